Context: an optimization exercise on an open-source flow, tuned for small area, a short achievable clock period and few clock cycles per item. The choices shown serve that exercise and are no tape-out recipe. The RTL was checked by simulation tests, not by an equivalence proof against the original design. The runs stand in the order in which they began. Some may have run side by side, so a run need not build on the results above it, and the first need not be the original design. Not every run is shown, and edits may drop behaviour that the tests do not exercise. Power figures rest on the tool's default switching activity, not on a simulated workload.

===== flow/config.mk =====
export PLATFORM = sky130hd
export DESIGN_NAME = rom_pin_net_resolver_top
export DESIGN_NICKNAME = rom_pin_net_resolver_top
export VERILOG_FILES = /design/flow/design.v
export SDC_FILE = /design/flow/constraint.sdc
export NUM_CORES = 4
export LEC_CHECK = 0
export CAP_MARGIN = 20
export CORE_MARGIN = 2
export CORE_UTILIZATION = 30
export SLEW_MARGIN = 20

===== flow/constraint.sdc =====
create_clock -name core_clock -period 6.0 [get_ports {clk}]
set_input_delay 1.2000 -clock core_clock [delete_from_list [all_inputs] [get_ports {clk}]]
set_output_delay 1.2000 -clock core_clock [all_outputs]
set_load 0.01 [all_outputs]

===== flow/design.v =====
package rpnr_pkg;
  localparam int PINS      = 28;
  localparam int PIN_IDX_W = $clog2(PINS);
  localparam int ROM_PINS  = 28;
  localparam int ROM_PIN_W = 5;
  localparam int LEVELS_W  = 2 * ROM_PINS;
  localparam int PIN_W     = 5;
  localparam int OP_W      = 2;
  localparam int ADDR_W    = 16;
  localparam int DATA_W    = 8;
  localparam int POLICY_W  = 2;
  localparam int CFG_IDX_W = 1;
  localparam int CFG_W     = LEVELS_W;
  localparam int SRC_W     = 6;
  localparam logic [PIN_IDX_W-1:0] LAST_ROW = PIN_IDX_W'(PINS - 1);
  localparam logic [OP_W-1:0] OP_LINK   = 2'd0;
  localparam logic [OP_W-1:0] OP_BEND   = 2'd1;
  localparam logic [OP_W-1:0] OP_DRIVES = 2'd2;
  localparam logic [1:0] LV_LOW   = 2'd0;
  localparam logic [1:0] LV_HIGH  = 2'd1;
  localparam logic [1:0] LV_FLOAT = 2'd2;
  localparam logic [POLICY_W-1:0] POL_HIGH_WINS = 2'd0;
  localparam logic [POLICY_W-1:0] POL_LOW_WINS  = 2'd1;
  localparam logic [POLICY_W-1:0] POL_RESET     = 2'd2;
  localparam logic [LEVELS_W-1:0] ALL_FLOAT = 56'hAAAAAAAAAAAAAA;
  localparam logic [CFG_IDX_W-1:0] CFG_POLICY = 1'b0;
  localparam logic [CFG_IDX_W-1:0] CFG_DRIVES = 1'b1;
  localparam logic [SRC_W-1:0] SRC_DATA0 = 6'd16;
  localparam logic [SRC_W-1:0] SRC_LOW   = 6'd32;
  localparam logic [SRC_W-1:0] SRC_HIGH  = 6'd33;
  localparam logic [SRC_W-1:0] SRC_NONE  = 6'd34;
  localparam logic [DATA_W*ROM_PIN_W-1:0] DATA_PIN =
    {5'd18, 5'd17, 5'd16, 5'd15, 5'd14, 5'd12, 5'd11, 5'd10};
  typedef enum logic [2:0] {
    ST_IDLE,
    ST_LINK,
    ST_INIT,
    ST_SWEEP,
    ST_DONE
  } seq_state_t;
  typedef struct packed {
    logic                 link_we;
    logic                 load;
    logic                 step;
    logic                 finish;
    logic [PIN_IDX_W-1:0] row;
  } seq_ctrl_t;
  localparam logic [ROM_PINS*SRC_W-1:0] PIN_SRC = {
    6'd33, 6'd15, 6'd13, 6'd8, 6'd9, 6'd11, 6'd32,
    6'd10, 6'd32, 6'd23, 6'd22, 6'd21, 6'd20, 6'd19,
    6'd32, 6'd18, 6'd17, 6'd16, 6'd0, 6'd1, 6'd2,
    6'd3, 6'd4, 6'd5, 6'd6, 6'd7, 6'd12, 6'd14
  };
endpackage
import rpnr_pkg::*;
module rpnr_seq
(
  input  logic            clk,
  input  logic            rst,
  input  logic            start_beat,
  input  logic [OP_W-1:0] op,
  input  logic            pair_ok,
  input  logic            row_changed,
  output rpnr_pkg::seq_ctrl_t       ctrl,
  output logic            busy
);
  rpnr_pkg::seq_state_t           state;
  rpnr_pkg::seq_state_t           state_next;
  logic [PIN_IDX_W-1:0] row;
  logic [PIN_IDX_W-1:0] row_next;
  logic                 sweep_chg;
  logic                 sweep_chg_next;
  always_ff @(posedge clk) begin
    if (rst) begin
      state     <= ST_IDLE;
      row       <= '0;
      sweep_chg <= 1'b0;
    end else begin
      state     <= state_next;
      row       <= row_next;
      sweep_chg <= sweep_chg_next;
    end
  end
  always_comb begin
    state_next = state;
    case (state)
      ST_IDLE: begin
        if (start_beat) begin
          case (op)
            OP_LINK:   state_next = ST_LINK;
            OP_BEND:   state_next = ST_INIT;
            OP_DRIVES: state_next = ST_INIT;
            default:   state_next = ST_DONE;
          endcase
        end
      end
      ST_LINK:  state_next = ST_DONE;
      ST_INIT:  state_next = ST_SWEEP;
      ST_SWEEP: begin
        if (row == LAST_ROW && !sweep_chg && !row_changed) begin
          state_next = ST_DONE;
        end
      end
      ST_DONE:  state_next = ST_IDLE;
      default:  state_next = ST_IDLE;
    endcase
  end
  always_comb begin
    row_next       = row;
    sweep_chg_next = sweep_chg;
    ctrl.link_we   = 1'b0;
    ctrl.load      = 1'b0;
    ctrl.step      = 1'b0;
    ctrl.finish    = 1'b0;
    ctrl.row       = row;
    busy           = 1'b1;
    case (state)
      ST_IDLE: busy = 1'b0;
      ST_LINK: ctrl.link_we = pair_ok;
      ST_INIT: begin
        ctrl.load      = 1'b1;
        row_next       = '0;
        sweep_chg_next = 1'b0;
      end
      ST_SWEEP: begin
        ctrl.step = 1'b1;
        if (row == LAST_ROW) begin
          row_next       = '0;
          sweep_chg_next = 1'b0;
        end else begin
          row_next       = row + 1'b1;
          sweep_chg_next = sweep_chg | row_changed;
        end
      end
      ST_DONE: ctrl.finish = 1'b1;
      default: busy = 1'b1;
    endcase
  end
endmodule
import rpnr_pkg::*;
module rpnr_link_matrix
(
  input  logic                 clk,
  input  logic                 rst,
  input  rpnr_pkg::seq_ctrl_t            ctrl,
  input  logic [PIN_IDX_W-1:0] pin_a,
  input  logic [PIN_IDX_W-1:0] pin_b,
  input  logic                 connected,
  output logic [PINS-1:0]      row_bits
);
  logic [PINS-1:0] rows [PINS];
  always_ff @(posedge clk) begin
    if (rst) begin
      for (int i = 0; i < PINS; i++) begin
        rows[i] <= '0;
      end
    end else if (ctrl.link_we) begin
      rows[pin_a][pin_b] <= connected;
      rows[pin_b][pin_a] <= connected;
    end
  end
  assign row_bits = rows[ctrl.row];
endmodule
import rpnr_pkg::*;
module rpnr_prop_unit
(
  input  logic            clk,
  input  rpnr_pkg::seq_ctrl_t       ctrl,
  input  logic [PINS-1:0] lv_hi,
  input  logic [PINS-1:0] lv_lo,
  input  logic [PINS-1:0] row_bits,
  output logic [PINS-1:0] net_hi,
  output logic [PINS-1:0] net_lo,
  output logic            row_changed
);
  logic hit_hi;
  logic hit_lo;
  assign hit_hi      = |(row_bits & net_hi);
  assign hit_lo      = |(row_bits & net_lo);
  assign row_changed = (hit_hi && !net_hi[ctrl.row]) || (hit_lo && !net_lo[ctrl.row]);
  always_ff @(posedge clk) begin
    if (ctrl.load) begin
      net_hi <= lv_hi;
      net_lo <= lv_lo;
    end else if (ctrl.step) begin
      net_hi[ctrl.row] <= net_hi[ctrl.row] | hit_hi;
      net_lo[ctrl.row] <= net_lo[ctrl.row] | hit_lo;
    end
  end
endmodule
import rpnr_pkg::*;
module rom_pin_net_resolver_top
(
  input  logic                 clk,
  input  logic                 rst,
  input  logic                 start,
  output logic                 busy,
  input  logic [OP_W-1:0]      op,
  input  logic [PIN_W-1:0]     pin_a,
  input  logic [PIN_W-1:0]     pin_b,
  input  logic                 connected,
  input  logic [ADDR_W-1:0]    address,
  input  logic [DATA_W-1:0]    data,
  output logic                 done,
  output logic                 accepted,
  output logic [DATA_W-1:0]    bent_byte,
  output logic [LEVELS_W-1:0]  pin_levels,
  input  logic                 cfg_valid,
  output logic                 cfg_ready,
  input  logic [CFG_IDX_W-1:0] cfg_index,
  input  logic [CFG_W-1:0]     cfg_data
);
  logic [OP_W-1:0]     op_r;
  logic [PIN_W-1:0]    pin_a_r;
  logic [PIN_W-1:0]    pin_b_r;
  logic                conn_r;
  logic [ADDR_W-1:0]   addr_r;
  logic [DATA_W-1:0]   data_r;
  logic [POLICY_W-1:0] policy;
  logic [LEVELS_W-1:0] pin_drives;
  logic [LEVELS_W-1:0] resolved;
  logic                start_beat;
  logic                pair_ok;
  logic                row_changed;
  logic [PINS-1:0]     row_bits;
  logic [PINS-1:0]     lv_hi;
  logic [PINS-1:0]     lv_lo;
  logic [PINS-1:0]     net_hi;
  logic [PINS-1:0]     net_lo;
  logic [LEVELS_W-1:0] new_levels;
  logic [DATA_W-1:0]   bent_new;
  rpnr_pkg::seq_ctrl_t           ctrl;
  logic [SRC_W-1:0]    src;
  logic [1:0]          drv;
  logic                b;
  logic [1:0]          r;
  assign start_beat = start && !busy;
  assign cfg_ready  = 1'b1;
  assign pair_ok    = ({1'b0, pin_a_r} < (PIN_W + 1)'(PINS)) &&
                      ({1'b0, pin_b_r} < (PIN_W + 1)'(PINS)) && (pin_a_r != pin_b_r);
  always_ff @(posedge clk) begin
    if (start_beat) begin
      op_r    <= op;
      pin_a_r <= pin_a;
      pin_b_r <= pin_b;
      conn_r  <= connected;
      addr_r  <= address;
      data_r  <= data;
    end
  end
  always_ff @(posedge clk) begin
    if (rst) begin
      policy     <= POL_RESET;
      pin_drives <= ALL_FLOAT;
    end else if (cfg_valid && cfg_ready) begin
      case (cfg_index)
        CFG_POLICY: policy     <= cfg_data[POLICY_W-1:0];
        CFG_DRIVES: pin_drives <= cfg_data;
        default:    policy     <= policy;
      endcase
    end
  end
  always_comb begin
    lv_hi = '0;
    lv_lo = '0;
    for (int i = 0; i < ROM_PINS; i++) begin
      src = PIN_SRC[SRC_W*i +: SRC_W];
      drv = pin_drives[2*i +: 2];
      b   = 1'b0;
      if (drv == LV_LOW) begin
        lv_lo[i] = 1'b1;
      end else if (drv == LV_HIGH) begin
        lv_hi[i] = 1'b1;
      end else if (op_r == OP_BEND) begin
        if (src < SRC_DATA0) begin
          b        = addr_r[src[3:0]];
          lv_hi[i] = b;
          lv_lo[i] = !b;
        end else if (src < SRC_LOW) begin
          b        = data_r[src[2:0]];
          lv_hi[i] = b;
          lv_lo[i] = !b;
        end else if (src == SRC_LOW) begin
          lv_lo[i] = 1'b1;
        end else if (src == SRC_HIGH) begin
          lv_hi[i] = 1'b1;
        end
      end
    end
  end
  always_comb begin
    new_levels = '0;
    for (int i = 0; i < ROM_PINS; i++) begin
      if (net_hi[i] && net_lo[i]) begin
        if (policy == POL_HIGH_WINS) begin
          new_levels[2*i +: 2] = LV_HIGH;
        end else if (policy == POL_LOW_WINS) begin
          new_levels[2*i +: 2] = LV_LOW;
        end else begin
          new_levels[2*i +: 2] = LV_FLOAT;
        end
      end else if (net_hi[i]) begin
        new_levels[2*i +: 2] = LV_HIGH;
      end else if (net_lo[i]) begin
        new_levels[2*i +: 2] = LV_LOW;
      end else begin
        new_levels[2*i +: 2] = LV_FLOAT;
      end
    end
    bent_new = data_r;
    for (int k = 0; k < DATA_W; k++) begin
      r = new_levels[2*int'(DATA_PIN[ROM_PIN_W*k +: ROM_PIN_W]) +: 2];
      if (r == LV_HIGH) begin
        bent_new[k] = 1'b1;
      end else if (r == LV_LOW) begin
        bent_new[k] = 1'b0;
      end
    end
  end
  always_ff @(posedge clk) begin
    if (rst) begin
      done     <= 1'b0;
      resolved <= ALL_FLOAT;
    end else begin
      done <= ctrl.finish;
      if (ctrl.finish && (op_r == OP_BEND || op_r == OP_DRIVES)) begin
        resolved <= new_levels;
      end
    end
  end
  always_ff @(posedge clk) begin
    if (ctrl.finish) begin
      case (op_r)
        OP_LINK: begin
          accepted   <= pair_ok;
          bent_byte  <= data_r;
          pin_levels <= resolved;
        end
        OP_BEND: begin
          accepted   <= 1'b1;
          bent_byte  <= bent_new;
          pin_levels <= new_levels;
        end
        OP_DRIVES: begin
          accepted   <= 1'b1;
          bent_byte  <= data_r;
          pin_levels <= new_levels;
        end
        default: begin
          accepted   <= 1'b0;
          bent_byte  <= data_r;
          pin_levels <= resolved;
        end
      endcase
    end
  end
  rpnr_seq u_seq (
    .clk         (clk),
    .rst         (rst),
    .start_beat  (start_beat),
    .op          (op),
    .pair_ok     (pair_ok),
    .row_changed (row_changed),
    .ctrl        (ctrl),
    .busy        (busy)
  );
  rpnr_link_matrix u_matrix (
    .clk       (clk),
    .rst       (rst),
    .ctrl      (ctrl),
    .pin_a     (pin_a_r[PIN_IDX_W-1:0]),
    .pin_b     (pin_b_r[PIN_IDX_W-1:0]),
    .connected (conn_r),
    .row_bits  (row_bits)
  );
  rpnr_prop_unit u_prop (
    .clk         (clk),
    .ctrl        (ctrl),
    .lv_hi       (lv_hi),
    .lv_lo       (lv_lo),
    .row_bits    (row_bits),
    .net_hi      (net_hi),
    .net_lo      (net_lo),
    .row_changed (row_changed)
  );
endmodule

===== flow/run.sh =====
#!/bin/bash
# synth_recipe.tcl (not shown) runs the flow's synth.tcl, then flattens the netlist and writes it again
# the make line also repeats each setting of config.mk as NAME=value (left out here)
make -C /OpenROAD-flow-scripts/flow DESIGN_CONFIG=/design/flow/config.mk WORK_HOME=/design/flow/orfs CLKGATE_MAP_FILE= SYNTH_SCRIPT=/design/flow/synth_recipe.tcl finish

==> results.txt, run 1 <==
status no timing/DRC/antenna violations; largest net degree at the start of global routing about 200; hold path start resolved[6]$_SDFFE_PP0P_; first-iteration detailed-routing DRC count between 9000 and 10000; proportion of power drawn by combinational gates between 8 and 9%; worst rel slew slack between 10% and 20%; Post-Place Cells roughly 8600; Final min period between 5 and 6 ns; Req. time, crit path 6.52 ns; DR WL/cell ~31 µm; Final Hold Fails 0; clock tree sinks between 1000 and 1500; clock latency (worst-skew pair) just over 0.8 ns; top routing layer used met5; actual slew at the worst max-slew pin 1.29 ns; initial core utilization a little under a third; share of the synthesized area in the top cell type 49.8%; Post-CTS Setup Inserts 0; Resized Gates After CTS 0; post-DP HPWL around 180000 µm; Max-Cap Viols 0; total gr overflow 0; vias in the first global route between 40000 and 50000; Crit Path Max Fanout 34; width of the die between 400 and 500 µm; Seq/Total Area, Yosys 53.9%; period utilization 89.0%; Mapped Cells around 6000; met3 wire len around 37000 µm; nets slightly above 6000; Netlist cell types about 70; fin cells roughly 9000; Placeable Area between 200000 and 250000 µm²; Power Total just under 20000 µW; Clk pwr share a little over two fifths; startpoint types flop; area leader, netlist edfxtp_1; proportion of layout cells with a drive suffix above 1 between 10% and 20%; Root Buffer Master clkbuf_16; net switching power around 5100 µW; share of power burned in registers between 40% and 50%; Pleak 0.0239 µW; peak supply drop roughly 0.19 mV; die area around 220000 µm²; Post-Route M1 WL 104000 µm; TritonCTS clock tree built; ys async rst share 0%; register bit count reported by yosys 1183; RSZ-0062 raised after global routing false; ranking of synthesized cells by area edfxtp_1, a22oi_1, mux4_2; IO Count roughly 170; vias post-DR approximately 55000; chip height between 400 and 500 µm; yosys synthesis warning count 4; hold buffers post-CTS 0; htree depth 4; main flop type after synthesis edfxtp_1; routed wire length 274000 µm; Int Pwr between 10000 and 15000 µW; port buffer count 164; Worst Setup Path Type reg2reg; Critical Path AT between 5 and 6 ns; Final ANT Viol Nets 0; RePlAce Congestion approximately 1.0; area delta synth->final 14.5%; Reg2Reg Setup Slack around 0.66 ns; Pwr Density 267 nW/µm²; f_max ~0.19 GHz; fin. max-slew vios 0; Post-Syn Area around 64000 µm²; Vias/cell roughly 6.2; DR pass1 iterations 7; Worst Hold Class reg2reg; Finish-stage setup viols 0; DR WL met2 about 110000 µm; most common cell in the netlist edfxtp_1; crit end category flop; sw frac between 20% and 30%; fillers slightly above 20000; leading cell types by count after synthesis edfxtp_1, clkbuf_1, nor2_1; number of flops mapped to enable cells by yosys ~1100; GR Util All Layers 24.4%; Max clock buf depth 3; Max Clock Skew approximately 0.032 ns; number of remaining DRC errors 0; number of antenna violations at the first check in global routing 14; Mapped Avg Cell Area between 10 and 15 µm²; design area ~73000 µm²; first-pass GRT wire length ~380000 µm; total CTS buffers between 100 and 150; row cnt approximately 170; Clock Pin Slew Worst Setup and Hold Paths around 0.060 ns; Total Neg Setup Slack 0 ns; DP Area 68600 µm²
==> critical path: stages (launching register included) <==
cell and delay (ns):
dfxtp_4 1.02, buf_4 0.58, nor2b_1 0.97, a22oi_1 0.25, a21oi_1 0.40, nor4_1 0.17, a22oi_1 0.16, nand3_1 0.17
nor4_4 0.39, nand3_4 0.43, a32oi_1 0.37, a21oi_1 0.10
==> power by group through the flow <==
stage	Clock (µW)	Sequential (µW)	Combinational [µW]
2_1_floorplan	0	9600	989
3_3_place_gp	0	9770	1620
3_5_place_dp	0	9770	1640
4_1_cts	8140	9600	1650
5_1_grt	8450	9630	1790
6_report	8110	9610	1710
==> routing by layer <==
| layer | GRT usage (%) | vias up |
|---|---|---|
| li1 | - | 22365 |
| met1 | 32.5 | 26984 |
| met2 | 34.6 | 4469 |
| met3 | 6.95 | 909 |
| met4 | 15.2 | 20 |
| met5 | 0.401 | - |
==> metrics by stage <==
step                      hold slack [ns]  setup slack (ns)  utilization (%)
after detailed placement            0.446             0.823             32.7
after floorplan                     0.421              1.75                -
final                               0.455             0.660             34.6
after global placement              0.434             0.846             32.6
after global routing                0.470             0.618             34.6
after CTS                           0.454             0.779             34.6
==> cells in the final DEF (no fill, tap or decap), drive strengths merged, types with 29 or more instances in the layout <==
cell,count
a211o,29
nand3,175
buf,213
mux2i,261
clkbuf,185
and3,170
a22oi,438
nand2,531
o22ai,297
o221ai,94
a21o,72
a221o,57
mux4,137
clkdlybuf4s50,163
inv,95
conb,141
nor2b,44
o21ai,443
and2,123
edfxtp,1054
dfxtp,129
or2,42
nor2,582
nand3b,33
clkinv,41
a21oi,189
nand2b,48
==> sequential cells by signal, summed over array words and instances (netlist names), 2 cells and up, named ones only <==
| name | cells |
|---|---|
| u_prop.net_lo | 28 |
| u_seq.state | 3 |
| u_prop.net_hi | 28 |
| policy | 2 |
| pin_levels | 56 |
| data_r | 8 |
| pin_a_r | 5 |
| resolved | 56 |
| bent_byte | 8 |
| addr_r | 16 |
| op_r | 2 |
| pin_b_r | 5 |
| u_seq.row | 5 |
| u_matrix.rows | 896 |
| pin_drives | 56 |
==> cell families after synthesis <==
logic type / after synthesis / share of synthesized area, %
AOI/OAI and AO/OA: 1749 / 18.2
xor gates and xnor gates: 9 / 0.124
adders and majority gates: 10 / 0.197
buffers and inverters: 797 / 4.94
DFF: 1183 / 53.9
muxes: 415 / 9.27
other: 2 / 0.0118
and+or+nand+nor: 1821 / 13.4
==> area by class of cell <==
type | count | area, µm² | share of cell area, %
antenna | 4 | 10.0 | 0.0138
clock buffer | 185 | 3720 | 5.12
clock inverter | 52 | 412 | 0.566
inverter | 90 | 345 | 0.475
multi-input combinational | 4145 | 27000 | 37.1
sequential | 1183 | 34200 | 47.1
tap | 2805 | 3510 | 4.82
timing repair buffer | 376 | 3490 | 4.80
==> path summary, 6_finish.rpt <==
kind,end,depth (start not counted)
setup / recovery,u_prop.net_hi[22]$_DFFE_PN_,11
hold / removal,resolved[6]$_SDFFE_PP0P_,2
setup reg to reg,u_prop.net_hi[22]$_DFFE_PN_,11
hold reg to reg,resolved[6]$_SDFFE_PP0P_,2
Testbench counts, summed over its fixed seeds: cycles 220,641, items 5,558.
==> run 2, diff against run 1 <==
==> flow/design.v (replaced) <==
package rpnr_pkg;
  localparam int PINS      = 28;
  localparam int PIN_W     = 5;
  localparam int OP_W      = 2;
  localparam int ADDR_W    = 16;
  localparam int DATA_W    = 8;
  localparam int POLICY_W  = 2;
  localparam int CFG_IDX_W = 1;
  localparam int LEVELS_W  = 2 * PINS;
  localparam int CFG_W     = LEVELS_W;
  localparam logic [OP_W-1:0] OP_LINK   = 2'd0;
  localparam logic [OP_W-1:0] OP_BEND   = 2'd1;
  localparam logic [OP_W-1:0] OP_DRIVES = 2'd2;
  localparam logic [POLICY_W-1:0] POL_RESET = 2'd2;
  localparam logic [LEVELS_W-1:0] ALL_FLOAT = 56'hAAAAAAAAAAAAAA;
  localparam logic [CFG_IDX_W-1:0] CFG_POLICY = 1'b0;
  localparam logic [CFG_IDX_W-1:0] CFG_DRIVES = 1'b1;
endpackage
import rpnr_pkg::*;
module rom_pin_net_resolver_top
(
  input  logic                 clk,
  input  logic                 rst,
  input  logic                 start,
  output logic                 busy,
  input  logic [OP_W-1:0]      op,
  input  logic [PIN_W-1:0]     pin_a,
  input  logic [PIN_W-1:0]     pin_b,
  input  logic                 connected,
  input  logic [ADDR_W-1:0]    address,
  input  logic [DATA_W-1:0]    data,
  output logic                 done,
  output logic                 accepted,
  output logic [DATA_W-1:0]    bent_byte,
  output logic [LEVELS_W-1:0]  pin_levels,
  input  logic                 cfg_valid,
  output logic                 cfg_ready,
  input  logic [CFG_IDX_W-1:0] cfg_index,
  input  logic [CFG_W-1:0]     cfg_data
);
  localparam int NT = PINS * (PINS - 1) / 2;
  localparam logic [PINS*6-1:0] PIN_SRC = {
    6'd33, 6'd15, 6'd13, 6'd8, 6'd9, 6'd11, 6'd32,
    6'd10, 6'd32, 6'd23, 6'd22, 6'd21, 6'd20, 6'd19,
    6'd32, 6'd18, 6'd17, 6'd16, 6'd0, 6'd1, 6'd2,
    6'd3, 6'd4, 6'd5, 6'd6, 6'd7, 6'd12, 6'd14
  };
  localparam logic [DATA_W*5-1:0] DATA_PIN =
    {5'd18, 5'd17, 5'd16, 5'd15, 5'd14, 5'd12, 5'd11, 5'd10};
  logic [NT-1:0]       adj_q;
  logic [NT-1:0]       cls_q;
  logic [PINS-1:0]     adj_m [PINS];
  logic [PINS-1:0]     cls_m [PINS];
  logic [POLICY_W-1:0] policy;
  logic [LEVELS_W-1:0] pin_drives;
  logic                search;
  logic                cutting;
  logic [PINS-1:0]     reach;
  logic [PIN_W-1:0]    pin_b_r;
  logic                start_beat;
  logic                pair_ok;
  logic                is_link;
  logic                is_read;
  logic                is_res;
  logic                link_ok;
  logic                join_ok;
  logic                cut_ok;
  logic [PINS-1:0]     oh_a;
  logic [PINS-1:0]     oh_b;
  logic [PINS-1:0]     oh_b_r;
  logic [PINS-1:0]     src_hi;
  logic [PINS-1:0]     src_lo;
  logic [PINS-1:0]     lv_hi;
  logic [PINS-1:0]     lv_lo;
  logic [PINS-1:0]     x_hi;
  logic [PINS-1:0]     net_hi;
  logic [PINS-1:0]     net_lo;
  logic [PINS-1:0]     x_adj;
  logic [PINS-1:0]     nbr;
  logic [PINS-1:0]     reach_next;
  logic                present;
  logic                hit_b;
  logic                grown;
  logic                search_end;
  logic                split;
  logic [PINS-1:0]     e_ab;
  logic [PINS-1:0]     cls_clr;
  logic [PINS-1:0]     cls_set;
  logic [LEVELS_W-1:0] new_levels;
  logic [DATA_W-1:0]   bent_new;
  assign busy       = search || cutting;
  assign cfg_ready  = 1'b1;
  assign start_beat = start && !busy;
  assign is_link    = (op == OP_LINK);
  assign is_read    = (op == OP_BEND);
  assign is_res     = (op == OP_DRIVES);
  assign pair_ok    = (pin_a < PIN_W'(PINS)) && (pin_b < PIN_W'(PINS)) && (pin_a != pin_b);
  assign link_ok    = start_beat && is_link && pair_ok;
  assign join_ok    = link_ok && connected;
  assign cut_ok     = link_ok && !connected && present;
  for (genvar i = 0; i < PINS; i++) begin : g_row
    assign oh_a[i]   = (pin_a == PIN_W'(i));
    assign oh_b[i]   = (pin_b == PIN_W'(i));
    assign oh_b_r[i] = (pin_b_r == PIN_W'(i));
    for (genvar j = 0; j < PINS; j++) begin : g_col
      if (i == j) begin : g_diag
        assign adj_m[i][j] = 1'b0;
        assign cls_m[i][j] = 1'b1;
      end else begin : g_off
        localparam int LO = (i < j) ? i : j;
        localparam int HI = (i < j) ? j : i;
        localparam int T  = LO * PINS - LO * (LO + 1) / 2 + (HI - LO - 1);
        assign adj_m[i][j] = adj_q[T];
        assign cls_m[i][j] = cls_q[T];
      end
    end
  end
  for (genvar i = 0; i < PINS; i++) begin : g_src
    localparam int S = int'(PIN_SRC[6*i +: 6]);
    if (S < 16) begin : g_addr
      assign src_hi[i] = address[S];
      assign src_lo[i] = !address[S];
    end else if (S < 32) begin : g_data
      assign src_hi[i] = data[S-16];
      assign src_lo[i] = !data[S-16];
    end else if (S == 32) begin : g_low
      assign src_hi[i] = 1'b0;
      assign src_lo[i] = 1'b1;
    end else begin : g_high
      assign src_hi[i] = 1'b1;
      assign src_lo[i] = 1'b0;
    end
    assign lv_hi[i] = (pin_drives[2*i +: 2] == 2'd1) || (pin_drives[2*i+1] && is_read && src_hi[i]);
    assign lv_lo[i] = (pin_drives[2*i +: 2] == 2'd0) || (pin_drives[2*i+1] && is_read && src_lo[i]);
  end
  assign x_hi  = is_link ? (oh_a | oh_b) : lv_hi;
  assign x_adj = search ? reach : oh_a;
  for (genvar i = 0; i < PINS; i++) begin : g_mv
    assign net_hi[i] = |(cls_m[i] & x_hi);
    assign net_lo[i] = |(cls_m[i] & lv_lo);
    assign nbr[i]    = |(adj_m[i] & x_adj);
  end
  assign present    = |(nbr & oh_b);
  assign reach_next = reach | nbr;
  assign hit_b      = |(reach_next & oh_b_r);
  assign grown      = (reach_next != reach);
  assign search_end = search && (hit_b || !grown);
  assign split      = search && !hit_b && !grown;
  assign e_ab    = link_ok ? (oh_a | oh_b) : '0;
  assign cls_clr = rst ? '1 : (cutting ? reach : '0);
  assign cls_set = rst ? '0 : (cutting ? reach : (join_ok ? net_hi : '0));
  for (genvar i = 0; i < PINS; i++) begin : g_ui
    for (genvar j = i + 1; j < PINS; j++) begin : g_uj
      localparam int T = i * PINS - i * (i + 1) / 2 + (j - i - 1);
      always_ff @(posedge clk) begin
        if (rst) begin
          adj_q[T] <= 1'b0;
        end else if (e_ab[i] && e_ab[j]) begin
          adj_q[T] <= connected;
        end
        cls_q[T] <= (cls_q[T] && !cls_clr[i] && !cls_clr[j]) || (cls_set[i] && cls_set[j]);
      end
    end
  end
  always_ff @(posedge clk) begin
    if (start_beat) begin
      reach   <= oh_a | (nbr & ~oh_b);
      pin_b_r <= pin_b;
    end else begin
      reach   <= reach_next;
    end
  end
  always_ff @(posedge clk) begin
    if (rst) begin
      search  <= 1'b0;
      cutting <= 1'b0;
      done    <= 1'b0;
    end else begin
      search  <= cut_ok || (search && !search_end);
      cutting <= split;
      done    <= (start_beat && !cut_ok) || (search && hit_b) || cutting;
    end
  end
  always_ff @(posedge clk) begin
    if (rst) begin
      policy     <= POL_RESET;
      pin_drives <= ALL_FLOAT;
    end else if (cfg_valid) begin
      if (cfg_index == CFG_POLICY) begin
        policy <= cfg_data[POLICY_W-1:0];
      end else begin
        pin_drives <= cfg_data;
      end
    end
  end
  always_comb begin
    for (int i = 0; i < PINS; i++) begin
      new_levels[2*i]   = net_hi[i] && (!net_lo[i] || policy == 2'd0);
      new_levels[2*i+1] = (!net_hi[i] && !net_lo[i]) || (net_hi[i] && net_lo[i] && policy[1]);
    end
    for (int k = 0; k < DATA_W; k++) begin
      bent_new[k] = new_levels[2*int'(DATA_PIN[5*k +: 5])+1] ? data[k] :
                    new_levels[2*int'(DATA_PIN[5*k +: 5])];
    end
  end
  always_ff @(posedge clk) begin
    if (start_beat) begin
      accepted  <= is_link ? pair_ok : (is_read || is_res);
      bent_byte <= is_read ? bent_new : data;
    end
  end
  always_ff @(posedge clk) begin
    if (rst) begin
      pin_levels <= ALL_FLOAT;
    end else if (start_beat && (is_read || is_res)) begin
      pin_levels <= new_levels;
    end
  end
endmodule
--- a/flow/config.mk
+++ b/flow/config.mk
@@ -8,4 +8,4 @@
 export CAP_MARGIN = 20
 export CORE_MARGIN = 2
-export CORE_UTILIZATION = 30
+export CORE_UTILIZATION = 50
 export SLEW_MARGIN = 20
==> results.txt, run 2 <==
Resized Gates After CTS 0 (unchanged); chip height 337 µm (was 464 µm); initial core utilization 50.2% (was 30.3%); width of the die 337 µm (was 464 µm); leading cell types by count after synthesis dfxtp_1, nand3_1, a21oi_1 (was edfxtp_1, clkbuf_1, nor2_1); Post-CTS Setup Inserts 0 (unchanged); port buffer count 164 (unchanged); Seq/Total Area, Yosys 33.3% (was 53.9%); clock tree sinks 915 (was 1183); Netlist cell types 92 (was 68); register bit count reported by yosys 915 (was 1183); share of the synthesized area in the top cell type 32.5% (was 49.8%); DP Area 61400 µm² (was 68600 µm²); htree depth 3 (was 4); area leader, netlist dfxtp_1 (was edfxtp_1); IO Count 166 (unchanged); Mapped Cells 7170 (was 5986); ys async rst share 0% (unchanged); Failed at global routing (5_1_grt); RePlAce Congestion 1.48 (was 1.00); Post-Syn Area 55500 µm² (was 63500 µm²); hold buffers post-CTS 0 (unchanged); Mapped Avg Cell Area 7.73 µm² (was 10.6 µm²); row cnt 122 (was 168); status did not finish (was no timing/DRC/antenna violations); yosys synthesis warning count 3 (was 4); Max clock buf depth 3 (unchanged); most common cell in the netlist dfxtp_1 (was edfxtp_1); GR Util All Layers between 80% and 90%; Root Buffer Master clkbuf_16 (unchanged); vias in the first global route approximately 80000; Stop Error [ERROR GRT-0116] Global routing finished with congestion. Check the congestion regions in the DRC Viewer.; number of flops mapped to enable cells by yosys 14 (was 1054); first-pass GRT wire length ~670000 µm; post-DP HPWL 327000 µm (was 181000 µm); largest net degree at the start of global routing around 210; total CTS buffers 97 (was 134); main flop type after synthesis dfxtp_1 (was edfxtp_1); ranking of synthesized cells by area dfxtp_1, a22oi_1, nand3_1 (was edfxtp_1, a22oi_1, mux4_2); total gr overflow between 300 and 400
## run 2: cell count changes after synthesis, sizes merged, moves of 265 or more
cell,previous run,this run
nor2,582,317
a22o,4,301
edfxtp,1054,14
a21oi,189,619
a221oi,6,313
dfxtp,129,901
nand3,175,837
## run 2: layer usage
| layer | GRT usage [%] | overflow |
|---|---|---|
| met3 | 74.6 | 88 |
| met4 | 67.6 | 69 |
| met5 | 61.7 | 10 |
| met1 | 87.7 | 65 |
| met2 | 91.2 | 79 |
## run 2: worst max path at each step
stage                     startpoint            endpoint  slack (ns)  cells after the start
after detailed placement    pin_a[4]   search$_SDFF_PP0_        0.22                     13
after global placement      pin_a[0]   search$_SDFF_PP0_        0.13                     12
after floorplan                op[1]  cls_q[292]$_DFF_P_        1.46                     16
after CTS                   pin_a[4]   search$_SDFF_PP0_        0.93                     13
## run 2: cell families after synthesis
family	share of synthesized area [%]
compound gates	37.5
simple gates	21.5
flops	33.3
buf+inv	5.88
mux	1.73
xor+xnor	0.0790
fa+ha+maj	0.0451
other cells	0.00676
## run 2: metrics by stage
stage	setup slack [ns]	hold slack [ns]	power, µW	cells
CTS	0.932	0.454	15100	8788
detailed placement	0.218	0.446	8660	8607
global placement	0.131	0.440	8660	8605
floorplan	1.46	0.432	7320	7170
## run 2: power groups by stage
stage	registers (µW)	clock network, µW	logic (µW)
2_1_floorplan	6350	0	970
3_3_place_gp	6400	0	2250
3_5_place_dp	6410	0	2250
4_1_cts	6270	6560	2260
Testbench counts for the RTL of run 2, summed over its fixed seeds: cycles 6,771, items 5,558.
==> run 3, diff against run 2 <==
--- a/flow/design.v
+++ b/flow/design.v
@@ -53,5 +53,6 @@
   logic [PINS-1:0]     cls_m [PINS];
   logic [POLICY_W-1:0] policy;
-  logic [LEVELS_W-1:0] pin_drives;
+  logic [PINS-1:0]     force_hi;
+  logic [PINS-1:0]     force_lo;
   logic                search;
   logic                cutting;
@@ -131,6 +132,6 @@
       assign src_lo[i] = 1'b0;
     end
-    assign lv_hi[i] = (pin_drives[2*i +: 2] == 2'd1) || (pin_drives[2*i+1] && is_read && src_hi[i]);
-    assign lv_lo[i] = (pin_drives[2*i +: 2] == 2'd0) || (pin_drives[2*i+1] && is_read && src_lo[i]);
+    assign lv_hi[i] = force_hi[i] || (!force_lo[i] && is_read && src_hi[i]);
+    assign lv_lo[i] = force_lo[i] || (!force_hi[i] && is_read && src_lo[i]);
   end
   assign x_hi  = is_link ? (oh_a | oh_b) : lv_hi;
@@ -184,11 +185,15 @@
   always_ff @(posedge clk) begin
     if (rst) begin
-      policy     <= POL_RESET;
-      pin_drives <= ALL_FLOAT;
+      policy   <= POL_RESET;
+      force_hi <= '0;
+      force_lo <= '0;
     end else if (cfg_valid) begin
       if (cfg_index == CFG_POLICY) begin
         policy <= cfg_data[POLICY_W-1:0];
       end else begin
-        pin_drives <= cfg_data;
+        for (int i = 0; i < PINS; i++) begin
+          force_hi[i] <= (cfg_data[2*i +: 2] == 2'd1);
+          force_lo[i] <= (cfg_data[2*i +: 2] == 2'd0);
+        end
       end
     end
--- a/flow/config.mk
+++ b/flow/config.mk
@@ -6,6 +6,8 @@
 export NUM_CORES = 4
 export LEC_CHECK = 0
+export ABC_CLOCK_PERIOD_IN_PS = 3000
 export CAP_MARGIN = 20
 export CORE_MARGIN = 2
-export CORE_UTILIZATION = 50
+export CORE_UTILIZATION = 35
+export SETUP_SLACK_MARGIN = 2.0
 export SLEW_MARGIN = 20
==> results.txt, run 3 <==
number of flops mapped to enable cells by yosys 14 (unchanged); first-pass GRT wire length between 900000 and 1000000 µm; Stop Error [ERROR GRT-0116] Global routing finished with congestion. Check the congestion regions in the DRC Viewer. (unchanged); total CTS buffers 104 (was 97); IO Count 166 (unchanged); yosys synthesis warning count 3 (unchanged); htree depth 3 (unchanged); vias in the first global route ~91000; Root Buffer Master clkbuf_16 (unchanged); share of the synthesized area in the top cell type 32.8% (was 32.5%); Seq/Total Area, Yosys 33.6% (was 33.3%); ranking of synthesized cells by area dfxtp_1, a22oi_1, nand3_1 (unchanged); ys async rst share 0% (unchanged); hold buffers post-CTS 0 (unchanged); row cnt 145 (was 122); post-place setup slack 0.260 ns (was 0.218 ns); initial core utilization 35.2% (was 50.2%); GR Util All Layers roughly four fifths; largest net degree at the start of global routing 192; status did not finish (unchanged); width of the die 400 µm (was 337 µm); area leader, netlist dfxtp_1 (unchanged); most common cell in the netlist dfxtp_1 (unchanged); port buffer count 164 (unchanged); leading cell types by count after synthesis dfxtp_1, nand3_1, a22oi_1 (was dfxtp_1, nand3_1, a21oi_1); clock tree sinks 915 (unchanged); DP Area 64200 µm² (was 61400 µm²); chip height 400 µm (was 337 µm); Mapped Avg Cell Area 7.97 µm² (was 7.73 µm²); Post-Syn Area 55000 µm² (was 55500 µm²); main flop type after synthesis dfxtp_1 (unchanged); register bit count reported by yosys 915 (unchanged); total gr overflow 2427; Failed at global routing (5_1_grt) (unchanged); RePlAce Congestion 1.31 (was 1.48); post-DP HPWL 413000 µm (was 327000 µm); Max clock buf depth 3 (unchanged); Netlist cell types 103 (was 92); Mapped Cells 6897 (was 7170)
==> run 3: power by group through the flow <==
stage	logic (µW)	clock network, µW	registers [µW]
floorplan	883	0	6320
global placement	2380	0	6410
detailed placement	2370	0	6400
CTS	2500	7340	6270
==> run 3: worst max path at each step <==
stage / startpoint / to / slack [ns] / cells past startpoint
3_5_place_dp: op[1] / cls_q[161]$_DFF_P_ / 0.26 / 13
4_1_cts: search$_SDFF_PP0_ / done$_SDFF_PP0_ / 1.89 / 14
2_1_floorplan: pin_a[2] / done$_SDFF_PP0_ / 1.96 / 14
3_3_place_gp: pin_a[0] / done$_SDFF_PP0_ / -0.37 / 13
==> run 3: logic make-up after synthesis <==
kind of cell,synth area share [%]
and+or+nand+nor,19.5
AOI/OAI and AO/OA,38.5
muxes,1.78
other,0.00682
DFF,33.6
buffers and inverters,6.55
xor gates and xnor gates,0.0796
adders and majority gates,0.0455
==> run 3: repair_timing <==
item,4_1_cts
setup buffers,68
gates cloned,9
endpoints found under the setup margin,449
pin swaps,47
endpoints found under the hold margin,0
resized for setup,218
==> run 3: layer usage <==
metal | GRT usage (%) | GRT overflow
met4 | 79.8 | 873
met2 | 95.7 | 1385
met5 | 38.5 | 10
met1 | 83.4 | 69
met3 | 68.7 | 90
==> run 3: through the flow <==
step | setup TNS, ns | power (µW) | hold WS [ns] | utilization [%] | instances
2_1_floorplan | 0 | 7210 | 0.451 | - | 6897
3_3_place_gp | -1.05 | 8790 | 0.440 | 41.0 | 9105
3_5_place_dp | 0 | 8780 | 0.447 | 41.1 | 9113
4_1_cts | 0 | 16100 | 0.455 | 44.8 | 9387
Testbench counts for the RTL of run 3, summed over its fixed seeds: cycles 6,771, items 5,558.
==> run 4, diff against run 3 <==
--- a/flow/config.mk
+++ b/flow/config.mk
@@ -6,8 +6,8 @@
 export NUM_CORES = 4
 export LEC_CHECK = 0
-export ABC_CLOCK_PERIOD_IN_PS = 3000
 export CAP_MARGIN = 20
 export CORE_MARGIN = 2
-export CORE_UTILIZATION = 35
+export CORE_UTILIZATION = 25
+export PLACE_DENSITY = 0.3
 export SETUP_SLACK_MARGIN = 2.0
 export SLEW_MARGIN = 20
==> results.txt, run 4 <==
status no timing/DRC/antenna violations (was did not finish); yosys synthesis warning count 3 (unchanged); nets 7675; Mapped Avg Cell Area 7.97 µm² (unchanged); Post-Syn Area 55000 µm² (unchanged); Critical Path AT 5.05 ns; Netlist cell types 103 (unchanged); proportion of layout cells with a drive suffix above 1 between 20 and 25%; Final min period approximately 4.4 ns; period utilization between 70% and 80%; largest net degree at the start of global routing between 150 and 200; Req. time, crit path around 6.7 ns; Vias/cell roughly 8.1; htree depth 3 (unchanged); vias post-DR slightly below 90000; IO Count 166 (unchanged); area delta synth->final 39.7%; f_max ~0.23 GHz; most common cell in the netlist dfxtp_1 (unchanged); Clock Pin Slew Worst Setup and Hold Paths approximately 0.070 ns; die area between 200000 and 250000 µm²; Final ANT Viol Nets 0; number of remaining DRC errors 0; crit end category flop; Worst Setup Path Type reg2reg; first-pass GRT wire length approximately 840000 µm; total CTS buffers 115 (was 104); peak supply drop 0.286 mV; number of antenna violations at the first check in global routing 150; FF-to-FF path depth 12; most frequent cells in the layout buf_4, dfxtp_1, nand3_1; design area 76800 µm²; Worst Hold Class reg2reg; Mapped Cells 6897 (unchanged); worst r2r src adj_q[230]$_SDFFE_PP0P_; Pleak about 0.027 µW; Placeable Area between 200000 and 250000 µm²; width of the die 473 µm (was 400 µm); total gr overflow 0; first-iteration detailed-routing DRC count around 21000; Max Clock Skew 0.107 ns; Power Total 17400 µW; Worst Hold Depth 2; Seq/Total Area, Yosys 33.6% (unchanged); DR WL/cell 64.6 µm; chip height 473 µm (was 400 µm); Crit Path Max Fanout 3; number of flops mapped to enable cells by yosys 14 (unchanged); Final Hold Fails 0; startpoint types flop; RSZ-0062 raised after global routing true; fin. max-slew vios 0; DP Area 66400 µm² (was 64200 µm²); Pwr Density around 230 nW/µm²; share of the synthesized area in the top cell type 32.8% (unchanged); GR Util All Layers 57.9%; port buffer count 164 (unchanged); Max-Cap Viols 0; Root Buffer Master clkbuf_16 (unchanged); hold path start pin_levels[0]$_SDFFE_PP0P_; RR Endpoint done$_SDFF_PP0_; actual slew at the worst max-slew pin roughly 1.4 ns; Max clock buf depth 3 (unchanged); Reg2Reg Setup Slack approximately 1.6 ns; leading cell types by count after synthesis dfxtp_1, nand3_1, a22oi_1 (unchanged); commonest non-fill, non-tap cell in the layout buf_4; vias in the first global route roughly 73000; initial core utilization 25.1% (was 35.2%); post-DP HPWL 493000 µm (was 413000 µm); main flop type after synthesis dfxtp_1 (unchanged); worst rel slew slack under 10%; ys async rst share 0% (unchanged); clock latency (worst-skew pair) roughly 0.9 ns; routed wire length 692000 µm; launch point of the worst path adj_q[230]$_SDFFE_PP0P_; clock tree sinks 915 (unchanged); Finish-stage setup viols 0; DR pass1 iterations 11; row cnt 172 (was 145); area leader, netlist dfxtp_1 (unchanged); RePlAce Congestion 1.16 (was 1.31); Largest regs adj_q: 378 flops, cls_q: 378 flops, pin_levels: 56 flops; Hold Crit Endpoint pin_levels[0]$_SDFFE_PP0P_; TritonCTS clock tree built; ranking of synthesized cells by area dfxtp_1, a22oi_1, nand3_1 (unchanged); register bit count reported by yosys 915 (unchanged)
==> run 4: how the worst max path moves through the flow <==
stage                    endpoint  slack [ns]
2_1_floorplan     done$_SDFF_PP0_        1.96
3_3_place_gp   cls_q[250]$_DFF_P_       -0.62
3_5_place_dp   cls_q[195]$_DFF_P_       -0.07
4_1_cts           done$_SDFF_PP0_        1.93
5_1_grt           done$_SDFF_PP0_        1.78
6_report          done$_SDFF_PP0_        1.61
==> run 4: power breakdown <==
group | leakage [µW] | switching [µW] | internal (µW) | total (µW)
Clock | 0.00193 | 3510 | 4220 | 7730
Sequential | 0.00742 | 168 | 6150 | 6320
Combinational | 0.0172 | 2480 | 886 | 3370
Total | 0.0265 | 6160 | 11300 | 17400
==> run 4: logic make-up after synthesis <==
| logic type | count (synthesis) | synth area share, % |
|---|---|---|
| AOI/OAI and AO/OA | 2914 | 38.5 |
| and+or+nand+nor | 2121 | 19.5 |
| DFF | 915 | 33.6 |
| buffers and inverters | 847 | 6.55 |
| muxes | 92 | 1.78 |
| xor gates and xnor gates | 5 | 0.0796 |
| adders and majority gates | 2 | 0.0455 |
| other | 1 | 0.00682 |
==> run 4: cell type report <==
class                   instances  area (µm²)
well taps                    2871        3590
fillers                     22657      142000
multi-input cells            5138       36100
clock inverters                67         782
repair buffers               1344       14000
flip-flops and latches        915       18500
inverters                      61         240
diodes                        160         400
clock buffers                 152        3230
==> run 4: what timing repair did <==
action                     4_1_cts  5_1_grt
gates cloned                    16       21
pin swaps                       73      144
resized for setup              270      286
setup endpoints to repair      479      402
hold buffers                     0        0
setup buffers                  160      127
==> run 4: through the flow <==
stage | TNS (ns) | hold slack, ns | cells | setup slack (ns) | utilization (%)
finish | 0 | 0.449 | 10708 | 1.61 | 35.1
global route | 0 | 0.477 | 10617 | 1.78 | 35.0
CTS | 0 | 0.456 | 10400 | 1.93 | 33.5
detailed placement | -0.741 | 0.447 | 10005 | -0.0691 | 30.3
global placement | -26.64 | 0.441 | 9999 | -0.616 | 30.2
floorplan | 0 | 0.451 | 6897 | 1.96 | -
==> run 4: metal layers <==
| metal | global-route usage [%] | up-vias | wire, µm |
|---|---|---|---|
| met2 | 68.3 | 10933 | 232000 |
| met5 | 20.3 | - | 7180 |
| li1 | - | 29171 | - |
| met3 | 45.9 | 2910 | 138000 |
| met4 | 32.0 | 119 | 51500 |
| met1 | 69.7 | 43877 | 262000 |
==> run 4: worst max-delay path, cell delays in order (launching register included) <==
cell	delay (ns)
dfxtp_1	0.31
buf_6	0.13
a22oi_2	0.31
nand4_1	0.71
o31ai_4	0.66
nand4_1	0.23
buf_4	0.19
or3_4	0.43
o211ai_1	0.25
o2111ai_2	0.17
or4_4	0.48
o2111ai_2	0.22
o311ai_1	0.13
==> run 5, diff against run 4 <==
--- a/flow/design.v
+++ b/flow/design.v
@@ -75,4 +75,5 @@
   logic [PINS-1:0]     lv_lo;
   logic [PINS-1:0]     x_hi;
+  logic [PINS-1:0]     x_lo;
   logic [PINS-1:0]     net_hi;
   logic [PINS-1:0]     net_lo;
@@ -136,8 +137,9 @@
   end
   assign x_hi  = is_link ? (oh_a | oh_b) : lv_hi;
-  assign x_adj = search ? reach : oh_a;
+  assign x_lo  = search ? reach : (is_link ? oh_a : lv_lo);
+  assign x_adj = x_lo;
   for (genvar i = 0; i < PINS; i++) begin : g_mv
     assign net_hi[i] = |(cls_m[i] & x_hi);
-    assign net_lo[i] = |(cls_m[i] & lv_lo);
+    assign net_lo[i] = |(cls_m[i] & x_lo);
     assign nbr[i]    = |(adj_m[i] & x_adj);
   end
--- a/flow/config.mk
+++ b/flow/config.mk
@@ -8,6 +8,6 @@
 export CAP_MARGIN = 20
 export CORE_MARGIN = 2
-export CORE_UTILIZATION = 25
-export PLACE_DENSITY = 0.3
-export SETUP_SLACK_MARGIN = 2.0
+export CORE_UTILIZATION = 27
+export PLACE_DENSITY = 0.32
+export SETUP_SLACK_MARGIN = 3.0
 export SLEW_MARGIN = 20
==> results.txt, run 5 <==
most common cell in the netlist dfxtp_1 (unchanged); width of the die 458 µm (was 473 µm); row cnt 166 (was 172); vias in the first global route roughly 100k; leading cell types by count after synthesis dfxtp_1, a22oi_1, a21oi_1 (was dfxtp_1, nand3_1, a22oi_1); multiplexer share of the synthesized area 0.574% (was 1.78%); Max clock buf depth 3 (unchanged); xor/xnor share of the synthesized area 0.0788% (was 0.0796%); Mapped Cells 7085 (was 6897); yosys synthesis warning count 3 (unchanged); adder-cell share of the synthesized area 0.0450% (was 0.0455%); IO Count 166 (unchanged); main flop type after synthesis dfxtp_1 (unchanged); chip height 458 µm (was 473 µm); total CTS buffers 114 (was 115); Mapped Avg Cell Area 7.85 µm² (was 7.97 µm²); initial core utilization 27.2% (was 25.1%); largest net degree at the start of global routing ~160; Stop Error [ERROR GRT-0116] Global routing finished with congestion. Check the congestion regions in the DRC Viewer.; hold buffers post-CTS 0 (unchanged); GR Util All Layers 77.7%; ys async rst share 0% (unchanged); status did not finish (was no timing/DRC/antenna violations); Root Buffer Master clkbuf_16 (unchanged); Seq/Total Area, Yosys 33.2% (was 33.6%); share of the synthesized area in the top cell type 32.4% (was 32.8%); ranking of synthesized cells by area dfxtp_1, a22oi_1, a21oi_1 (was dfxtp_1, a22oi_1, nand3_1); register bit count reported by yosys 915 (unchanged); first-pass GRT wire length approximately 1100000 µm; compound-gate portion of the synthesized area 41.1% (was 38.5%); area leader, netlist dfxtp_1 (unchanged); number of flops mapped to enable cells by yosys 14 (unchanged); Netlist cell types 100 (was 103); clock tree sinks 915 (unchanged); total gr overflow 1339; Post-Place Cells 10473 (was 10005); RePlAce Congestion 1.20 (was 1.16); Post-Syn Area 55600 µm² (was 55000 µm²); port buffer count 164 (unchanged); htree depth 3 (unchanged); post-synthesis simple-gate area fraction 18.8% (was 19.5%); Failed at global routing (5_1_grt); post-DP HPWL 515000 µm (was 493000 µm); largest family of logic cells by synthesized area compound AO/OA/AOI/OAI gates (unchanged)
[run 5: changes by cell type after synthesis, moves of 62 or more]
cell | before | now
nand2_1 | 320 | 463
a32o_1 | 118 | 181
nor2_1 | 462 | 380
o21ai_0 | 421 | 506
a32oi_1 | 277 | 195
a221oi_1 | 298 | 154
and3_1 | 143 | 53
buf_2 | 174 | 71
nand3_1 | 676 | 584
a222oi_1 | 52 | 114
a22oi_1 | 605 | 800
a21oi_1 | 554 | 646
clkbuf_1 | 520 | 606
a22o_1 | 319 | 158
[run 5: power by group through the flow]
stage | Combinational [µW] | Clock, µW | Sequential (µW)
4_1_cts | 3730 | 7720 | 6280
2_1_floorplan | 1110 | 0 | 6340
3_5_place_dp | 3200 | 0 | 6410
3_3_place_gp | 3210 | 0 | 6410
[run 5: worst min path at each step]
stage               slack, ns                           to  cells after the start                         from
global placement         0.44   pin_levels[2]$_SDFFE_PP0P_                      2   pin_levels[2]$_SDFFE_PP0P_
CTS                      0.45  pin_levels[42]$_SDFFE_PP0P_                      2  pin_levels[42]$_SDFFE_PP0P_
detailed placement       0.45  pin_levels[42]$_SDFFE_PP0P_                      2  pin_levels[42]$_SDFFE_PP0P_
floorplan                0.45    force_hi[27]$_SDFFE_PP0P_                      2    force_hi[27]$_SDFFE_PP0P_
[run 5: repair_timing]
action                     4_1_cts
gates resized for setup       1030
cloned                          60
setup buffers                  327
pin swaps                      408
setup endpoints to repair      867
[run 5: cell families after synthesis]
group,Yosys count
DFF,915
AOI/OAI and AO/OA,3202
buffers and inverters,850
xor gates and xnor gates,5
adders and majority gates,2
other,1
and+or+nand+nor,2080
muxes,30
[run 5: metal layers]
| metal | GRT overflow | global-route usage (%) |
|---|---|---|
| met3 | 35 | 64.0 |
| met4 | 509 | 76.3 |
| met1 | 20 | 78.8 |
| met5 | 7 | 27.3 |
| met2 | 768 | 92.4 |
[run 5: metrics by stage]
stage	cell area [µm²]	setup WS, ns	hold slack (ns)	setup TNS [ns]
2_1_floorplan	59400	1.65	0.451	0
3_3_place_gp	72500	-1.18	0.444	-8.35
3_5_place_dp	72500	-0.739	0.450	-4.32
4_1_cts	85600	1.31	0.455	0
Testbench counts for the RTL of run 5, summed over its fixed seeds: cycles 6,771, items 5,558.
==> run 6, diff against run 5 <==
==> flow/design.v (replaced) <==
package rpnr_pkg;
  localparam int PINS      = 28;
  localparam int PIN_W     = 5;
  localparam int OP_W      = 2;
  localparam int ADDR_W    = 16;
  localparam int DATA_W    = 8;
  localparam int POLICY_W  = 2;
  localparam int CFG_IDX_W = 1;
  localparam int LEVELS_W  = 2 * PINS;
  localparam int CFG_W     = LEVELS_W;
  localparam logic [OP_W-1:0] OP_LINK   = 2'd0;
  localparam logic [OP_W-1:0] OP_BEND   = 2'd1;
  localparam logic [OP_W-1:0] OP_DRIVES = 2'd2;
  localparam logic [POLICY_W-1:0] POL_RESET = 2'd2;
  localparam logic [LEVELS_W-1:0] ALL_FLOAT = 56'hAAAAAAAAAAAAAA;
  localparam logic [CFG_IDX_W-1:0] CFG_POLICY = 1'b0;
  localparam logic [CFG_IDX_W-1:0] CFG_DRIVES = 1'b1;
endpackage
import rpnr_pkg::*;
module rom_pin_net_resolver_top
(
  input  logic                 clk,
  input  logic                 rst,
  input  logic                 start,
  output logic                 busy,
  input  logic [OP_W-1:0]      op,
  input  logic [PIN_W-1:0]     pin_a,
  input  logic [PIN_W-1:0]     pin_b,
  input  logic                 connected,
  input  logic [ADDR_W-1:0]    address,
  input  logic [DATA_W-1:0]    data,
  output logic                 done,
  output logic                 accepted,
  output logic [DATA_W-1:0]    bent_byte,
  output logic [LEVELS_W-1:0]  pin_levels,
  input  logic                 cfg_valid,
  output logic                 cfg_ready,
  input  logic [CFG_IDX_W-1:0] cfg_index,
  input  logic [CFG_W-1:0]     cfg_data
);
  localparam int NT = PINS * (PINS - 1) / 2;
  localparam logic [PINS*6-1:0] PIN_SRC = {
    6'd33, 6'd15, 6'd13, 6'd8, 6'd9, 6'd11, 6'd32,
    6'd10, 6'd32, 6'd23, 6'd22, 6'd21, 6'd20, 6'd19,
    6'd32, 6'd18, 6'd17, 6'd16, 6'd0, 6'd1, 6'd2,
    6'd3, 6'd4, 6'd5, 6'd6, 6'd7, 6'd12, 6'd14
  };
  localparam logic [DATA_W*5-1:0] DATA_PIN =
    {5'd18, 5'd17, 5'd16, 5'd15, 5'd14, 5'd12, 5'd11, 5'd10};
  logic [NT-1:0]       adj_q;
  logic [PINS-1:0]     adj_m [PINS];
  logic [POLICY_W-1:0] policy;
  logic [PINS-1:0]     force_hi;
  logic [PINS-1:0]     force_lo;
  logic                spread;
  logic [PINS-1:0]     net_hi;
  logic [PINS-1:0]     net_lo;
  logic [DATA_W-1:0]   data_r;
  logic                bend_r;
  logic                start_beat;
  logic                pair_ok;
  logic                is_link;
  logic                is_read;
  logic                is_res;
  logic                link_ok;
  logic [PINS-1:0]     oh_a;
  logic [PINS-1:0]     oh_b;
  logic [PINS-1:0]     wr_sel;
  logic                wr_val;
  logic [PINS-1:0]     src_hi;
  logic [PINS-1:0]     src_lo;
  logic [PINS-1:0]     lv_hi;
  logic [PINS-1:0]     lv_lo;
  logic [PINS-1:0]     x_hi;
  logic [PINS-1:0]     x_lo;
  logic [PINS-1:0]     lvl_hi;
  logic [PINS-1:0]     lvl_lo;
  logic                settled;
  logic [LEVELS_W-1:0] new_levels;
  logic [DATA_W-1:0]   bent_new;
  assign busy       = spread;
  assign cfg_ready  = 1'b1;
  assign start_beat = start && !spread;
  assign is_link    = (op == OP_LINK);
  assign is_read    = (op == OP_BEND);
  assign is_res     = (op == OP_DRIVES);
  assign pair_ok    = (pin_a < PIN_W'(PINS)) && (pin_b < PIN_W'(PINS)) && (pin_a != pin_b);
  assign link_ok    = start_beat && is_link && pair_ok;
  for (genvar i = 0; i < PINS; i++) begin : g_row
    assign oh_a[i] = (pin_a == PIN_W'(i));
    assign oh_b[i] = (pin_b == PIN_W'(i));
    for (genvar j = 0; j < PINS; j++) begin : g_col
      if (i == j) begin : g_diag
        assign adj_m[i][j] = 1'b0;
      end else begin : g_off
        localparam int LO = (i < j) ? i : j;
        localparam int HI = (i < j) ? j : i;
        localparam int T  = LO * PINS - LO * (LO + 1) / 2 + (HI - LO - 1);
        assign adj_m[i][j] = adj_q[T];
      end
    end
  end
  for (genvar i = 0; i < PINS; i++) begin : g_src
    localparam int S = int'(PIN_SRC[6*i +: 6]);
    if (S < 16) begin : g_addr
      assign src_hi[i] = address[S];
      assign src_lo[i] = !address[S];
    end else if (S < 32) begin : g_data
      assign src_hi[i] = data[S-16];
      assign src_lo[i] = !data[S-16];
    end else if (S == 32) begin : g_low
      assign src_hi[i] = 1'b0;
      assign src_lo[i] = 1'b1;
    end else begin : g_high
      assign src_hi[i] = 1'b1;
      assign src_lo[i] = 1'b0;
    end
    assign lv_hi[i] = force_hi[i] || (!force_lo[i] && is_read && src_hi[i]);
    assign lv_lo[i] = force_lo[i] || (!force_hi[i] && is_read && src_lo[i]);
  end
  assign x_hi = spread ? net_hi : lv_hi;
  assign x_lo = spread ? net_lo : lv_lo;
  for (genvar i = 0; i < PINS; i++) begin : g_sp
    assign lvl_hi[i] = x_hi[i] || |(adj_m[i] & x_hi);
    assign lvl_lo[i] = x_lo[i] || |(adj_m[i] & x_lo);
  end
  assign settled = (lvl_hi == x_hi) && (lvl_lo == x_lo);
  always_comb begin
    for (int i = 0; i < PINS; i++) begin
      new_levels[2*i]   = lvl_hi[i] && (!lvl_lo[i] || policy == 2'd0);
      new_levels[2*i+1] = (!lvl_hi[i] && !lvl_lo[i]) || (lvl_hi[i] && lvl_lo[i] && policy[1]);
    end
  end
  assign wr_sel = rst ? '1 : (link_ok ? (oh_a | oh_b) : '0);
  assign wr_val = connected && !rst;
  for (genvar i = 0; i < PINS; i++) begin : g_ui
    for (genvar j = i + 1; j < PINS; j++) begin : g_uj
      localparam int T = i * PINS - i * (i + 1) / 2 + (j - i - 1);
      always_ff @(posedge clk) begin
        if (wr_sel[i] && wr_sel[j]) begin
          adj_q[T] <= wr_val;
        end
      end
    end
  end
  always_ff @(posedge clk) begin
    net_hi <= lvl_hi;
    net_lo <= lvl_lo;
  end
  always_ff @(posedge clk) begin
    if (rst) begin
      spread <= 1'b0;
      done   <= 1'b0;
    end else begin
      spread <= (start_beat && (is_read || is_res)) || (spread && !settled);
      done   <= (start_beat && !(is_read || is_res)) || (spread && settled);
    end
  end
  always_ff @(posedge clk) begin
    if (rst || (cfg_valid && cfg_index == CFG_POLICY)) begin
      policy <= rst ? POL_RESET : cfg_data[POLICY_W-1:0];
    end
  end
  always_ff @(posedge clk) begin
    if (rst || (cfg_valid && cfg_index == CFG_DRIVES)) begin
      for (int i = 0; i < PINS; i++) begin
        force_hi[i] <= !rst && (cfg_data[2*i +: 2] == 2'd1);
        force_lo[i] <= !rst && (cfg_data[2*i +: 2] == 2'd0);
      end
    end
  end
  always_ff @(posedge clk) begin
    if (start_beat) begin
      accepted <= is_link ? pair_ok : (is_read || is_res);
      data_r   <= data;
      bend_r   <= is_read;
    end
  end
  always_ff @(posedge clk) begin
    if (rst || spread) begin
      pin_levels <= rst ? ALL_FLOAT : new_levels;
    end
  end
  for (genvar k = 0; k < DATA_W; k++) begin : g_bend
    localparam int P = int'(DATA_PIN[5*k +: 5]);
    assign bent_new[k] = (bend_r && !new_levels[2*P+1]) ? new_levels[2*P] : data_r[k];
  end
  always_ff @(posedge clk) begin
    if (start_beat) begin
      bent_byte <= data;
    end else if (spread) begin
      bent_byte <= bent_new;
    end
  end
endmodule
--- a/flow/config.mk
+++ b/flow/config.mk
@@ -8,6 +8,6 @@
 export CAP_MARGIN = 20
 export CORE_MARGIN = 2
-export CORE_UTILIZATION = 27
-export PLACE_DENSITY = 0.32
-export SETUP_SLACK_MARGIN = 3.0
+export CORE_UTILIZATION = 40
+export PLACE_DENSITY = 0.48
+export SETUP_SLACK_MARGIN = 3.2
 export SLEW_MARGIN = 20
==> results.txt, run 6 <==
ys async rst share 0% (unchanged); chip height 297 µm (was 458 µm); Failed at global routing (5_1_grt) (unchanged); main flop type after synthesis edfxtp_1 (was dfxtp_1); largest family of logic cells by synthesized area compound AO/OA/AOI/OAI gates (unchanged); Max clock buf depth 3 (unchanged); htree depth 3 (unchanged); leading cell types by count after synthesis o211ai_1, edfxtp_1, nor2_1 (was dfxtp_1, a22oi_1, a21oi_1); most common cell in the netlist o211ai_1 (was dfxtp_1); port buffer count 164 (unchanged); RePlAce Congestion 1.43 (was 1.20); status did not finish (unchanged); width of the die 297 µm (was 458 µm); share of the synthesized area in the top cell type 44.6% (was 32.4%); Stop Error [ERROR GRT-0232] Routing congestion too high. Check the congestion heatmap in the GUI. (was [ERROR GRT-0116] Global routing finished with congestion. Check the congestion regions in the DRC Viewer.); total CTS buffers 66 (was 114); Post-Syn Area 34400 µm² (was 55600 µm²); Mapped Avg Cell Area 9.94 µm² (was 7.85 µm²); total gr overflow 2; initial core utilization 40.3% (was 27.2%); compound-gate portion of the synthesized area 30.7% (was 41.1%); ranking of synthesized cells by area edfxtp_1, o211ai_1, o2111ai_1 (was dfxtp_1, a22oi_1, a21oi_1); Mapped Cells 3457 (was 7085); post-DP HPWL 240000 µm (was 515000 µm); adder-cell share of the synthesized area 0.0728% (was 0.0450%); post-place setup slack -0.748 ns (was -0.739 ns); register bit count reported by yosys 568 (was 915); row cnt 107 (was 166); post-synthesis simple-gate area fraction 14.7% (was 18.8%); Netlist cell types 71 (was 100); Post-Place Cells 4950 (was 10473); area leader, netlist edfxtp_1 (was dfxtp_1); multiplexer share of the synthesized area 0.142% (was 0.574%); yosys synthesis warning count 2 (was 3); GR Util All Layers 77.6%; IO Count 166 (unchanged); Root Buffer Master clkbuf_16 (unchanged); number of flops mapped to enable cells by yosys 510 (was 14); largest net degree at the start of global routing between 150 and 200; xor/xnor share of the synthesized area 0.127% (was 0.0788%); clock tree sinks 568 (was 915); hold buffers post-CTS 0 (unchanged); Seq/Total Area, Yosys 48.0% (was 33.2%)
-- run 6: metrics by stage --
stage          area, µm²  TNS (ns)  util (%)  hold WS, ns
2_1_floorplan      35800         0         -        0.604
3_3_place_gp       41900     -1.77      49.2        0.630
3_5_place_dp       41900     -1.46      49.2        0.655
4_1_cts            45900         0      53.9        0.668
-- run 6: worst max path at each step --
stage           from                 end  slack [ns]
3_3_place_gp   op[1]   spread$_SDFF_PP0_       -0.89
2_1_floorplan    rst  adj_q[0]$_DFFE_PP_        0.69
3_5_place_dp   op[1]   spread$_SDFF_PP0_       -0.75
4_1_cts        op[1]   spread$_SDFF_PP0_        1.44
-- run 6: layer usage --
layer  overflow  track usage [%]
met4          0             71.4
met2          0             86.8
met1          0             79.6
met5          2             55.6
met3          0             69.2
-- run 6: cell families after synthesis --
family | count (synthesis)
AOI/OAI and AO/OA | 1365
xor gates and xnor gates | 5
adders and majority gates | 2
buffers and inverters | 534
DFF | 568
muxes | 4
other | 1
and+or+nand+nor | 978
-- run 6: repair_timing --
| action | 4_1_cts |
|---|---|
| endpoints found under the setup margin | 504 |
| setup buffers | 86 |
| gates resized for setup | 259 |
| cloned | 1 |
| pin swaps | 103 |
-- run 6: power by group through the flow --
stage	Combinational [µW]	Sequential (µW)	Clock (µW)
floorplan	1630	4880	0
global placement	3730	5330	0
detailed placement	3700	5320	0
CTS	3960	5230	3940
Testbench counts for the RTL of run 6, summed over its fixed seeds: cycles 12,287, items 5,558.
==> run 7, diff against run 6 <==
--- a/flow/design.v
+++ b/flow/design.v
@@ -19,4 +19,8 @@
 import rpnr_pkg::*;
 module rom_pin_net_resolver_top
+#(
+  parameter int STEPS   = 1,
+  parameter bit IN_STEP = 1'b0
+)
 (
   input  logic                 clk,
@@ -72,9 +76,11 @@
   logic [PINS-1:0]     lv_hi;
   logic [PINS-1:0]     lv_lo;
-  logic [PINS-1:0]     x_hi;
-  logic [PINS-1:0]     x_lo;
+  logic [PINS-1:0]     ld_hi;
+  logic [PINS-1:0]     ld_lo;
+  logic [PINS-1:0]     sp_hi [STEPS+1];
+  logic [PINS-1:0]     sp_lo [STEPS+1];
+  logic                settled;
   logic [PINS-1:0]     lvl_hi;
   logic [PINS-1:0]     lvl_lo;
-  logic                settled;
   logic [LEVELS_W-1:0] new_levels;
   logic [DATA_W-1:0]   bent_new;
@@ -119,11 +125,24 @@
     assign lv_lo[i] = force_lo[i] || (!force_hi[i] && is_read && src_lo[i]);
   end
-  assign x_hi = spread ? net_hi : lv_hi;
-  assign x_lo = spread ? net_lo : lv_lo;
-  for (genvar i = 0; i < PINS; i++) begin : g_sp
-    assign lvl_hi[i] = x_hi[i] || |(adj_m[i] & x_hi);
-    assign lvl_lo[i] = x_lo[i] || |(adj_m[i] & x_lo);
-  end
-  assign settled = (lvl_hi == x_hi) && (lvl_lo == x_lo);
+  for (genvar i = 0; i < PINS; i++) begin : g_ld
+    if (IN_STEP) begin : g_step
+      assign ld_hi[i] = lv_hi[i] || |(adj_m[i] & lv_hi);
+      assign ld_lo[i] = lv_lo[i] || |(adj_m[i] & lv_lo);
+    end else begin : g_nostep
+      assign ld_hi[i] = lv_hi[i];
+      assign ld_lo[i] = lv_lo[i];
+    end
+  end
+  assign sp_hi[0] = net_hi;
+  assign sp_lo[0] = net_lo;
+  for (genvar s = 0; s < STEPS; s++) begin : g_sp
+    for (genvar i = 0; i < PINS; i++) begin : g_pin
+      assign sp_hi[s+1][i] = sp_hi[s][i] || |(adj_m[i] & sp_hi[s]);
+      assign sp_lo[s+1][i] = sp_lo[s][i] || |(adj_m[i] & sp_lo[s]);
+    end
+  end
+  assign settled = (sp_hi[STEPS] == sp_hi[STEPS-1]) && (sp_lo[STEPS] == sp_lo[STEPS-1]);
+  assign lvl_hi = sp_hi[STEPS];
+  assign lvl_lo = sp_lo[STEPS];
   always_comb begin
     for (int i = 0; i < PINS; i++) begin
@@ -145,6 +164,11 @@
   end
   always_ff @(posedge clk) begin
-    net_hi <= lvl_hi;
-    net_lo <= lvl_lo;
+    if (start_beat) begin
+      net_hi <= ld_hi;
+      net_lo <= ld_lo;
+    end else begin
+      net_hi <= lvl_hi;
+      net_lo <= lvl_lo;
+    end
   end
   always_ff @(posedge clk) begin
--- a/flow/config.mk
+++ b/flow/config.mk
@@ -8,6 +8,6 @@
 export CAP_MARGIN = 20
 export CORE_MARGIN = 2
-export CORE_UTILIZATION = 40
-export PLACE_DENSITY = 0.48
-export SETUP_SLACK_MARGIN = 3.2
+export CORE_UTILIZATION = 45
+export PLACE_DENSITY = 0.52
+export SETUP_SLACK_MARGIN = 3.3
 export SLEW_MARGIN = 20
==> results.txt, run 7 <==
status did not finish (unchanged); Failed at global routing (5_1_grt) (unchanged); Stop Error [ERROR GRT-0232] Routing congestion too high. Check the congestion heatmap in the GUI. (unchanged); area leader, netlist edfxtp_1 (unchanged); total gr overflow 1; post-place setup slack 1.67 ns (was -0.748 ns); post-synthesis simple-gate area fraction 14.2% (was 14.7%); htree depth 3 (unchanged); IO Count 166 (unchanged); Post-Syn Area 30200 µm² (was 34400 µm²); Netlist cell types 56 (was 71); leading cell types by count after synthesis edfxtp_1, nor2_1, a22oi_1 (was o211ai_1, edfxtp_1, nor2_1); Mapped Avg Cell Area 10.6 µm² (was 9.94 µm²); yosys synthesis warning count 4 (was 2); adder-cell share of the synthesized area 0.0830% (was 0.0728%); ranking of synthesized cells by area edfxtp_1, a22oi_1, nor2_1 (was edfxtp_1, o211ai_1, o2111ai_1); total CTS buffers 66 (unchanged); row cnt 94 (was 107); chip height 263 µm (was 297 µm); post-DP HPWL 147000 µm (was 240000 µm); clock tree sinks 568 (unchanged); Seq/Total Area, Yosys 54.6% (was 48.0%); hold buffers post-CTS 0 (unchanged); xor/xnor share of the synthesized area 0.145% (was 0.127%); number of flops mapped to enable cells by yosys 510 (unchanged); Max clock buf depth 3 (unchanged); multiplexer share of the synthesized area 0.112% (was 0.142%); main flop type after synthesis edfxtp_1 (unchanged); port buffer count 164 (unchanged); share of the synthesized area in the top cell type 50.8% (was 44.6%); width of the die 263 µm (was 297 µm); initial core utilization 45.6% (was 40.3%); largest net degree at the start of global routing 194; compound-gate portion of the synthesized area 26.1% (was 30.7%); most common cell in the netlist edfxtp_1 (was o211ai_1); largest family of logic cells by synthesized area compound AO/OA/AOI/OAI gates (unchanged); GR Util All Layers between 70% and 80%; ys async rst share 0% (unchanged); Root Buffer Master clkbuf_16 (unchanged); RePlAce Congestion 1.20 (was 1.43); register bit count reported by yosys 568 (unchanged); Mapped Cells 2854 (was 3457)
-- run 7: cell count changes after synthesis, sizes merged, moves of 74 or more --
cell / change
inv: -107
o2111ai: -178
o211ai: -580
nor2: +105
a22oi: +372
clkbuf: -114
a221oi: +74
-- run 7: what timing repair did --
item | in CTS
setup endpoints to repair | 493
setup buffers | 132
gates cloned | 31
pin swaps | 79
gates resized for setup | 397
-- run 7: power by group through the flow --
stage	clock network (µW)	logic (µW)	registers, µW
detailed placement	0	1830	5070
floorplan	0	999	4780
global placement	0	1810	5070
CTS	3970	2150	4970
-- run 7: metal layers --
layer | overflow | track usage, %
met5 | 0 | 36.7
met4 | 0 | 66.5
met3 | 0 | 59.8
met2 | 1 | 84.7
met1 | 0 | 71.9
-- run 7: cells by family after synthesis --
logic type,Yosys count
other cells,1
flops,568
simple gates,913
fa+ha+maj,2
xor+xnor,5
buf+inv,336
mux,3
compound gates,1026
-- run 7: per-stage QoR --
stage | cells | cell area (µm²) | power, µW
after floorplan | 2854 | 31200 | 5770
after global placement | 3762 | 33600 | 6880
after detailed placement | 3763 | 33700 | 6900
after CTS | 4045 | 39100 | 11100
-- run 7: worst max-delay path by stage --
stage                         start                    to  slack, ns  cells after the start
2_1_floorplan                   rst    adj_q[0]$_DFFE_PP_       0.57                      4
3_3_place_gp               pin_b[4]  adj_q[282]$_DFFE_PP_       1.70                      9
3_5_place_dp               pin_a[4]  adj_q[356]$_DFFE_PP_       1.67                     10
4_1_cts        adj_q[154]$_DFFE_PP_       done$_SDFF_PP0_       2.90                      8
Testbench counts for the RTL of run 7, summed over its fixed seeds: cycles 14,870, items 5,558.

[port drivers added, routing unchanged]
In the flow no input, the clock included, has a driving cell. The finished layouts below were timed again as built, in two steps. Step 1 assumes that a clkbuf_16 drives the clock port and a buf_2 every other input. Step 2 also shifts input and output timing later by t, the mid clock arrival at the registers, as if the neighbouring blocks saw the same clock. Slacks: ideal ports / drivers / drivers and shift; pairs: ideal ports / drivers.
| run | t (ns) | slack for setup (ns) | worst setup path after step 2 | slew at the worst register clock pin (ns) | worst slew at a driven data input, ns |
|---|---|---|---|---|---|
| run 1 | 0.875 | 0.660 / 0.660 / 0.660 | register to register | 0.07 / 0.07 | 0.06 |
| run 4 | 0.934 | 1.608 / 1.591 / 0.657 | input to register | 0.08 / 0.08 | 0.22 |
After both steps every run listed still meets setup and hold. For run 4, which loses most, drivers alone change the setup slack by -0.017 ns; drivers and shift together by -0.951 ns.
